This is an optimization exercise on Yosys and OpenROAD, whose aim is small area and a short achievable clock period, not a production implementation.
RTL that was checked went through simulation tests only; none was proved equivalent to the original.
The runs stand in the order in which they began. Some may have run side by side, so a run need not build on the results above it, and the first need not be the original design.
The series may have gaps, and a smaller design here may also do less where the tests do not look.
The RTL of runs 2 and 3 was laid out without a check of its function.
The clock port is modelled as an ideal driver; clocking choices that lean on that would not hold on a real chip.

==> flow/run.sh <==
#!/bin/bash
# synth_recipe.tcl (not shown) runs the flow's synth.tcl, then flattens the netlist and writes it again
# the make line also repeats each setting of config.mk as NAME=value (left out here)
make -C /OpenROAD-flow-scripts/flow DESIGN_CONFIG=/design/flow/config.mk WORK_HOME=/design/flow/orfs CLKGATE_MAP_FILE= SYNTH_SCRIPT=/design/flow/synth_recipe.tcl finish
==> flow/config.mk <==
export PLATFORM = sky130hd
export DESIGN_NAME = mem_responder
export DESIGN_NICKNAME = mem_responder
export VERILOG_FILES = /design/flow/design.v
export SDC_FILE = /design/flow/constraint.sdc
export NUM_CORES = 4
export LEC_CHECK = 0
export CAP_MARGIN = 20
export CORE_MARGIN = 2
export CORE_UTILIZATION = 40
export SLEW_MARGIN = 20
==> flow/constraint.sdc <==
create_clock -name core_clock -period 4.2 [get_ports {clk}]
set_input_delay 0.8400 -clock core_clock [delete_from_list [all_inputs] [get_ports {clk}]]
set_output_delay 0.8400 -clock core_clock [all_outputs]
set_load 0.01 [all_outputs]
==> flow/design.v <==
package mem_pkg;
    localparam int unsigned ADDR_W_DEF = 8;
    localparam int unsigned DATA_W_DEF = 16;
    typedef enum logic [1:0] {
        IDLE,
        WAIT,
        RESP
    } state_e;
    typedef enum logic [1:0] {
        OP_RD,
        OP_WR,
        OP_BAD
    } op_e;
endpackage
import mem_pkg::*;
module mem_array
#(
    parameter int unsigned ADDR_W = mem_pkg::ADDR_W_DEF,
    parameter int unsigned DATA_W = mem_pkg::DATA_W_DEF,
    parameter int unsigned DEPTH  = 200
) (
    input  logic              clk,
    input  logic              we,
    input  logic [ADDR_W-1:0] addr,
    input  logic [DATA_W-1:0] wdata,
    output logic [DATA_W-1:0] rdata
);
    logic [DATA_W-1:0] mem [DEPTH];
    logic [DATA_W-1:0] rdata_q;
    logic              in_range;
    assign in_range = 32'(addr) < DEPTH;
    assign rdata    = rdata_q;
    always_ff @(posedge clk) begin
        if (we && in_range) begin
            mem[addr] <= wdata;
        end
        rdata_q <= in_range ? mem[addr] : '0;
    end
endmodule
import mem_pkg::*;
module mem_responder
#(
    parameter int unsigned ADDR_W  = mem_pkg::ADDR_W_DEF,
    parameter int unsigned DATA_W  = mem_pkg::DATA_W_DEF,
    parameter int unsigned DEPTH   = 200,
    parameter int unsigned LATENCY = 2
) (
    input  logic              clk,
    input  logic              rst,
    input  logic              MemRead,
    input  logic              MemWrite,
    input  logic [ADDR_W-1:0] addr,
    input  logic [DATA_W-1:0] wdata,
    output logic [DATA_W-1:0] rdata,
    output logic              ready,
    output logic              busy,
    output logic              err
);
    localparam logic [3:0] CntInit = (LATENCY > 0) ? 4'(LATENCY - 1) : 4'd0;
    mem_pkg::state_e   state_q, state_d;
    mem_pkg::op_e      op_q, op_d;
    logic [ADDR_W-1:0] addr_q, addr_d;
    logic [DATA_W-1:0] wdata_q, wdata_d;
    logic [3:0]        cnt_q, cnt_d;
    logic [DATA_W-1:0] rdata_q, rdata_d;
    logic              ready_q, ready_d;
    logic              busy_q, busy_d;
    logic              err_q, err_d;
    logic              bad_req;
    logic              ram_we;
    logic [ADDR_W-1:0] ram_addr;
    logic [DATA_W-1:0] ram_rdata;
    assign bad_req = (op_q == OP_BAD) || (32'(addr_q) >= DEPTH);
    assign ram_we  = (state_q == RESP) && (op_q == OP_WR) && !bad_req;
    assign ram_addr = (state_q == IDLE) ? addr : addr_q;
    mem_array #(
        .ADDR_W (ADDR_W),
        .DATA_W (DATA_W),
        .DEPTH  (DEPTH)
    ) u_mem_array (
        .clk   (clk),
        .we    (ram_we),
        .addr  (ram_addr),
        .wdata (wdata_q),
        .rdata (ram_rdata)
    );
    always_comb begin
        state_d = state_q;
        op_d    = op_q;
        addr_d  = addr_q;
        wdata_d = wdata_q;
        cnt_d   = cnt_q;
        rdata_d = rdata_q;
        ready_d = 1'b0;
        busy_d  = busy_q;
        err_d   = 1'b0;
        unique case (state_q)
            IDLE: begin
                if (MemRead || MemWrite) begin
                    addr_d  = addr;
                    wdata_d = wdata;
                    if (MemRead && MemWrite) begin
                        op_d = OP_BAD;
                    end else if (MemWrite) begin
                        op_d = OP_WR;
                    end else begin
                        op_d = OP_RD;
                    end
                    busy_d  = 1'b1;
                    cnt_d   = CntInit;
                    state_d = (LATENCY > 0) ? WAIT : RESP;
                end
            end
            WAIT: begin
                if (cnt_q == 4'd0) begin
                    state_d = RESP;
                end else begin
                    cnt_d = cnt_q - 4'd1;
                end
            end
            RESP: begin
                ready_d = 1'b1;
                err_d   = bad_req;
                busy_d  = 1'b0;
                state_d = IDLE;
                if (op_q != OP_WR) begin
                    rdata_d = bad_req ? '0 : ram_rdata;
                end
            end
            default: state_d = IDLE;
        endcase
    end
    always_ff @(posedge clk or posedge rst) begin
        if (rst) begin
            state_q <= IDLE;
            op_q    <= OP_RD;
            addr_q  <= '0;
            wdata_q <= '0;
            cnt_q   <= 4'd0;
            rdata_q <= '0;
            ready_q <= 1'b0;
            busy_q  <= 1'b0;
            err_q   <= 1'b0;
        end else begin
            state_q <= state_d;
            op_q    <= op_d;
            addr_q  <= addr_d;
            wdata_q <= wdata_d;
            cnt_q   <= cnt_d;
            rdata_q <= rdata_d;
            ready_q <= ready_d;
            busy_q  <= busy_d;
            err_q   <= err_d;
        end
    end
    assign rdata = rdata_q;
    assign ready = ready_q;
    assign busy  = busy_q;
    assign err   = err_q;
endmodule
==> flow_metrics.tcl, run 1 <==
set metrics [dict create \
    yosys_warnings 2 \
    cts.sinks 3267 \
    ios 47 \
    initial_utilization_pct 40.2 \
    ant_nets 0 \
    track_usage_pct 22.7 \
    drt-wirelength-per-cell_um 30.7 \
    syn_to_final_growth_pct 19.9 \
    skew_ns 0.0569 \
    met3_length_um 35100 \
    antenna_found_initial 12 \
    max_freq_mhz 244 \
    clock_latency_ns 0.88 \
    syn_inst 6439 \
    max_slew.worst_pin.slew_ns 1.26 \
    multi_input_area_mm2 0.0198 \
    core-area_mm2 0.297 \
    hpwlAfterDp_um 221000 \
    setup_violations 0 \
    rsz0062_at_grt "no" \
    dieArea_mm2 0.303 \
    grt_pass1_vias 68196 \
    final_nets 7290 \
    drt-vias-per-instance 6.11 \
    maxCapViolCount 0 \
    max_slew_margin_pct 15.9 \
    clk_pin_slew_ns 0.07 \
    die_h_um 551 \
    regArea_mm2 0.0977 \
    hold_violations 0 \
    drive_gt1_share_pct 19.0 \
    grt_pass1_wl_um 500000 \
    period_needed_ns 4.09 \
    cp_max_fo 16 \
    holdBufCountCts 0 \
    critPathKind "reg -> reg" \
    avgSynthCellArea_um2 18.6 \
    synth_area_mm2 0.120 \
    start_kind "flop" \
    cts_buffers 333 \
    grt_max_degree 141 \
    vias 69968 \
    post-route-period-util_pct 97.4 \
    htreeDepth 5 \
    wl_met1_um 142000 \
    drc 0 \
    synth-edff-count 3200 \
    ys_async_sr_fraction_pct 1.56 \
    fin_area_mm2 0.143 \
    cts_tree "done" \
    highest_layer "met5" \
    place_congestion 0.894 \
    end_kind "flop" \
    drt_first_pass_iters 6 \
    synth_seq_cells 3267 \
    synth_cell_types 52 \
    fill_cells 24151 \
    synthFlopType "edfxtp_1" \
    port_buffers 46 \
    rows 200 \
    synth_seq_area_share_pct 81.7 \
    status "finished clean" \
    hp-class "reg -> reg" \
    die_w_um 551 \
    finalWirelength_um 351000 \
    overflow 0 \
    clockRootBuffer "clkbuf_16" \
    wl_met2_um 161000 \
    maxSlewViolCount 0 \
    drtIter0Drc 9611 \
    place_area_mm2 0.133 \
    arrival_ns 4.85 \
    clk_path_buf_depth 4 \
    cp.required_ns 4.96 \
]
cell families after synthesis:
| family | count (synthesis) | synth area share [%] |
|---|---|---|
| AOI/OAI and AO/OA | 2104 | 13.9 |
| xor gates and xnor gates | 3 | 0.0220 |
| adders and majority gates | 2 | 0.0209 |
| buffers and inverters | 490 | 1.79 |
| DFF | 3267 | 81.7 |
| muxes | 25 | 0.238 |
| and+or+nand+nor | 548 | 2.26 |
flip-flops by register name (all words and copies together) (netlist names):
| name | cells |
|---|---|
| ready_q | 1 |
| u_mem_array.rdata_q | 16 |
| state_q | 2 |
| u_mem_array.mem | 3200 |
| rdata_q | 16 |
| wdata_q | 16 |
| op_q | 2 |
| addr_q | 8 |
| cnt_q | 4 |
| busy_q | 1 |
| err_q | 1 |
cell usage after synthesis (2+ instances only):
master	n	area, um2
a22o_1	576	5040
o21ai_0	25	125
nor2_1	210	788
nand3_1	118	591
o21a_1	3	22.5
o41ai_1	20	175
o31ai_1	2	15.0
mux2_2	24	270
and2b_1	2	15.0
o21ai_2	2	17.5
inv_1	6	22.5
nand4_1	59	369
nand2b_1	9	56.3
a221oi_1	624	5470
or4b_1	2	20.0
nand2_1	66	248
nand3b_1	4	30.0
a22oi_1	424	3180
and3_1	2	12.5
buf_1	49	184
xnor2_1	2	17.5
a221o_1	12	120
clkbuf_1	242	908
o22ai_1	280	1750
dfrtp_1	51	1280
or4_1	65	488
dfxtp_1	16	320
nor3_1	2	10.0
ha_1	2	25.0
buf_2	170	851
a21oi_1	95	475
o21ai_1	28	140
nor2b_1	3	18.8
edfxtp_1	3200	96100
buf_4	22	165
a41o_1	6	60.1
cell type report:
cell class	instances	share of cell area, %
Timing Repair Buffer	970	7.39
Sequential cell	3267	68.2
Inverter	6	0.0157
Tap cell	3939	3.44
Antenna cell	2	0.00349
Clock inverter	186	1.03
Clock buffer	402	6.09
Multi-Input combinational cell	2682	13.8
metal layers:
metal  track usage, %  up-vias
met5                0        -
met4             7.96        2
met3             4.65      597
met2             35.2     3753
met1             31.8    36343
li1                 -    29273
cell usage in the layout, fill, tap and decap left out, types with 8 or more instances in the layout:
master           count
a221oi_1           624
clkbuf_16          339
bufinv_16           18
clkinvlp_4          11
dfrtp_1             35
clkinv_2            57
nand2b_1             9
clkbuf_1            62
buf_12             255
clkinv_1            80
nand3_1            116
nor2_1             210
nand2_1             65
edfxtp_1          3200
inv_6                8
clkdlybuf4s50_1     46
o21ai_1             29
mux2_2              24
o41ai_1             20
o21ai_0             20
a22o_1             576
dfxtp_1             16
dfrtp_4             16
o22ai_1            280
or4_1               65
a21oi_1             95
buf_4              669
nand4_1             59
a221o_1             12
a22oi_1            424
per-stage QoR:
stage | utilization (%) | setup TNS [ns] | instances | hold slack [ns] | worst slack [ns]
after floorplan | - | 0 | 6439 | 0.427 | 0.296
after global placement | 44.8 | -15.92 | 10864 | 0.436 | -0.636
after detailed placement | 44.8 | -18.91 | 10864 | 0.441 | -0.655
after CTS | 48.2 | 0 | 11452 | 0.453 | 0.0797
after global routing | 48.2 | 0 | 11453 | 0.469 | 0.0490
final | 48.2 | 0 | 11454 | 0.460 | 0.108
repair_timing:
| action | CTS | global route |
|---|---|---|
| resized for setup | 0 | 1 |
| setup buffers | 0 | 0 |
| endpoints found under the setup margin | 0 | 1 |
final timing paths:
kind / from / to / slack, ns / cells after the start
worst max register to register: state_q[1] / u_mem_array.rdata_q[8] / 0.11 / 12
worst max-delay path: state_q[1] / u_mem_array.rdata_q[8] / 0.11 / 12
worst min register to register: u_mem_array.rdata_q[1] / rdata_q[1] / 0.46 / 1
min in group asynchronous: rst / err_q / 0.48 / 2
max in group asynchronous: rst / addr_q[7] / 2.93 / 3
worst min-delay path: u_mem_array.rdata_q[1] / rdata_q[1] / 0.46 / 1
worst max-delay path: stages (launching register included):
cell	delay, ns
dfrtp_1	0.66
or4b_1	0.24
o21ai_4	0.19
buf_4	0.22
buf_12	0.15
buf_12	0.16
a22o_1	0.23
a221oi_1	0.36
o22ai_1	0.26
or4_1	0.60
o21ai_1	0.54
buf_4	0.22
nand4_1	0.09
Power of run 1 is not shown: the default activity estimate is doubtful for this run.
==> run 2: changes to the inputs <==
==> flow/design.v (replaced) <==
package mem_pkg;
    localparam int unsigned ADDR_W_DEF = 8;
    localparam int unsigned DATA_W_DEF = 16;
endpackage
import mem_pkg::*;
module mem_array
#(
    parameter int unsigned DATA_W = mem_pkg::DATA_W_DEF,
    parameter int unsigned DEPTH  = 200
) (
    input  logic              clk,
    input  logic [DEPTH-1:0]  we,
    input  logic [DEPTH-1:0]  hold,
    input  logic [DATA_W-1:0] wdata,
    input  logic [DEPTH-1:0]  sel,
    output logic [DATA_W-1:0] rdata
);
    logic [DEPTH-1:0][DATA_W-1:0] mem;
    for (genvar w = 0; w < DEPTH; w++) begin : g_word
        always_ff @(posedge clk) begin
            mem[w] <= (mem[w] & {DATA_W{hold[w]}}) | (wdata & {DATA_W{we[w]}});
        end
    end
    always_comb begin
        rdata = '0;
        for (int w = 0; w < DEPTH; w++) begin
            rdata = rdata | (mem[w] & {DATA_W{sel[w]}});
        end
    end
endmodule
import mem_pkg::*;
module mem_responder
#(
    parameter int unsigned ADDR_W = mem_pkg::ADDR_W_DEF,
    parameter int unsigned DATA_W = mem_pkg::DATA_W_DEF,
    parameter int unsigned DEPTH  = 200
) (
    input  logic              clk,
    input  logic              rst,
    input  logic              MemRead,
    input  logic              MemWrite,
    input  logic [ADDR_W-1:0] addr,
    input  logic [DATA_W-1:0] wdata,
    output logic [DATA_W-1:0] rdata,
    output logic              ready,
    output logic              busy,
    output logic              err
);
    logic [ADDR_W-1:0] addr_q;
    logic [DATA_W-1:0] wdata_q;
    logic              rd_q;       
    logic              wr_q;       
    logic              bad_q;      
    logic [DATA_W-1:0] rpre_q;     
    logic              p1_q, p2_q, p3_q;
    logic              p3n_q;      
    logic              busy_q, ready_q, err_q;
    logic [DATA_W-1:0] rdata_q;
    logic              accept;
    logic              in_range;
    logic [DEPTH-1:0]  dec;
    logic [DEPTH-1:0]  we;
    logic [DEPTH-1:0]  hold;
    logic [DATA_W-1:0] ram_rdata;
    assign accept   = !busy_q && (MemRead || MemWrite);
    assign in_range = 32'(addr) < DEPTH;
    always_ff @(posedge clk) begin
        if (accept) begin
            addr_q  <= addr;
            wdata_q <= wdata;
            rd_q    <= MemRead;
            wr_q    <= MemWrite && !MemRead && in_range;
            bad_q   <= (MemRead && MemWrite) || !in_range;
        end
        rpre_q <= ram_rdata;
    end
    always_comb begin
        for (int w = 0; w < DEPTH; w++) begin
            dec[w] = (addr_q == ADDR_W'(w));
            we[w]   = dec[w] && p3_q && wr_q;
            hold[w] = !(dec[w] && !p3n_q && wr_q);
        end
    end
    mem_array #(
        .DATA_W (DATA_W),
        .DEPTH  (DEPTH)
    ) u_mem_array (
        .clk   (clk),
        .we    (we),
        .hold  (hold),
        .wdata (wdata_q),
        .sel   (dec),
        .rdata (ram_rdata)
    );
    always_ff @(posedge clk or posedge rst) begin
        if (rst) begin
            p3n_q <= 1'b1;
        end else begin
            p3n_q <= !p2_q;
        end
    end
    always_ff @(posedge clk or posedge rst) begin
        if (rst) begin
            p1_q    <= 1'b0;
            p2_q    <= 1'b0;
            p3_q    <= 1'b0;
            busy_q  <= 1'b0;
            ready_q <= 1'b0;
            err_q   <= 1'b0;
            rdata_q <= '0;
        end else begin
            p1_q    <= accept;
            p2_q    <= p1_q;
            p3_q    <= p2_q;
            busy_q  <= accept || (busy_q && !p3_q);
            ready_q <= p3_q;
            err_q   <= p3_q && bad_q;
            if (p3_q && rd_q) begin
                rdata_q <= bad_q ? '0 : rpre_q;
            end
        end
    end
    assign rdata = rdata_q;
    assign ready = ready_q;
    assign busy  = busy_q;
    assign err   = err_q;
endmodule
--- a/flow/config.mk
+++ b/flow/config.mk
@@ -7,5 +7,5 @@
 export LEC_CHECK = 0
 export CAP_MARGIN = 20
 export CORE_MARGIN = 2
-export CORE_UTILIZATION = 40
+export CORE_UTILIZATION = 60
 export SLEW_MARGIN = 20
==> flow_metrics.tcl, run 2 <==
set metrics [dict create \
    cts.sinks 3266 \
    clockRootBuffer "clkbuf_16" \
    synth_top_cell_area_share_pct 53.6 \
    synth_seq_cells 3266 \
    synth-compound-area-share_pct 35.4 \
    synth_cell_types 63 \
    yosys_warnings 2 \
    status "stopped before the end" \
    ys_top_cells_by_area "dfxtp_1, a22o_1, a22oi_1" \
    grt_max_degree 114 \
    yosys.area.top_type "dfxtp_1" \
    overflow 7388 \
    place_congestion 1.59 \
    port_buffers 46 \
    synthTopCellsByCount "a22o_1, dfxtp_1, a22oi_1" \
    rows 164 \
    synth_fa_ha_area_share_pct 0 \
    synth-edff-count 27 \
    lastStage "global routing" \
    htreeDepth 5 \
    die_h_um 451 \
    synthFlopType "dfxtp_1" \
    avgSynthCellArea_um2 11.1 \
    error_line "[ERROR GRT-0116] Global routing finished with congestion. Check the congestion regions in the DRC Viewer." \
    ios 47 \
    muxShareOfSynthArea_pct 0.0614 \
    synth_simple_gate_area_share_pct 5.59 \
    grt_pass1_wl_um 1370000 \
    grt_pass1_vias 140080 \
    synth_area_mm2 0.120 \
    ys_async_sr_fraction_pct 0.704 \
    post-synth-top-count-cell "a22o_1" \
    cts_buffers 340 \
    syn_inst 10865 \
    place_area_mm2 0.132 \
    synth_seq_area_share_pct 54.7 \
    synth_comb_area_leader "compound AO/OA/AOI/OAI gates" \
    track_usage_pct 95.9 \
    initial_utilization_pct 60.2 \
    hpwlAfterDp_um 629000 \
    synth_xor_xnor_area_share_pct 0 \
    clk_path_buf_depth 4 \
    die_w_um 451 \
]
## run 2: worst max path at each step
stage	depth (start not counted)	startpoint	slack, ns	to
4_1_cts	9	addr_q[6]	0.02	rpre_q[0]
3_5_place_dp	10	addr_q[2]	-0.29	rpre_q[0]
3_3_place_gp	8	addr_q[6]	-0.37	rpre_q[11]
2_1_floorplan	10	addr_q[1]	1.59	rpre_q[13]
## run 2: per-stage QoR
| stage | setup WS, ns | TNS [ns] | std cells | util [%] |
|---|---|---|---|---|
| floorplan | 1.59 | 0 | 10865 | - |
| global placement | -0.365 | -4.23 | 13708 | 66.3 |
| detailed placement | -0.294 | -0.572 | 13716 | 66.3 |
| CTS | 0.0174 | 0 | 14303 | 71.9 |
## run 2: repair_timing
item                       CTS
setup buffers                0
setup endpoints to repair    4
hold buffers                 0
gates resized for setup      5
pin swaps                    0
## run 2: logic make-up after synthesis
logic type             after synthesis
flip-flops                        3266
buffers and inverters             1220
AO/OA/AOI/OAI                     5113
AND/OR/NAND/NOR                   1259
multiplexers                         7
## run 2: layer usage
metal	GRT usage (%)	GRT overflow
met1	95.3	990
met4	92.5	1597
met5	80.2	139
met2	104	3639
met3	90.4	1023
==> run 3: changes to the inputs <==
--- a/flow/design.v
+++ b/flow/design.v
@@ -46,19 +46,22 @@
     output logic              busy,
     output logic              err
 );
-    logic [ADDR_W-1:0] addr_q;
+    logic [7:0]        lo_q;       
+    logic [7:0]        mid_q;      
+    logic [3:0]        hi_q;       
     logic [DATA_W-1:0] wdata_q;
     logic              rd_q;       
     logic              wr_q;       
     logic              bad_q;      
     logic [DATA_W-1:0] rpre_q;     
     logic              p1_q, p2_q, p3_q;
-    logic              p3n_q;      
+    logic [3:0]        hwe_q;      
+    logic [3:0]        hwe_n_q;    
     logic              busy_q, ready_q, err_q;
     logic [DATA_W-1:0] rdata_q;
     logic              accept;
     logic              in_range;
-    logic [DEPTH-1:0]  dec;
+    logic [DEPTH-1:0]  sel;
     logic [DEPTH-1:0]  we;
     logic [DEPTH-1:0]  hold;
     logic [DATA_W-1:0] ram_rdata;
@@ -66,7 +69,13 @@
     assign in_range = 32'(addr) < DEPTH;
     always_ff @(posedge clk) begin
         if (accept) begin
-            addr_q  <= addr;
+            for (int i = 0; i < 8; i++) begin
+                lo_q[i]  <= (addr[2:0] == 3'(i));
+                mid_q[i] <= (addr[5:3] == 3'(i));
+            end
+            for (int i = 0; i < 4; i++) begin
+                hi_q[i] <= (addr[7:6] == 2'(i));
+            end
             wdata_q <= wdata;
             rd_q    <= MemRead;
             wr_q    <= MemWrite && !MemRead && in_range;
@@ -74,11 +83,22 @@
         end
         rpre_q <= ram_rdata;
     end
+    always_ff @(posedge clk or posedge rst) begin
+        if (rst) begin
+            hwe_q   <= '0;
+            hwe_n_q <= '1;
+        end else begin
+            for (int i = 0; i < 4; i++) begin
+                hwe_q[i]   <= p2_q && wr_q && hi_q[i];
+                hwe_n_q[i] <= !(p2_q && wr_q && hi_q[i]);
+            end
+        end
+    end
     always_comb begin
         for (int w = 0; w < DEPTH; w++) begin
-            dec[w] = (addr_q == ADDR_W'(w));
-            we[w]   = dec[w] && p3_q && wr_q;
-            hold[w] = !(dec[w] && !p3n_q && wr_q);
+            sel[w]  = lo_q[w % 8] && mid_q[(w / 8) % 8] && hi_q[w / 64];
+            we[w]   = lo_q[w % 8] && mid_q[(w / 8) % 8] && hwe_q[w / 64];
+            hold[w] = !(lo_q[w % 8] && mid_q[(w / 8) % 8] && !hwe_n_q[w / 64]);
         end
     end
     mem_array #(
@@ -89,16 +109,9 @@
         .we    (we),
         .hold  (hold),
         .wdata (wdata_q),
-        .sel   (dec),
+        .sel   (sel),
         .rdata (ram_rdata)
     );
-    always_ff @(posedge clk or posedge rst) begin
-        if (rst) begin
-            p3n_q <= 1'b1;
-        end else begin
-            p3n_q <= !p2_q;
-        end
-    end
     always_ff @(posedge clk or posedge rst) begin
         if (rst) begin
             p1_q    <= 1'b0;
==> flow_metrics.tcl, run 3 <==
set metrics [dict create \
    postCtsSetupBuffers 0 \
    dp.cells 13005 \
    rows 165 \
    place_congestion 1.48 \
    post-synth-top-count-cell "a22o_1" \
    holdBufCountCts 0 \
    hpwlAfterDp_um 660000 \
    lastStage "global routing" \
    yosys_warnings 2 \
    synth_cell_types 43 \
    synth-edff-count 39 \
    ys_top_cells_by_area "dfxtp_1, a22o_1, clkbuf_1" \
    grt_pass1_wl_um 1440000 \
    port_buffers 46 \
    synthTopCellsByCount "a22o_1, dfxtp_1, clkbuf_1" \
    synth_seq_area_share_pct 54.5 \
    pre_cts_ws_ns -0.109 \
    grt_pass1_vias 141028 \
    error_line "[ERROR GRT-0116] Global routing finished with congestion. Check the congestion regions in the DRC Viewer." \
    synth_seq_cells 3285 \
    ys_async_sr_fraction_pct 0.913 \
    cts_buffers 343 \
    avgSynthCellArea_um2 11.0 \
    grt_max_degree 134 \
    ios 47 \
    overflow 10628 \
    die_w_um 454 \
    place_area_mm2 0.128 \
    status "stopped before the end" \
    clockRootBuffer "clkbuf_16" \
    syn_inst 11066 \
    die_h_um 454 \
    cts.sinks 3285 \
    clk_path_buf_depth 4 \
    synthFlopType "dfxtp_1" \
    synth_area_mm2 0.122 \
    track_usage_pct 101 \
    htreeDepth 5 \
    yosys.area.top_type "dfxtp_1" \
    synth_top_cell_area_share_pct 52.9 \
    initial_utilization_pct 60.2 \
]
-- run 3: changes by cell type after synthesis, moves of 244 or more --
cell / before / now
a22oi_1: 1130 / 510
a22o_1: 3337 / 3684
buf_2: 310 / 12
a221oi_1: 82 / 506
clkbuf_1: 796 / 1670
nand2_1: 363 / 119
and3_1: 26 / 402
-- run 3: worst max path at each step --
| stage | slack (ns) | startpoint | cells past startpoint | to |
|---|---|---|---|---|
| after floorplan | 1.21 | MemRead | 2 | bad_q |
| after global placement | -0.61 | hi_q[1] | 9 | rpre_q[0] |
| after detailed placement | -0.11 | hi_q[0] | 8 | rpre_q[12] |
| after CTS | 0.02 | hi_q[0] | 9 | rpre_q[1] |
-- run 3: repair_timing --
item	4_1_cts
gates resized for setup	2
hold endpoints to repair	0
setup endpoints to repair	2
gates cloned	0
-- run 3: per-layer routing --
| metal | track usage [%] | GRT overflow |
|---|---|---|
| met2 | 108 | 4586 |
| met4 | 101 | 2033 |
| met5 | 89.1 | 200 |
| met1 | 99.5 | 2040 |
| met3 | 97.0 | 1769 |
-- run 3: kinds of logic after synthesis --
logic type / count (synthesis) / synth area share, %
AOI/OAI and AO/OA: 4829 / 34.1
DFF: 3285 / 54.5
buffers and inverters: 1732 / 5.38
and+or+nand+nor: 1220 / 5.96
-- run 3: through the flow --
step	TNS (ns)	hold slack, ns	util [%]
CTS	0	0.263	68.8
detailed placement	-0.117	0.345	63.2
global placement	-2.48	0.335	63.1
floorplan	0	0.331	-
==> run 4: changes to the inputs <==
==> flow/design.v (replaced) <==
package mem_pkg;
    localparam int unsigned ADDR_W_DEF = 8;
    localparam int unsigned DATA_W_DEF = 16;
endpackage
import mem_pkg::*;
module mem_array
#(
    parameter int unsigned DATA_W = mem_pkg::DATA_W_DEF,
    parameter int unsigned DEPTH  = 200,
    parameter int unsigned NGRP   = 4,
    parameter int unsigned GSIZE  = (DEPTH + NGRP - 1) / NGRP
) (
    input  logic                        clk,
    input  logic [DEPTH-1:0]            we,
    input  logic [DEPTH-1:0]            hold,
    input  logic [DATA_W-1:0]           wdata,
    input  logic [DEPTH-1:0]            sel,
    output logic [NGRP-1:0][DATA_W-1:0] part
);
    localparam int unsigned NTRI = (GSIZE + 2) / 3;
    logic [DEPTH-1:0][DATA_W-1:0] mem;
    for (genvar w = 0; w < DEPTH; w++) begin : g_word
        always_ff @(posedge clk) begin
            mem[w] <= (mem[w] & {DATA_W{hold[w]}}) | (wdata & {DATA_W{we[w]}});
        end
    end
    logic [NGRP*NTRI*3-1:0]             sel_p;
    logic [NGRP*NTRI*3-1:0][DATA_W-1:0] mem_p;
    logic [NGRP*NTRI-1:0][DATA_W-1:0]   tri_n;
    for (genvar g = 0; g < NGRP; g++) begin : g_grp
        for (genvar i = 0; i < NTRI * 3; i++) begin : g_in
            if (g * GSIZE + i < DEPTH && i < GSIZE) begin : g_on
                assign sel_p[g * NTRI * 3 + i] = sel[g * GSIZE + i];
                assign mem_p[g * NTRI * 3 + i] = mem[g * GSIZE + i];
            end else begin : g_off
                assign sel_p[g * NTRI * 3 + i] = 1'b0;
                assign mem_p[g * NTRI * 3 + i] = '0;
            end
        end
    end
    for (genvar j = 0; j < NGRP * NTRI; j++) begin : g_tri
        mem_rd3 #(.DATA_W(DATA_W)) u_rd3 (
            .s   (sel_p[3 * j +: 3]),
            .d   (mem_p[3 * j +: 3]),
            .y_n (tri_n[j])
        );
    end
    always_comb begin
        part = '0;
        for (int g = 0; g < NGRP; g++) begin
            for (int t = 0; t < NTRI; t++) begin
                part[g] = part[g] | ~tri_n[g * NTRI + t];
            end
        end
    end
endmodule
module mem_rd3
#(
    parameter int unsigned DATA_W = mem_pkg::DATA_W_DEF
) (
    input  logic [2:0]             s,
    input  logic [2:0][DATA_W-1:0] d,
    output logic [DATA_W-1:0]      y_n
);
    for (genvar b = 0; b < DATA_W; b++) begin : g_bit
        mem_aoi222 u_aoi (
            .a0 (s[0]), .b0 (d[0][b]),
            .a1 (s[1]), .b1 (d[1][b]),
            .a2 (s[2]), .b2 (d[2][b]),
            .y  (y_n[b])
        );
    end
endmodule
module mem_aoi222 (
    input  logic a0, b0, a1, b1, a2, b2,
    output logic y
);
    assign y = !((a0 && b0) || (a1 && b1) || (a2 && b2));
endmodule
import mem_pkg::*;
module mem_responder
#(
    parameter int unsigned ADDR_W = mem_pkg::ADDR_W_DEF,
    parameter int unsigned DATA_W = mem_pkg::DATA_W_DEF,
    parameter int unsigned DEPTH  = 200,
    parameter int unsigned NGRP   = 4
) (
    input  logic              clk,
    input  logic              rst,
    input  logic              MemRead,
    input  logic              MemWrite,
    input  logic [ADDR_W-1:0] addr,
    input  logic [DATA_W-1:0] wdata,
    output logic [DATA_W-1:0] rdata,
    output logic              ready,
    output logic              busy,
    output logic              err
);
    logic [7:0]        lo_q;       
    logic [7:0]        mid_q;      
    logic [3:0]        hi_q;       
    logic [DATA_W-1:0] wdata_q;
    logic              rd_q;       
    logic              wr_q;       
    logic              bad_q;      
    logic [DEPTH-1:0]  sel_q;      
    logic [NGRP-1:0][DATA_W-1:0] part_q;
    logic              p1_q, p2_q, p3_q;
    logic [3:0]        hwe_q;      
    logic              busy_q, ready_q, err_q;
    logic [DATA_W-1:0] rdata_q;
    logic              accept;
    logic              in_range;
    logic [DEPTH-1:0]  sel;
    logic [DEPTH-1:0]  we;
    logic [DEPTH-1:0]  hold;
    logic [NGRP-1:0][DATA_W-1:0] part;
    logic [DATA_W-1:0] rd_word;
    assign accept   = !busy_q && (MemRead || MemWrite);
    assign in_range = 32'(addr) < DEPTH;
    always_ff @(posedge clk) begin
        if (accept) begin
            for (int i = 0; i < 8; i++) begin
                lo_q[i]  <= (addr[2:0] == 3'(i));
                mid_q[i] <= (addr[5:3] == 3'(i));
            end
            for (int i = 0; i < 4; i++) begin
                hi_q[i] <= (addr[7:6] == 2'(i));
            end
            wdata_q <= wdata;
            rd_q    <= MemRead;
            wr_q    <= MemWrite && !MemRead && in_range;
            bad_q   <= (MemRead && MemWrite) || !in_range;
        end
        sel_q  <= sel;
        part_q <= part;
    end
    always_comb begin
        for (int w = 0; w < DEPTH; w++) begin
            sel[w]  = lo_q[w % 8] && mid_q[(w / 8) % 8] && hi_q[w / 64];
            we[w]   = sel_q[w] && hwe_q[w / 64];
            hold[w] = !we[w];
        end
        rd_word = '0;
        for (int g = 0; g < NGRP; g++) begin
            rd_word = rd_word | part_q[g];
        end
    end
    mem_array #(
        .DATA_W (DATA_W),
        .DEPTH  (DEPTH),
        .NGRP   (NGRP)
    ) u_mem_array (
        .clk   (clk),
        .we    (we),
        .hold  (hold),
        .wdata (wdata_q),
        .sel   (sel_q),
        .part  (part)
    );
    always_ff @(posedge clk or posedge rst) begin
        if (rst) begin
            p1_q    <= 1'b0;
            p2_q    <= 1'b0;
            p3_q    <= 1'b0;
            hwe_q   <= '0;
            busy_q  <= 1'b0;
            ready_q <= 1'b0;
            err_q   <= 1'b0;
            rdata_q <= '0;
        end else begin
            p1_q    <= accept;
            p2_q    <= p1_q;
            p3_q    <= p2_q;
            for (int i = 0; i < 4; i++) begin
                hwe_q[i] <= p2_q && wr_q && hi_q[i];
            end
            busy_q  <= accept || (busy_q && !p3_q);
            ready_q <= p3_q;
            err_q   <= p3_q && bad_q;
            if (p3_q && rd_q) begin
                rdata_q <= bad_q ? '0 : rd_word;
            end
        end
    end
    assign rdata = rdata_q;
    assign ready = ready_q;
    assign busy  = busy_q;
    assign err   = err_q;
endmodule
--- a/flow/config.mk
+++ b/flow/config.mk
@@ -7,5 +7,10 @@
 export LEC_CHECK = 0
 export CAP_MARGIN = 20
 export CORE_MARGIN = 2
-export CORE_UTILIZATION = 60
+export CORE_UTILIZATION = 40
+export CTS_CLUSTER_DIAMETER = 150
+export CTS_CLUSTER_SIZE = 30
+export SETUP_SLACK_MARGIN = 2.0
 export SLEW_MARGIN = 20
+export SYNTH_HIERARCHICAL = 1
+export SYNTH_MINIMUM_KEEP_SIZE = 0
==> flow_metrics.tcl, run 4 <==
set metrics [dict create \
    cp.required_ns 4.84 \
    syn_inst 10105 \
    port_buffers 46 \
    critPathKind "reg -> reg" \
    synth_cell_types 30 \
    dieArea_mm2 0.312 \
    synth-edff-count 39 \
    core-area_mm2 0.306 \
    clk_path_buf_depth 4 \
    finalWirelength_um 422000 \
    setup_violations 0 \
    arrival_ns 3.16 \
    cts_tree "done" \
    synthTopCellsByCount "dfxtp_1, a22o_1, a222oi_1" \
    ant_nets 0 \
    post-route-period-util_pct 59.9 \
    clock_latency_ns 0.91 \
    maxSlewViolCount 0 \
    largest-register "u_mem_array.mem" \
    start_kind "flop" \
    yosys.area.top_type "dfxtp_1" \
    maxCapViolCount 0 \
    drt_first_pass_iters 14 \
    track_usage_pct 25.6 \
    hp-class "reg -> reg" \
    r2r_end "part_q[43]" \
    synth_seq_area_share_pct 57.9 \
    rows 203 \
    r2r_cells 4 \
    drt-wirelength-per-cell_um 30.6 \
    grt_pass1_vias 87845 \
    endpoint "part_q[43]" \
    ys_async_sr_fraction_pct 0.737 \
    avgSynthCellArea_um2 12.2 \
    crit_path_start "sel_q[118]" \
    final_common_cell "dfxtp_1" \
    drc 0 \
    largestRegisters "u_mem_array.mem x3200, sel_q x200, part_q x64" \
    final_nets 9673 \
    largest_reg_flops 3200 \
    ff2ff_setup_slack_ns 1.68 \
    synth_seq_cells 3529 \
    overflow 0 \
    max_slew_margin_pct 14.6 \
    vias 94296 \
    grt_max_degree 150 \
    skew_ns 0.0742 \
    cts_buffers 143 \
    synth_area_mm2 0.123 \
    synth_top_cell_area_share_pct 56.4 \
    yosys_warnings 8 \
    status "finished clean" \
    ys_top_cells_by_area "dfxtp_1, a22o_1, a222oi_1" \
    die_h_um 559 \
    rsz0062_at_grt "yes" \
    tns_ns 0 \
    drt-vias-per-instance 6.83 \
    place_congestion 0.883 \
    htreeDepth 4 \
    die_w_um 559 \
    hold_violations 0 \
    max_slew.worst_pin.slew_ns 1.28 \
    drive_gt1_share_pct 11.2 \
    clk_pin_slew_ns 0.11 \
    r2r-start "sel_q[118]" \
    max_freq_mhz 398 \
    end_kind "flop" \
    cts.sinks 3529 \
    syn_to_final_growth_pct 6.60 \
    final_cell_mix "dfxtp_1, a22o_1, a222oi_1" \
    grt_pass1_wl_um 614000 \
    initial_utilization_pct 40.2 \
    period_needed_ns 2.52 \
    synthFlopType "dfxtp_1" \
    clockRootBuffer "clkbuf_16" \
    post-synth-top-count-cell "dfxtp_1" \
    cp_max_fo 4 \
    hpwlAfterDp_um 245000 \
    drtIter0Drc 17189 \
    ios 47 \
    antenna_found_initial 22 \
]
==> run 4: cell count changes after synthesis, moves of 248 or more <==
cell	previous run	this run
clkbuf_1	1670	63
a22oi_1	510	0
a221oi_1	506	0
a22o_1	3684	3000
dfxtp_1	3216	3464
clkbuf_2	1	390
buf_2	12	577
a222oi_1	16	1088
==> run 4: through the flow <==
stage          utilization (%)  cell area, um2  cells  setup slack [ns]  hold slack, ns
5_1_grt                   42.8          131000  13766              1.69           0.371
3_3_place_gp              40.6          124000  13399              1.36           0.334
6_report                  42.9          131000  13801              1.68           0.370
4_1_cts                   42.5          130000  13681              1.67           0.363
3_5_place_dp              40.6          124000  13401              1.32           0.345
2_1_floorplan                -          123000  10232              2.32           0.331
==> run 4: worst max-delay path, stage by stage, from the launching register on <==
cell,delay (ns)
dfxtp_4,0.38
a222oi_1,0.70
nand4_1,0.51
nor4_4,0.45
nand4_1,0.24
==> run 4: how the worst min path moves through the flow <==
stage / from / to / slack [ns] / cells after the start
6_report: p1_q / p2_q / 0.37 / 0
5_1_grt: p1_q / p2_q / 0.37 / 0
4_1_cts: p1_q / p2_q / 0.36 / 0
3_5_place_dp: p1_q / p2_q / 0.34 / 0
3_3_place_gp: p1_q / p2_q / 0.33 / 0
2_1_floorplan: p1_q / p2_q / 0.33 / 0
==> run 4: per-layer routing <==
metal,vias to the layer above,routed length (um),global-route usage [%]
met5,-,53,0
met4,8,19100,10.5
met3,753,39300,3.93
met2,5697,187000,39.1
met1,47911,176000,36.0
li1,39927,-,-
==> run 4: area by class of cell <==
class | instances | area (um2)
clock inverters | 2 | 25.0
multi-input cells | 5269 | 45200
clock buffers | 156 | 3710
inverters | 201 | 893
diodes | 43 | 108
repair buffers | 501 | 4540
flip-flops and latches | 3529 | 71500
well taps | 4100 | 5130
fillers | 28001 | 175000
==> run 4: Yosys stat by module (local to each module, per instance), a selection <==
module / area, um2 / flops+latches / cells inside
mem_aoi222: 10.0 / 0 / 1
mem_responder: 10700 / 329 / 1080
==> run 4: timing repair <==
item | CTS | global route
pin swaps | 173 | 169
hold buffers | 0 | 0
endpoints found under the hold margin | 0 | 0
setup buffers | 122 | 74
gates resized for setup | 392 | 104
setup endpoints to repair | 1791 | 243
==> run 4: cell families (layout without fill, tap and decap cells) <==
group	Yosys count	in the layout	share of synthesized area [%]
AO/OA/AOI/OAI	4307	4307	32.0
buffers and inverters	1434	860	6.46
flip-flops	3529	3529	57.9
other	1	171	0.00305
AND/OR/NAND/NOR	834	834	3.70
Power of run 4 is not shown: the default activity estimate is doubtful for this run.
==> run 5: changes to the inputs <==
--- a/flow/design.v
+++ b/flow/design.v
@@ -7,8 +7,7 @@
 #(
     parameter int unsigned DATA_W = mem_pkg::DATA_W_DEF,
     parameter int unsigned DEPTH  = 200,
-    parameter int unsigned NGRP   = 4,
-    parameter int unsigned GSIZE  = (DEPTH + NGRP - 1) / NGRP
+    parameter int unsigned NGRP   = 8
 ) (
     input  logic                        clk,
     input  logic [DEPTH-1:0]            we,
@@ -17,58 +16,44 @@
     input  logic [DEPTH-1:0]            sel,
     output logic [NGRP-1:0][DATA_W-1:0] part
 );
-    localparam int unsigned NTRI = (GSIZE + 2) / 3;
+    localparam int unsigned NTRI  = DEPTH / 3;
+    localparam int unsigned NREM  = DEPTH % 3;
+    localparam int unsigned NUNIT = NTRI + (NREM != 0 ? 1 : 0);
     logic [DEPTH-1:0][DATA_W-1:0] mem;
+    logic [NUNIT-1:0][DATA_W-1:0] unit_n;
     for (genvar w = 0; w < DEPTH; w++) begin : g_word
         always_ff @(posedge clk) begin
             mem[w] <= (mem[w] & {DATA_W{hold[w]}}) | (wdata & {DATA_W{we[w]}});
         end
     end
-    logic [NGRP*NTRI*3-1:0]             sel_p;
-    logic [NGRP*NTRI*3-1:0][DATA_W-1:0] mem_p;
-    logic [NGRP*NTRI-1:0][DATA_W-1:0]   tri_n;
-    for (genvar g = 0; g < NGRP; g++) begin : g_grp
-        for (genvar i = 0; i < NTRI * 3; i++) begin : g_in
-            if (g * GSIZE + i < DEPTH && i < GSIZE) begin : g_on
-                assign sel_p[g * NTRI * 3 + i] = sel[g * GSIZE + i];
-                assign mem_p[g * NTRI * 3 + i] = mem[g * GSIZE + i];
-            end else begin : g_off
-                assign sel_p[g * NTRI * 3 + i] = 1'b0;
-                assign mem_p[g * NTRI * 3 + i] = '0;
-            end
+    for (genvar j = 0; j < NTRI; j++) begin : g_tri
+        for (genvar b = 0; b < DATA_W; b++) begin : g_bit
+            mem_aoi222 u_aoi (
+                .a0 (sel[3 * j]),     .b0 (mem[3 * j][b]),
+                .a1 (sel[3 * j + 1]), .b1 (mem[3 * j + 1][b]),
+                .a2 (sel[3 * j + 2]), .b2 (mem[3 * j + 2][b]),
+                .y  (unit_n[j][b])
+            );
         end
     end
-    for (genvar j = 0; j < NGRP * NTRI; j++) begin : g_tri
-        mem_rd3 #(.DATA_W(DATA_W)) u_rd3 (
-            .s   (sel_p[3 * j +: 3]),
-            .d   (mem_p[3 * j +: 3]),
-            .y_n (tri_n[j])
-        );
+    if (NREM == 2) begin : g_rem2
+        for (genvar b = 0; b < DATA_W; b++) begin : g_bit
+            mem_aoi22 u_aoi (
+                .a0 (sel[3 * NTRI]),     .b0 (mem[3 * NTRI][b]),
+                .a1 (sel[3 * NTRI + 1]), .b1 (mem[3 * NTRI + 1][b]),
+                .y  (unit_n[NTRI][b])
+            );
+        end
+    end else if (NREM == 1) begin : g_rem1
+        for (genvar b = 0; b < DATA_W; b++) begin : g_bit
+            assign unit_n[NTRI][b] = !(sel[3 * NTRI] && mem[3 * NTRI][b]);
+        end
     end
     always_comb begin
         part = '0;
-        for (int g = 0; g < NGRP; g++) begin
-            for (int t = 0; t < NTRI; t++) begin
-                part[g] = part[g] | ~tri_n[g * NTRI + t];
-            end
+        for (int u = 0; u < NUNIT; u++) begin
+            part[u * NGRP / NUNIT] = part[u * NGRP / NUNIT] | ~unit_n[u];
         end
-    end
-endmodule
-module mem_rd3
-#(
-    parameter int unsigned DATA_W = mem_pkg::DATA_W_DEF
-) (
-    input  logic [2:0]             s,
-    input  logic [2:0][DATA_W-1:0] d,
-    output logic [DATA_W-1:0]      y_n
-);
-    for (genvar b = 0; b < DATA_W; b++) begin : g_bit
-        mem_aoi222 u_aoi (
-            .a0 (s[0]), .b0 (d[0][b]),
-            .a1 (s[1]), .b1 (d[1][b]),
-            .a2 (s[2]), .b2 (d[2][b]),
-            .y  (y_n[b])
-        );
     end
 endmodule
 module mem_aoi222 (
@@ -77,13 +62,20 @@
 );
     assign y = !((a0 && b0) || (a1 && b1) || (a2 && b2));
 endmodule
+module mem_aoi22 (
+    input  logic a0, b0, a1, b1,
+    output logic y
+);
+    assign y = !((a0 && b0) || (a1 && b1));
+endmodule
 import mem_pkg::*;
 module mem_responder
 #(
     parameter int unsigned ADDR_W = mem_pkg::ADDR_W_DEF,
     parameter int unsigned DATA_W = mem_pkg::DATA_W_DEF,
     parameter int unsigned DEPTH  = 200,
-    parameter int unsigned NGRP   = 4
+    parameter int unsigned NGRP   = 8,
+    parameter int unsigned NWG    = (DEPTH + 7) / 8
 ) (
     input  logic              clk,
     input  logic              rst,
@@ -106,7 +98,7 @@
     logic [DEPTH-1:0]  sel_q;      
     logic [NGRP-1:0][DATA_W-1:0] part_q;
     logic              p1_q, p2_q, p3_q;
-    logic [3:0]        hwe_q;      
+    logic [NWG-1:0]    hwe_q;      
     logic              busy_q, ready_q, err_q;
     logic [DATA_W-1:0] rdata_q;
     logic              accept;
@@ -138,7 +130,7 @@
     always_comb begin
         for (int w = 0; w < DEPTH; w++) begin
             sel[w]  = lo_q[w % 8] && mid_q[(w / 8) % 8] && hi_q[w / 64];
-            we[w]   = sel_q[w] && hwe_q[w / 64];
+            we[w]   = sel_q[w] && hwe_q[w / 8];
             hold[w] = !we[w];
         end
         rd_word = '0;
@@ -172,8 +164,8 @@
             p1_q    <= accept;
             p2_q    <= p1_q;
             p3_q    <= p2_q;
-            for (int i = 0; i < 4; i++) begin
-                hwe_q[i] <= p2_q && wr_q && hi_q[i];
+            for (int i = 0; i < NWG; i++) begin
+                hwe_q[i] <= p2_q && wr_q && hi_q[i / 8] && mid_q[i % 8];
             end
             busy_q  <= accept || (busy_q && !p3_q);
             ready_q <= p3_q;
==> flow/flow/run.sh (new file) <==
#!/bin/bash
set -euo pipefail
work=$(cd "$(dirname "$0")/.." && pwd)
bash standard.sh \
  "PRE_IO_PLACEMENT_TCL=$work/flow/io.tcl" \
  "BUFFER_PORTS_ARGS=-buffer_cell sky130_fd_sc_hd__buf_4" \
  finish > "$work/standard.log" 2>&1
==> flow/flow/io.tcl (new file) <==
# Keep every port in one stretch in the middle of the top edge, so the
# registers that drive the outputs and take the inputs sit together near it.
set die [ord::get_db_block]
set dx [expr [[$die getDieArea] xMax] / 1000.0]
set lo [expr $dx * 0.35]
set hi [expr $dx * 0.65]
set_io_pin_constraint -pin_names {clk rst MemRead MemWrite addr* wdata* rdata* ready busy err} -region top:$lo-$hi
==> flow/standard.sh (new file) <==
#!/bin/bash
# synth_recipe.tcl (not shown) runs the flow's synth.tcl, then flattens the netlist and writes it again
# the make line also repeats each setting of config.mk as NAME=value (left out here)
make -C /OpenROAD-flow-scripts/flow DESIGN_CONFIG=/design/flow/config.mk WORK_HOME=/design/flow/orfs CLKGATE_MAP_FILE= SYNTH_SCRIPT=/design/flow/synth_recipe.tcl "${@:-finish}"
--- a/flow/config.mk
+++ b/flow/config.mk
@@ -7,7 +7,7 @@
 export LEC_CHECK = 0
 export CAP_MARGIN = 20
 export CORE_MARGIN = 2
-export CORE_UTILIZATION = 40
+export CORE_UTILIZATION = 55
 export CTS_CLUSTER_DIAMETER = 150
 export CTS_CLUSTER_SIZE = 30
 export SETUP_SLACK_MARGIN = 2.0
removed: flow/run.sh
==> flow_metrics.tcl, run 5 <==
set metrics [dict create \
    status "finished clean" \
    clk_pin_slew_ns 0.12 \
    track_usage_pct 33.3 \
    start_kind "flop" \
    synth_simple_gate_area_share_pct 4.13 \
    regArea_mm2 0.0730 \
    max_slew_margin_pct 19.9 \
    rows 175 \
    drt_first_pass_iters 13 \
    cts_tree "done" \
    antenna_found_initial 30 \
    synth_area_mm2 0.125 \
    synth_seq_area_share_pct 58.2 \
    ys_top_cells_by_area "dfxtp_1, a22o_1, a222oi_1" \
    largestRegisters "u_mem_array.mem x3200, sel_q x200, part_q x128" \
    ff2ff_setup_slack_ns 1.92 \
    synthFlopType "dfxtp_1" \
    min-delay-start "wdata[6]" \
    ant_nets 0 \
    syn_to_final_growth_pct 2.46 \
    synth_top_cell_area_share_pct 56.4 \
    muxShareOfSynthArea_pct 0 \
    cp_max_fo 2 \
    synth-compound-area-share_pct 31.3 \
    largest_reg_flops 3200 \
    ys_async_sr_fraction_pct 1.30 \
    core-area_mm2 0.227 \
    max_slew.worst_pin.slew_ns 1.20 \
    arrival_ns 1.48 \
    crit_family "flip-flops" \
    end_kind "primary output" \
    die_w_um 481 \
    synth_fa_ha_area_share_pct 0 \
    final_common_cell "dfxtp_1" \
    avgSynthCellArea_um2 12.2 \
    hold_violations 0 \
    drt-wirelength-per-cell_um 32.5 \
    critPathKind "reg -> out" \
    synth_seq_cells 3614 \
    cp_slowest_stage_delay_ns 0.49 \
    multi_input_area_mm2 0.0448 \
    grt_pass1_vias 84957 \
    yosys_warnings 8 \
    drtIter0Drc 16277 \
    cp.required_ns 3.36 \
    grt_pass1_wl_um 590000 \
    post-route-period-util_pct 55.1 \
    ios 47 \
    final_nets 9395 \
    skew_ns 0.0364 \
    synth_xor_xnor_area_share_pct 0 \
    drt-vias-per-instance 7.36 \
    period_needed_ns 2.32 \
    synthTopCellsByCount "dfxtp_1, a22o_1, a222oi_1" \
    die_h_um 481 \
    clock_latency_ns 0.85 \
    crit_chain "buf_6" \
    syn_inst 10279 \
    finalWirelength_um 404000 \
    rsz0062_at_grt "yes" \
    maxCapViolCount 0 \
    holdBufCountCts 0 \
    fill_cells 18772 \
    synth-edff-count 39 \
    tns_ns 0 \
    critPathBufInv 1 \
    grt_max_degree 165 \
    synth_comb_area_leader "compound AO/OA/AOI/OAI gates" \
    maxSlewViolCount 0 \
    largest-register "u_mem_array.mem" \
    port_buffers 46 \
    htreeDepth 4 \
    max_freq_mhz 432 \
    slowest_stage "dfrtp_2" \
    drc 0 \
    setup_violations 0 \
    post-synth-top-count-cell "dfxtp_1" \
    dieArea_mm2 0.232 \
    hpwlAfterDp_um 239000 \
    yosys.area.top_type "dfxtp_1" \
    initial_utilization_pct 55.2 \
    cts.sinks 3614 \
    clk_path_buf_depth 3 \
    r2r-start "sel_q[48]" \
    drive_gt1_share_pct 10.3 \
    place_congestion 0.901 \
    clockRootBuffer "clkbuf_16" \
    hp-class "in -> reg" \
    cts_buffers 138 \
    vias 91553 \
    crit_path_start "rdata_q[13]" \
    synth_cell_types 36 \
    final_cell_mix "dfxtp_1, a22o_1, a222oi_1" \
    overflow 0 \
]
==> run 5: changes by cell type in the layout (fill, tap and decap cells not counted), sizes merged, moves of 27 or more <==
cell           delta
or2              +80
dfxtp            +64
clkdlybuf4s50    -27
or3              +48
nand4            -48
clkinvlp        +100
conb            -128
buf             -291
inv              -98
a222oi           -32
nor4             -48
nand3            +48
==> run 5: worst paths after layout <==
path                              endpoint  cells after the start
worst max register to register  part_q[30]                      3
worst min register to register        p2_q                      0
worst max-delay path             rdata[13]                      1
max in group asynchronous        hwe_q[12]                      3
min in group asynchronous            err_q                      2
worst min-delay path            wdata_q[6]                      1
==> run 5: routing by layer <==
metal,routed length [um],global-route usage (%)
met3,33600,4.61
met2,183000,51.1
met5,95,0
met1,171000,47.5
met4,16800,12.8
==> run 5: Yosys stat by module (local to each module, per instance), excerpt <==
module | cell area [um2] | times used | flops+latches
mem_aoi22 | 12.5 | 16 | 0
mem_aoi222 | 10.0 | 1056 | 0
mem_responder | 12800 | 1 | 414
==> run 5: logic make-up after synthesis <==
family | count (synthesis)
compound gates | 4290
buf+inv | 1435
simple gates | 940
flops | 3614
==> run 5: final cells by class <==
class                           instances  share of cell area (%)
Tap cell                             3009                    2.93
Sequential cell                      3614                    56.9
Multi-Input combinational cell       5230                    34.9
Clock buffer                          170                    2.87
Antenna cell                           24                  0.0468
Clock inverter                          2                  0.0195
Inverter                              202                   0.992
Timing Repair Buffer                  181                    1.37
==> run 5: stage by stage <==
| stage | hold slack, ns | area [um2] | std cells | worst slack, ns | utilization (%) |
|---|---|---|---|---|---|
| after CTS | 0.113 | 128000 | 12402 | 1.86 | 56.4 |
| after detailed placement | 0.335 | 123000 | 12224 | 1.75 | 54.4 |
| final | 0.157 | 128000 | 12432 | 1.88 | 56.6 |
| after global placement | 0.333 | 123000 | 12223 | 1.77 | 54.4 |
| after global routing | 0.132 | 128000 | 12409 | 1.86 | 56.6 |
| after floorplan | 0.331 | 125000 | 10279 | 2.24 | - |
==> run 5: timing repair <==
action                     in CTS  in global routing
cloned                          0                  0
setup endpoints to repair    2070                815
hold endpoints to repair        0                  0
resized for setup             269                 74
pin swaps                      17                 27
setup buffers                   6                  4
Power of run 5 is not shown: the default activity estimate is doubtful for this run.
==> run 6: changes to the inputs <==
==> flow/run.sh (new file) <==
#!/bin/bash
# synth_recipe.tcl (not shown) runs the flow's synth.tcl, then flattens the netlist and writes it again
# the make line also repeats each setting of config.mk as NAME=value (left out here)
make -C /OpenROAD-flow-scripts/flow DESIGN_CONFIG=/design/flow/config.mk WORK_HOME=/design/flow/orfs CLKGATE_MAP_FILE= SYNTH_SCRIPT=/design/flow/synth_recipe.tcl finish
removed: flow/flow/run.sh
removed: flow/flow/io.tcl
removed: flow/standard.sh
==> flow_metrics.tcl, run 6 <==
set metrics [dict create \
    cts_buffers 138 \
    clock_latency_ns 0.85 \
    place_area_mm2 0.124 \
    synth_cell_types 36 \
    antenna_found_initial 27 \
    crit_chain "buf_6" \
    status "finished clean" \
    drive_gt1_share_pct 10.6 \
    finalWirelength_um 410000 \
    drt-wirelength-per-cell_um 32.9 \
    final_nets 9413 \
    cp.required_ns 3.36 \
    drc 0 \
    tns_ns 0 \
    yosys_warnings 8 \
    crit_family "flip-flops" \
    hp-class "reg -> reg" \
    synth_simple_gate_area_share_pct 4.13 \
    drt_first_pass_iters 10 \
    clockRootBuffer "clkbuf_16" \
    ys_top_cells_by_area "dfxtp_1, a22o_1, a222oi_1" \
    final_common_cell "dfxtp_1" \
    core-area_mm2 0.227 \
    post-synth-top-count-cell "dfxtp_1" \
    fill_cells 18615 \
    clk_path_buf_depth 3 \
    start_kind "flop" \
    rows 175 \
    cp_slowest_stage_delay_ns 0.50 \
    syn_inst 10279 \
    hold_violations 0 \
    maxSlewViolCount 0 \
    synth_seq_cells 3614 \
    rsz0062_at_grt "yes" \
    yosys.area.top_type "dfxtp_1" \
    drt-vias-per-instance 7.43 \
    finalNonFillerCells 12451 \
    track_usage_pct 33.7 \
    synth_comb_area_leader "compound AO/OA/AOI/OAI gates" \
    dp.cells 12245 \
    post-route-period-util_pct 55.7 \
    htreeDepth 4 \
    skew_ns 0.0237 \
    die_w_um 481 \
    syn_to_final_growth_pct 2.77 \
    ys_async_sr_fraction_pct 1.30 \
    clk_pin_slew_ns 0.11 \
    ff2ff_setup_slack_ns 1.92 \
    grt_max_degree 159 \
    cp_max_fo 2 \
    vias 92538 \
    holdBufCountCts 0 \
    utilization_pct 56.8 \
    synth-edff-count 39 \
    ant_nets 0 \
    synth_seq_area_share_pct 58.2 \
    avgSynthCellArea_um2 12.2 \
    largest-register "u_mem_array.mem" \
    synth_top_cell_area_share_pct 56.4 \
    synthTopCellsByCount "dfxtp_1, a22o_1, a222oi_1" \
    initial_utilization_pct 55.2 \
    cts.sinks 3614 \
    ios 47 \
    critPathKind "reg -> out" \
    synth-compound-area-share_pct 31.3 \
    max_slew_margin_pct 14.4 \
    final_cell_mix "dfxtp_1, a22o_1, a222oi_1" \
    synth_area_mm2 0.125 \
    synthFlopType "dfxtp_1" \
    end_kind "primary output" \
    overflow 0 \
    synth_fa_ha_area_share_pct 0 \
    drtIter0Drc 15854 \
    hpwlAfterDp_um 243000 \
    fin_area_mm2 0.129 \
    dieArea_mm2 0.232 \
    die_h_um 481 \
    setup_violations 0 \
    port_buffers 46 \
    largestRegisters "u_mem_array.mem x3200, sel_q x200, part_q x128" \
    grt_pass1_vias 86015 \
    place_congestion 0.851 \
    period_needed_ns 2.34 \
    synth_xor_xnor_area_share_pct 0 \
    max_freq_mhz 427 \
    arrival_ns 1.50 \
    cts_tree "done" \
    grt_pass1_wl_um 598000 \
    maxCapViolCount 0 \
    slowest_stage "dfrtp_2" \
    muxShareOfSynthArea_pct 0 \
    critPathBufInv 1 \
    largest_reg_flops 3200 \
    max_slew.worst_pin.slew_ns 1.27 \
]
run 6: cell counts after synthesis:
No cell type changed its count.
run 6: Yosys stat by module, one instance, submodules excluded, a selection:
| module | cells inside | flops+latches |
|---|---|---|
| mem_responder | 1223 | 414 |
| mem_aoi22 | 1 | 0 |
| mem_aoi222 | 1 | 0 |
run 6: final timing paths:
kind                                     to  startpoint  cells past startpoint
worst max register to register   part_q[54]   sel_q[78]                      3
max in group asynchronous          hwe_q[4]         rst                      3
worst min-delay path                   p2_q        p1_q                      0
worst max-delay path               rdata[2]  rdata_q[2]                      1
worst min register to register         p2_q        p1_q                      0
min in group asynchronous       rdata_q[13]         rst                      2
run 6: repair_timing:
action / CTS / global route
endpoints found under the hold margin: 0 / 0
endpoints found under the setup margin: 2408 / 526
resized for setup: 409 / 55
gates cloned: 0 / 0
setup buffers: 2 / 4
pin swaps: 27 / 14
run 6: layout make-up:
cell class / instances / area [um2] / area share, %
multi-input cells: 5230 / 44800 / 34.8
flip-flops and latches: 3614 / 73100 / 56.7
inverters: 202 / 1330 / 1.03
clock buffers: 173 / 3690 / 2.87
well taps: 3009 / 3760 / 2.92
diodes: 22 / 55.1 / 0.0427
clock inverters: 2 / 25.0 / 0.0194
repair buffers: 199 / 2050 / 1.59
run 6: through the flow:
step / setup slack, ns / hold slack, ns
2_1_floorplan: 2.24 / 0.331
3_3_place_gp: 1.23 / 0.338
3_5_place_dp: 1.27 / 0.341
4_1_cts: 1.70 / 0.367
5_1_grt: 1.82 / 0.392
6_report: 1.86 / 0.369
run 6: cells by family after synthesis:
group,Yosys count
buf+inv,1435
compound gates,4290
simple gates,940
flops,3614
run 6: layer usage:
layer / track usage [%] / wire [um] / vias to the layer above
met1: 48.8 / 172000 / 47137
met2: 51.6 / 185000 / 5269
met3: 4.59 / 36300 / 601
met4: 11.8 / 15500 / 8
met5: 0 / 55 / -
li1: - / - / 39523
Power of run 6 is not shown: the default activity estimate is doubtful for this run.
==> run 7: changes to the inputs <==
--- a/flow/design.v
+++ b/flow/design.v
@@ -99,6 +99,7 @@
     logic [NGRP-1:0][DATA_W-1:0] part_q;
     logic              p1_q, p2_q, p3_q;
     logic [NWG-1:0]    hwe_q;      
+    logic [NWG-1:0]    hwe_n_q;    
     logic              busy_q, ready_q, err_q;
     logic [DATA_W-1:0] rdata_q;
     logic              accept;
@@ -131,7 +132,7 @@
         for (int w = 0; w < DEPTH; w++) begin
             sel[w]  = lo_q[w % 8] && mid_q[(w / 8) % 8] && hi_q[w / 64];
             we[w]   = sel_q[w] && hwe_q[w / 8];
-            hold[w] = !we[w];
+            hold[w] = !(sel_q[w] && !hwe_n_q[w / 8]);
         end
         rd_word = '0;
         for (int g = 0; g < NGRP; g++) begin
@@ -156,6 +157,7 @@
             p2_q    <= 1'b0;
             p3_q    <= 1'b0;
             hwe_q   <= '0;
+            hwe_n_q <= '1;
             busy_q  <= 1'b0;
             ready_q <= 1'b0;
             err_q   <= 1'b0;
@@ -165,7 +167,8 @@
             p2_q    <= p1_q;
             p3_q    <= p2_q;
             for (int i = 0; i < NWG; i++) begin
-                hwe_q[i] <= p2_q && wr_q && hi_q[i / 8] && mid_q[i % 8];
+                hwe_q[i]   <= p2_q && wr_q && hi_q[i / 8] && mid_q[i % 8];
+                hwe_n_q[i] <= !(p2_q && wr_q && hi_q[i / 8] && mid_q[i % 8]);
             end
             busy_q  <= accept || (busy_q && !p3_q);
             ready_q <= p3_q;
==> flow/flow/run.sh (new file) <==
#!/bin/bash
set -euo pipefail
work=$(cd "$(dirname "$0")/.." && pwd)
bash standard.sh \
  "PRE_IO_PLACEMENT_TCL=$work/flow/io.tcl" \
  "BUFFER_PORTS_ARGS=-buffer_cell sky130_fd_sc_hd__buf_4" \
  "PRE_DETAIL_PLACE_TCL=$work/flow/outbuf.tcl" \
  "POST_CTS_TCL=$work/flow/post_cts.tcl" \
  finish > "$work/standard.log" 2>&1
==> flow/flow/io.tcl (new file) <==
# Keep every port in one stretch in the middle of the top edge, so the
# registers that drive the outputs and take the inputs sit together near it.
set die [ord::get_db_block]
set dx [expr [[$die getDieArea] xMax] / 1000.0]
set lo [expr $dx * 0.35]
set hi [expr $dx * 0.65]
set_io_pin_constraint -pin_names {clk rst MemRead MemWrite addr* wdata* rdata* ready busy err} -region top:$lo-$hi
==> flow/flow/outbuf.tcl (new file) <==
# Before detailed placement: put each output port's buffer right beside the
# register that drives it, so the register's output wire is short;
# detailed placement then legalizes the moved cells.
set block [ord::get_db_block]
set moved 0
foreach bterm [$block getBTerms] {
  if {[$bterm getIoType] != "OUTPUT"} { continue }
  set pnet [$bterm getNet]
  set buf ""
  foreach it [$pnet getITerms] {
    if {[$it isOutputSignal]} { set buf [$it getInst] }
  }
  if {$buf == ""} { continue }
  set ff ""
  foreach it [$buf getITerms] {
    if {[$it isInputSignal] && [$it getNet] != "NULL"} {
      foreach it2 [[$it getNet] getITerms] {
        if {[$it2 isOutputSignal]} { set ff [$it2 getInst] }
      }
    }
  }
  if {$ff == ""} { continue }
  if {![[$ff getMaster] isSequential]} { continue }
  set loc [$ff getLocation]
  $buf setLocation [lindex $loc 0] [expr {[lindex $loc 1] + 2720}]
  incr moved
}
puts "outbuf.tcl: moved $moved port buffers beside their registers"
==> flow/flow/post_cts.tcl (new file) <==
# After CTS: one more setup repair of the paths between registers and from
# the inputs. The paths to the outputs, which only the clock tree and the
# output registers limit, are set aside while it runs so they do not stop
# the repair early, and put back after it.
estimate_parasitics -placement
set_false_path -to [all_outputs]
repair_timing -setup -setup_margin 2.1 -repair_tns 100 -verbose
unset_path_exceptions -to [all_outputs]
detailed_placement
check_placement -verbose
==> flow/standard.sh (new file) <==
#!/bin/bash
# synth_recipe.tcl (not shown) runs the flow's synth.tcl, then flattens the netlist and writes it again
# the make line also repeats each setting of config.mk as NAME=value (left out here)
make -C /OpenROAD-flow-scripts/flow DESIGN_CONFIG=/design/flow/config.mk WORK_HOME=/design/flow/orfs CLKGATE_MAP_FILE= SYNTH_SCRIPT=/design/flow/synth_recipe.tcl "${@:-finish}"
removed: flow/run.sh
==> flow_metrics.tcl, run 7 <==
set metrics [dict create \
    arrival_ns 1.45 \
    vias 93821 \
    track_usage_pct 34.5 \
    ant_nets 0 \
    rsz0062_at_grt "yes" \
    cts.sinks 3639 \
    hold_violations 0 \
    maxSlewViolCount 0 \
    utilization_pct 56.3 \
    yosys_warnings 8 \
    synth_seq_area_share_pct 58.0 \
    end_kind "primary output" \
    max_freq_mhz 437 \
    drc 0 \
    drt_first_pass_iters 10 \
    largestRegisters "u_mem_array.mem x3200, sel_q x200, part_q x128" \
    yosys.area.top_type "dfxtp_1" \
    drt-vias-per-instance 7.52 \
    avgSynthCellArea_um2 12.3 \
    grt_pass1_vias 86691 \
    synth_seq_cells 3639 \
    drtIter0Drc 16904 \
    slowest_stage "dfrtp_1" \
    cts_tree "done" \
    rows 176 \
    drive_gt1_share_pct 7.44 \
    final_common_cell "dfxtp_1" \
    crit_chain "buf_6" \
    ys_async_sr_fraction_pct 1.98 \
    critPathBufInv 1 \
    synth_cell_types 37 \
    overflow 0 \
    tns_ns 0 \
    core-area_mm2 0.230 \
    max_slew_margin_pct 18.1 \
    cp.required_ns 3.36 \
    post-route-period-util_pct 54.5 \
    clock_latency_ns 0.84 \
    critPathKind "reg -> out" \
    max_slew.worst_pin.slew_ns 1.23 \
    dieArea_mm2 0.235 \
    skew_ns 0.0275 \
    drt-wirelength-per-cell_um 34.2 \
    antenna_found_initial 29 \
    finalWirelength_um 427000 \
    ys_top_cells_by_area "dfxtp_1, a22o_1, a222oi_1" \
    cp_max_fo 2 \
    hpwlAfterDp_um 256000 \
    post-synth-top-count-cell "dfxtp_1" \
    start_kind "flop" \
    crit_family "flip-flops" \
    synthFlopType "dfxtp_1" \
    largest-register "u_mem_array.mem" \
    status "finished clean" \
    final_nets 9424 \
    initial_utilization_pct 55.3 \
    maxCapViolCount 0 \
    grt_pass1_wl_um 619000 \
    grt_max_degree 153 \
    final_cell_mix "dfxtp_1, a22o_1, a222oi_1" \
    die_h_um 484 \
    ios 47 \
    cp_slowest_stage_delay_ns 0.43 \
    die_w_um 484 \
    regArea_mm2 0.0737 \
    synth-edff-count 39 \
    syn_to_final_growth_pct 1.84 \
    port_buffers 46 \
    clk_pin_slew_ns 0.12 \
    synthTopCellsByCount "dfxtp_1, a22o_1, a222oi_1" \
    setup_violations 0 \
    synth_area_mm2 0.127 \
    place_congestion 0.876 \
    period_needed_ns 2.29 \
    syn_inst 10307 \
    largest_reg_flops 3200 \
    multi_input_area_mm2 0.0462 \
    synth_top_cell_area_share_pct 55.6 \
    hp-class "in -> async" \
    fill_cells 18891 \
]
## run 7: changes by cell type after synthesis
cell	delta
clkbuf_2	+7
clkbuf_1	-34
inv_1	-175
buf_2	+4
nand4_1	+1
nand2b_1	+200
buf_4	+1
and2_1	+178
and3_1	-1
and3_2	-2
dfstp_2	+25
nand2_1	-176
## run 7: area by class of cell
cell class | instances | share of cell area [%]
multi-input combinational | 5430 | 35.8
antenna | 24 | 0.0465
clock inverter | 1 | 0.0232
sequential | 3639 | 57.0
timing repair buffer | 159 | 1.25
inverter | 27 | 0.0813
clock buffer | 178 | 2.90
tap | 3026 | 2.93
## run 7: worst paths after layout
path,start,endpoint,slack (ns),depth (start not counted)
hold reg to reg,p1_q,p2_q,0.36,0
setup reg to reg,sel_q[115],part_q[76],1.95,3
hold / removal,rst,rdata_q[7],0.17,3
setup / recovery,rdata_q[15],rdata[15],1.91,1
max in group asynchronous,rst,hwe_q[13],3.45,3
min in group core_clock,wdata[1],wdata_q[1],0.17,1
## run 7: metal layers
| metal | up-vias | part of all wire, % | GRT usage, % |
|---|---|---|---|
| met3 | 657 | 9.1 | 4.91 |
| met1 | 47878 | 42 | 49.3 |
| met5 | - | 0.017 | 0 |
| li1 | 39766 | - | - |
| met4 | 12 | 4.4 | 13.6 |
| met2 | 5508 | 45 | 52.7 |
## run 7: cells by family after synthesis
group                  after synthesis  share of synthesized area, %
AOI/OAI and AO/OA                 4290                          30.9
buffers and inverters             1238                          5.69
DFF                               3639                          58.0
and+or+nand+nor                   1140                          5.41
## run 7: Yosys stat by module (local to each module, per instance), excerpt
module / flip-flops and latches / cells / copies in the design / cell area [um2]
mem_aoi22: 0 / 1 / 16 / 12.5
mem_aoi222: 0 / 1 / 1056 / 10.0
mem_responder: 439 / 1251 / 1 / 14500
## run 7: stage by stage
step                      hold slack (ns)  worst slack [ns]  cell area [um2]  cells
final                               0.169              1.91           129000  12484
after global routing                0.139              1.87           129000  12461
after detailed placement            0.335              1.89           125000  12261
after global placement              0.334              1.53           125000  12254
after floorplan                     0.331              2.32           127000  10307
Power of run 7 is not shown: the default activity estimate is doubtful for this run.
==> run 8: changes to the inputs <==
--- a/flow/config.mk
+++ b/flow/config.mk
@@ -7,7 +7,7 @@
 export LEC_CHECK = 0
 export CAP_MARGIN = 20
 export CORE_MARGIN = 2
-export CORE_UTILIZATION = 55
+export CORE_UTILIZATION = 65
 export CTS_CLUSTER_DIAMETER = 150
 export CTS_CLUSTER_SIZE = 30
 export SETUP_SLACK_MARGIN = 2.0
==> flow_metrics.tcl, run 8 <==
set metrics [dict create \
    cp_max_fo 2 \
    yosys.area.top_type "dfxtp_1" \
    grt_pass1_vias 87276 \
    overflow 0 \
    final_nets 9418 \
    rows 162 \
    max_freq_mhz 437 \
    arrival_ns 1.45 \
    die_h_um 446 \
    skew_ns 0.0357 \
    place_congestion 0.910 \
    maxCapViolCount 0 \
    cp_slowest_stage_delay_ns 0.41 \
    final_cell_mix "dfxtp_1, a22o_1, a222oi_1" \
    syn_to_final_growth_pct 1.41 \
    grt_max_degree 162 \
    status "finished clean" \
    finalWirelength_um 405000 \
    avgSynthCellArea_um2 12.3 \
    setup_ws_ns 1.91 \
    critPathKind "reg -> out" \
    ys_async_sr_fraction_pct 1.98 \
    critPathBufInv 1 \
    synth_top_cell_area_share_pct 55.6 \
    crit_family "flip-flops" \
    synth-edff-count 39 \
    end_kind "primary output" \
    track_usage_pct 38.7 \
    drt_first_pass_iters 10 \
    die_w_um 446 \
    ant_nets 0 \
    rsz0062_at_grt "yes" \
    tns_ns 0 \
    synth_seq_cells 3639 \
    port_buffers 46 \
    maxSlewViolCount 0 \
    yosys_warnings 8 \
    grt_pass1_wl_um 591000 \
    synthFlopType "dfxtp_1" \
    post-synth-top-count-cell "dfxtp_1" \
    clock_latency_ns 0.86 \
    drive_gt1_share_pct 7.14 \
    hp-class "in -> async" \
    multi_input_area_mm2 0.0462 \
    dieArea_mm2 0.199 \
    largest-register "u_mem_array.mem" \
    max_slew.worst_pin.slew_ns 1.23 \
    drt-vias-per-instance 7.85 \
    ff2ff_setup_slack_ns 1.99 \
    ios 47 \
    ys_top_cells_by_area "dfxtp_1, a22o_1, a222oi_1" \
    drc 0 \
    crit_chain "buf_6" \
    max_slew_margin_pct 18.1 \
    slowest_stage "dfrtp_1" \
    largest_reg_flops 3200 \
    clk_pin_slew_ns 0.12 \
    final_common_cell "dfxtp_1" \
    start_kind "flop" \
    synthTopCellsByCount "dfxtp_1, a22o_1, a222oi_1" \
    hold_violations 0 \
    r2r_cells 3 \
    r2r-start "sel_q[103]" \
    post-route-period-util_pct 54.5 \
    period_needed_ns 2.29 \
    cp.required_ns 3.36 \
    drt-wirelength-per-cell_um 33.7 \
    largestRegisters "u_mem_array.mem x3200, sel_q x200, part_q x128" \
    cts_tree "done" \
    r2r_end "part_q[70]" \
    regArea_mm2 0.0737 \
    setup_violations 0 \
    hpwlAfterDp_um 242000 \
    fill_cells 14591 \
    antenna_found_initial 26 \
    synth_seq_area_share_pct 58.0 \
    core-area_mm2 0.195 \
    drtIter0Drc 17895 \
    synth_area_mm2 0.127 \
    synth_cell_types 37 \
    syn_inst 10307 \
    pre_cts_ws_ns 1.91 \
    cts.sinks 3639 \
    vias 94246 \
    initial_utilization_pct 65.2 \
]
## run 8: kinds of logic after synthesis
group | after synthesis | synth area share [%]
AO/OA/AOI/OAI | 4290 | 30.9
flip-flops | 3639 | 58.0
buffers and inverters | 1238 | 5.69
AND/OR/NAND/NOR | 1140 | 5.41
## run 8: cell type report
cell class              count  share of cell area (%)
multi-input cells        5430                    35.9
repair buffers            153                    1.28
diodes                     27                  0.0525
clock inverters             8                  0.0710
inverters                  27                  0.0817
clock buffers             181                    2.96
flip-flops and latches   3639                    57.2
well taps                2542                    2.47
## run 8: modules after synthesis (local to each module, per instance), a selection
module | flops+latches | area [um2] | copies in the design
mem_aoi22 | 0 | 12.5 | 16
mem_aoi222 | 0 | 10.0 | 1056
mem_responder | 439 | 14500 | 1
## run 8: worst max-delay path by stage
stage                            from    endpoint  depth (start not counted)
after floorplan               MemRead       bad_q                          2
after global routing      rdata_q[15]   rdata[15]                          1
after detailed placement      MemRead    mid_q[3]                          3
final                     rdata_q[15]   rdata[15]                          1
after global placement     part_q[17]  rdata_q[1]                          3
## run 8: per-layer routing
| layer | vias to the layer above | global-route usage, % | wire (um) |
|---|---|---|---|
| li1 | 39747 | - | - |
| met4 | 12 | 19.6 | 22100 |
| met2 | 6330 | 57.5 | 177000 |
| met5 | - | 0 | 79 |
| met1 | 47325 | 54.3 | 161000 |
| met3 | 832 | 7.01 | 44600 |
## run 8: per-stage QoR
| stage | cell area [um2] | util, % | std cells | hold WS [ns] |
|---|---|---|---|---|
| 6_report | 129000 | 66.1 | 12007 | 0.134 |
| 5_1_grt | 129000 | 66.1 | 11982 | 0.116 |
| 3_5_place_dp | 124000 | 64.0 | 11776 | 0.335 |
| 3_3_place_gp | 124000 | 63.9 | 11771 | 0.333 |
| 2_1_floorplan | 127000 | - | 10307 | 0.331 |
Power of run 8 is not shown: the default activity estimate is doubtful for this run.
==> run 9: changes to the inputs <==
==> flow/flow/run.sh (replaced) <==
#!/bin/bash
set -euo pipefail
work=$(cd "$(dirname "$0")/.." && pwd)
bash standard.sh \
  "PRE_IO_PLACEMENT_TCL=$work/flow/io.tcl" \
  "BUFFER_PORTS_ARGS=-buffer_cell sky130_fd_sc_hd__buf_4" \
  "PRE_DETAIL_PLACE_TCL=$work/flow/outreg.tcl" \
  "POST_CTS_TCL=$work/flow/post_cts.tcl" \
  finish > "$work/standard.log" 2>&1
==> flow/flow/outreg.tcl (new file) <==
# Before detailed placement: put each register that drives an output port
# right beside that port's buffer, so the register's output wire is short;
# detailed placement then legalizes the moved cells.
set block [ord::get_db_block]
set moved 0
foreach bterm [$block getBTerms] {
  if {[$bterm getIoType] != "OUTPUT"} { continue }
  set pnet [$bterm getNet]
  set buf ""
  foreach it [$pnet getITerms] {
    if {[$it isOutputSignal]} { set buf [$it getInst] }
  }
  if {$buf == ""} { continue }
  set ff ""
  foreach it [$buf getITerms] {
    if {[$it isInputSignal] && [$it getNet] != "NULL"} {
      foreach it2 [[$it getNet] getITerms] {
        if {[$it2 isOutputSignal]} { set ff [$it2 getInst] }
      }
    }
  }
  if {$ff == ""} { continue }
  if {![[$ff getMaster] isSequential]} { continue }
  set loc [$buf getLocation]
  $ff setLocation [lindex $loc 0] [expr {[lindex $loc 1] - 2720}]
  incr moved
}
puts "outreg.tcl: moved $moved output registers beside their port buffers"
removed: flow/flow/outbuf.tcl
==> flow_metrics.tcl, run 9 <==
set metrics [dict create \
    core-area_mm2 0.195 \
    post-route-period-util_pct 54.6 \
    synth_seq_cells 3639 \
    yosys_warnings 8 \
    drt-vias-per-instance 7.86 \
    synthTopCellsByCount "dfxtp_1, a22o_1, a222oi_1" \
    die_h_um 446 \
    initial_utilization_pct 65.2 \
    critPathKind "reg -> out" \
    cts_tree "done" \
    setup_violations 0 \
    cp_max_fo 2 \
    avgSynthCellArea_um2 12.3 \
    synth-edff-count 39 \
    grt_pass1_wl_um 592000 \
    syn_inst 10307 \
    clock_latency_ns 0.86 \
    place_area_mm2 0.124 \
    period_needed_ns 2.29 \
    port_buffers 46 \
    drc 0 \
    skew_ns 0.0241 \
    final_nets 9427 \
    finalWirelength_um 406000 \
    hold_violations 0 \
    rsz0062_at_grt "yes" \
    max_freq_mhz 436 \
    cp_slowest_stage_delay_ns 0.45 \
    synth_top_cell_area_share_pct 55.6 \
    drt-wirelength-per-cell_um 33.8 \
    tns_ns 0 \
    crit_chain "buf_6" \
    max_slew_margin_pct 16.9 \
    hpwlAfterDp_um 244000 \
    final_common_cell "dfxtp_1" \
    cts.sinks 3639 \
    post-synth-top-count-cell "dfxtp_1" \
    arrival_ns 1.45 \
    antenna_found_initial 26 \
    die_w_um 446 \
    crit_family "flip-flops" \
    synthFlopType "dfxtp_1" \
    fin_area_mm2 0.129 \
    largestRegisters "u_mem_array.mem x3200, sel_q x200, part_q x128" \
    grt_max_degree 162 \
    critPathBufInv 1 \
    vias 94429 \
    status "finished clean" \
    rows 162 \
    synth_seq_area_share_pct 58.0 \
    final_cell_mix "dfxtp_1, a22o_1, a222oi_1" \
    place_congestion 0.910 \
    utilization_pct 66.2 \
    ios 47 \
    ys_top_cells_by_area "dfxtp_1, a22o_1, a222oi_1" \
    maxSlewViolCount 0 \
    grt_pass1_vias 87084 \
    overflow 0 \
    syn_to_final_growth_pct 1.46 \
    largest-register "u_mem_array.mem" \
    start_kind "flop" \
    synth_cell_types 37 \
    largest_reg_flops 3200 \
    drive_gt1_share_pct 7.31 \
    slowest_stage "dfrtp_1" \
    ys_async_sr_fraction_pct 1.98 \
    max_slew.worst_pin.slew_ns 1.25 \
    cp.required_ns 3.36 \
    end_kind "primary output" \
    clk_pin_slew_ns 0.12 \
    dieArea_mm2 0.199 \
    yosys.area.top_type "dfxtp_1" \
    track_usage_pct 38.9 \
    hp-class "in -> async" \
    maxCapViolCount 0 \
    ant_nets 0 \
    holdWs_ns 0.137 \
    synth_area_mm2 0.127 \
    drt_first_pass_iters 10 \
    drtIter0Drc 18007 \
]
[run 9: cell counts after synthesis]
Identical to the previous run, type by type.
[run 9: cell type report]
class	count	area, um2
fill	14551	65800
timing repair buffer	162	1720
multi-input combinational	5430	46200
antenna	30	75.1
inverter	27	105
sequential	3639	73700
clock inverter	8	91.3
tap	2542	3180
clock buffer	178	3790
[run 9: per-stage QoR]
step	std cells	setup WS, ns
after detailed placement	11776	1.93
final	12016	1.91
after global routing	11987	1.88
after floorplan	10307	2.32
after global placement	11771	1.79
[run 9: Yosys stat by module (local to each module, per instance), excerpt]
module         cells inside  copies in the design
mem_responder          1251                     1
mem_aoi22                 1                    16
mem_aoi222                1                  1056
[run 9: cell families after synthesis]
family,Yosys count,share of synthesized area [%]
flip-flops,3639,58.0
buffers and inverters,1238,5.69
AO/OA/AOI/OAI,4290,30.9
AND/OR/NAND/NOR,1140,5.41
[run 9: worst paths after layout]
check,depth (start not counted),slack (ns),start,end
worst min register to register,0,0.39,p1_q,p2_q
max in group asynchronous,3,3.06,rst,hwe_n_q[23]
worst max-delay path,1,1.91,rdata_q[6],rdata[6]
min in group core_clock,1,0.14,wdata[15],wdata_q[15]
worst min-delay path,2,0.14,rst,ready_q
worst max register to register,3,1.92,part_q[6],rdata_q[6]
[run 9: metal layers]
layer,routed length (um),global-route usage (%)
met4,21700,19.0
met3,44200,7.15
met5,34,0
met2,178000,57.7
met1,162000,54.6
Power of run 9 is not shown: the default activity estimate is doubtful for this run.
==> run 10: changes to the inputs <==
--- a/flow/design.v
+++ b/flow/design.v
@@ -99,7 +99,6 @@
     logic [NGRP-1:0][DATA_W-1:0] part_q;
     logic              p1_q, p2_q, p3_q;
     logic [NWG-1:0]    hwe_q;      
-    logic [NWG-1:0]    hwe_n_q;    
     logic              busy_q, ready_q, err_q;
     logic [DATA_W-1:0] rdata_q;
     logic              accept;
@@ -132,7 +131,7 @@
         for (int w = 0; w < DEPTH; w++) begin
             sel[w]  = lo_q[w % 8] && mid_q[(w / 8) % 8] && hi_q[w / 64];
             we[w]   = sel_q[w] && hwe_q[w / 8];
-            hold[w] = !(sel_q[w] && !hwe_n_q[w / 8]);
+            hold[w] = !we[w];
         end
         rd_word = '0;
         for (int g = 0; g < NGRP; g++) begin
@@ -157,7 +156,6 @@
             p2_q    <= 1'b0;
             p3_q    <= 1'b0;
             hwe_q   <= '0;
-            hwe_n_q <= '1;
             busy_q  <= 1'b0;
             ready_q <= 1'b0;
             err_q   <= 1'b0;
@@ -167,8 +165,7 @@
             p2_q    <= p1_q;
             p3_q    <= p2_q;
             for (int i = 0; i < NWG; i++) begin
-                hwe_q[i]   <= p2_q && wr_q && hi_q[i / 8] && mid_q[i % 8];
-                hwe_n_q[i] <= !(p2_q && wr_q && hi_q[i / 8] && mid_q[i % 8]);
+                hwe_q[i] <= p2_q && wr_q && hi_q[i / 8] && mid_q[i % 8];
             end
             busy_q  <= accept || (busy_q && !p3_q);
             ready_q <= p3_q;
==> flow/flow/run.sh (replaced) <==
#!/bin/bash
set -euo pipefail
work=$(cd "$(dirname "$0")/.." && pwd)
bash standard.sh \
  "PRE_IO_PLACEMENT_TCL=$work/flow/io.tcl" \
  "BUFFER_PORTS_ARGS=-buffer_cell sky130_fd_sc_hd__buf_4" \
  "PRE_DETAIL_PLACE_TCL=$work/flow/outbuf.tcl" \
  "POST_CTS_TCL=$work/flow/post_cts.tcl" \
  finish > "$work/standard.log" 2>&1
==> flow/flow/outbuf.tcl (new file) <==
# Before detailed placement: put each output port's buffer right beside the
# register that drives it, so the register's output wire is short;
# detailed placement then legalizes the moved cells.
set block [ord::get_db_block]
set moved 0
foreach bterm [$block getBTerms] {
  if {[$bterm getIoType] != "OUTPUT"} { continue }
  set pnet [$bterm getNet]
  set buf ""
  foreach it [$pnet getITerms] {
    if {[$it isOutputSignal]} { set buf [$it getInst] }
  }
  if {$buf == ""} { continue }
  set ff ""
  foreach it [$buf getITerms] {
    if {[$it isInputSignal] && [$it getNet] != "NULL"} {
      foreach it2 [[$it getNet] getITerms] {
        if {[$it2 isOutputSignal]} { set ff [$it2 getInst] }
      }
    }
  }
  if {$ff == ""} { continue }
  if {![[$ff getMaster] isSequential]} { continue }
  set loc [$ff getLocation]
  $buf setLocation [lindex $loc 0] [expr {[lindex $loc 1] + 2720}]
  incr moved
}
puts "outbuf.tcl: moved $moved port buffers beside their registers"
removed: flow/flow/outreg.tcl
==> flow_metrics.tcl, run 10 <==
set metrics [dict create \
    grt_pass1_vias 85714 \
    cts.sinks 3614 \
    post-synth-top-count-cell "dfxtp_1" \
    synth_top_cell_area_share_pct 56.4 \
    synth_seq_area_share_pct 58.2 \
    drc 0 \
    die_w_um 443 \
    grt_pass1_wl_um 578000 \
    drtIter0Drc 18901 \
    drive_gt1_share_pct 10.8 \
    cp.required_ns 4.95 \
    status "complete, but fails checks" \
    arrival_ns 3.14 \
    syn_to_final_growth_pct 2.13 \
    core-area_mm2 0.192 \
    ant_nets 2 \
    port_buffers 46 \
    ys_top_cells_by_area "dfxtp_1, a22o_1, a222oi_1" \
    maxSlewViolCount 0 \
    place_area_mm2 0.123 \
    yosys_warnings 8 \
    cp_max_fo 17 \
    holdWs_ns 0.139 \
    pre_cts_ws_ns 1.79 \
    max_slew.worst_pin.slew_ns 1.22 \
    synth_cell_types 36 \
    finalWirelength_um 393000 \
    end_kind "flop" \
    max_slew_margin_pct 18.8 \
    start_kind "flop" \
    synthTopCellsByCount "dfxtp_1, a22o_1, a222oi_1" \
    fin_area_mm2 0.128 \
    hp-class "in -> reg" \
    yosys.area.top_type "dfxtp_1" \
    dieArea_mm2 0.196 \
    vias 93573 \
    rsz0062_at_grt "yes" \
    synth-edff-count 39 \
    largestRegisters "u_mem_array.mem x3200, sel_q x200, part_q x128" \
    period_needed_ns 2.39 \
    cts_tree "done" \
    tns_ns 0 \
    antenna_found_initial 29 \
    drt_first_pass_iters 10 \
    grt_max_degree 153 \
    rows 161 \
    final_common_cell "dfxtp_1" \
    skew_ns 0.0374 \
    syn_inst 10279 \
    hpwlAfterDp_um 231000 \
    avgSynthCellArea_um2 12.2 \
    largest-register "u_mem_array.mem" \
    fill_cells 14260 \
    maxCapViolCount 0 \
    setup_ws_ns 1.81 \
    ys_async_sr_fraction_pct 1.30 \
    regArea_mm2 0.0731 \
    synthFlopType "dfxtp_1" \
    clock_latency_ns 0.87 \
    largest_reg_flops 3200 \
    die_h_um 443 \
    synth_area_mm2 0.125 \
    clk_pin_slew_ns 0.11 \
    max_freq_mhz 418 \
    final_nets 9389 \
    drt-vias-per-instance 7.82 \
    setup_violations 0 \
    track_usage_pct 38.0 \
    critPathKind "reg -> reg" \
    so.violations "antenna violations" \
    post-route-period-util_pct 57.0 \
    hold_violations 0 \
    overflow 0 \
    initial_utilization_pct 65.3 \
    multi_input_area_mm2 0.0448 \
    ios 47 \
    place_congestion 0.895 \
    final_cell_mix "dfxtp_1, a22o_1, a222oi_1" \
    synth_seq_cells 3614 \
    drt-wirelength-per-cell_um 32.9 \
]
==> run 10: cell count changes in the layout (fill, tap and decap cells not counted), sizes merged <==
cell         previous run  this run
nand4                 209       208
clkbuf                178       172
and2                  201        23
buf                   162       174
inv                    33        38
clkinvlp                1       164
dfstp                  25         0
nand2                  93       269
and3                  206       209
nand2b                200         0
dlygate4sd3             0         1
diode                  30        43
==> run 10: final cells by class <==
type                            instances  area share, %
Sequential cell                      3614           57.1
Multi-Input combinational cell       5230           35.0
Clock buffer                          172           2.91
Tap cell                             2526           2.47
Timing Repair Buffer                  175           1.32
Inverter                              202           1.07
Antenna cell                           43         0.0841
Clock inverter                          1         0.0127
==> run 10: cells by family after synthesis <==
kind of cell | Yosys count | share of synthesized area, %
flip-flops | 3614 | 58.2
AO/OA/AOI/OAI | 4290 | 31.3
buffers and inverters | 1435 | 6.34
AND/OR/NAND/NOR | 940 | 4.13
==> run 10: worst paths after layout <==
check / start / to / slack, ns / depth (start not counted)
setup / recovery: hwe_q[15] / u_mem_array.mem[1924] / 1.81 / 3
hold / removal: wdata[5] / wdata_q[5] / 0.14 / 1
setup reg to reg: hwe_q[15] / u_mem_array.mem[1924] / 1.81 / 3
hold reg to reg: p1_q / p2_q / 0.36 / 0
max in group asynchronous: rst / hwe_q[7] / 2.80 / 4
min in group asynchronous: rst / rdata_q[1] / 0.53 / 3
==> run 10: worst max-delay path: stages, from the launching register on <==
cell and delay [ns]:
dfrtp_1 0.63, nand2_1 0.69, clkinvlp_4 0.59, a22o_1 0.37
==> run 10: metrics by stage <==
step,util (%),cells
final,66.7,11963
after global routing,66.6,11922
after detailed placement,63.9,11721
after global placement,63.9,11720
after floorplan,-,10279
==> run 10: Yosys stat by module, one instance, submodules excluded, a selection <==
| module | cell area, um2 | flip-flops and latches |
|---|---|---|
| mem_responder | 12800 | 414 |
| mem_aoi222 | 10.0 | 0 |
| mem_aoi22 | 12.5 | 0 |
==> run 10: layer usage <==
metal	track usage, %	part of all wire (%)	vias up
li1	-	-	39530
met1	55.0	41	47041
met2	56.5	44	6187
met3	5.19	10	805
met4	17.7	4.9	10
met5	0	0.016	-
Power of run 10 is not shown: the default activity estimate is doubtful for this run.
==> run 11: changes to the inputs <==
--- a/flow/design.v
+++ b/flow/design.v
@@ -99,6 +99,7 @@
     logic [NGRP-1:0][DATA_W-1:0] part_q;
     logic              p1_q, p2_q, p3_q;
     logic [NWG-1:0]    hwe_q;      
+    logic [NWG-1:0]    hwe_n_q;    
     logic              busy_q, ready_q, err_q;
     logic [DATA_W-1:0] rdata_q;
     logic              accept;
@@ -131,7 +132,7 @@
         for (int w = 0; w < DEPTH; w++) begin
             sel[w]  = lo_q[w % 8] && mid_q[(w / 8) % 8] && hi_q[w / 64];
             we[w]   = sel_q[w] && hwe_q[w / 8];
-            hold[w] = !we[w];
+            hold[w] = !(sel_q[w] && !hwe_n_q[w / 8]);
         end
         rd_word = '0;
         for (int g = 0; g < NGRP; g++) begin
@@ -156,6 +157,7 @@
             p2_q    <= 1'b0;
             p3_q    <= 1'b0;
             hwe_q   <= '0;
+            hwe_n_q <= '1;
             busy_q  <= 1'b0;
             ready_q <= 1'b0;
             err_q   <= 1'b0;
@@ -165,7 +167,8 @@
             p2_q    <= p1_q;
             p3_q    <= p2_q;
             for (int i = 0; i < NWG; i++) begin
-                hwe_q[i] <= p2_q && wr_q && hi_q[i / 8] && mid_q[i % 8];
+                hwe_q[i]   <= p2_q && wr_q && hi_q[i / 8] && mid_q[i % 8];
+                hwe_n_q[i] <= !(p2_q && wr_q && hi_q[i / 8] && mid_q[i % 8]);
             end
             busy_q  <= accept || (busy_q && !p3_q);
             ready_q <= p3_q;
--- a/flow/config.mk
+++ b/flow/config.mk
@@ -7,7 +7,7 @@
 export LEC_CHECK = 0
 export CAP_MARGIN = 20
 export CORE_MARGIN = 2
-export CORE_UTILIZATION = 65
+export CORE_UTILIZATION = 80
 export CTS_CLUSTER_DIAMETER = 150
 export CTS_CLUSTER_SIZE = 30
 export SETUP_SLACK_MARGIN = 2.0
==> flow_metrics.tcl, run 11 <==
set metrics [dict create \
    largest-register "u_mem_array.mem" \
    grt_pass1_vias 88516 \
    hpwlAfterDp_um 230000 \
    synth_cell_types 37 \
    synth_seq_cells 3639 \
    finalNonFillerCells 11520 \
    final_cell_mix "dfxtp_1, a22o_1, a222oi_1" \
    syn_to_final_growth_pct 0.735 \
    track_usage_pct 45.3 \
    max_slew.worst_pin.slew_ns 1.22 \
    die_h_um 402 \
    overflow 0 \
    cp_max_fo 1 \
    yosys.area.top_type "dfxtp_1" \
    synthFlopType "dfxtp_1" \
    grt_pass1_wl_um 572000 \
    port_buffers 46 \
    rsz0062_at_grt "yes" \
    drc 0 \
    maxSlewViolCount 0 \
    end_kind "flop" \
    period_needed_ns 2.38 \
    final_common_cell "dfxtp_1" \
    yosys_warnings 8 \
    ios 47 \
    skew_ns 0.0277 \
    synth-edff-count 39 \
    clk_pin_slew_ns 0.11 \
    crit_family "simple AND/OR/NAND/NOR gates" \
    grt_max_degree 159 \
    ys_top_cells_by_area "dfxtp_1, a22o_1, a222oi_1" \
    cts_tree "done" \
    antenna_found_initial 27 \
    ant_nets 0 \
    vias 96627 \
    syn_inst 10307 \
    final_nets 9391 \
    drt-vias-per-instance 8.39 \
    largestRegisters "u_mem_array.mem x3200, sel_q x200, part_q x128" \
    dp.cells 11285 \
    status "finished clean" \
    synth_seq_area_share_pct 58.0 \
    max_freq_mhz 421 \
    cp_slowest_stage_delay_ns 0.98 \
    critPathBufInv 0 \
    ys_async_sr_fraction_pct 1.98 \
    tns_ns 0 \
    core-area_mm2 0.158 \
    die_w_um 402 \
    hold_violations 0 \
    max_slew_margin_pct 18.2 \
    synthTopCellsByCount "dfxtp_1, a22o_1, a222oi_1" \
    synth_area_mm2 0.127 \
    cp.required_ns 4.92 \
    arrival_ns 3.10 \
    clock_latency_ns 0.83 \
    drt-wirelength-per-cell_um 33.5 \
    drtIter0Drc 22979 \
    critPathKind "reg -> reg" \
    synth_top_cell_area_share_pct 55.6 \
    hp-class "in -> reg" \
    maxCapViolCount 0 \
    crit_chain "nor4_1 -> nand2_1 -> a22o_1" \
    finalWirelength_um 386000 \
    drive_gt1_share_pct 6.65 \
    slowest_stage "nor4_1" \
    rows 146 \
    post-route-period-util_pct 56.6 \
    start_kind "flop" \
    drt_first_pass_iters 13 \
    place_congestion 0.947 \
    cts.sinks 3639 \
    setup_violations 0 \
    post-synth-top-count-cell "dfxtp_1" \
    dieArea_mm2 0.162 \
    largest_reg_flops 3200 \
    avgSynthCellArea_um2 12.3 \
    initial_utilization_pct 80.3 \
]
[run 11: cell types whose count changed after synthesis, sizes merged]
cell / previous run / this run
nand2: 269 / 93
buf: 735 / 740
nand4: 208 / 209
dfstp: 0 / 25
clkbuf: 498 / 471
and2: 23 / 201
inv: 202 / 27
and3: 209 / 206
nand2b: 0 / 200
[run 11: per-layer routing]
layer | GRT usage, % | wire length, um
met4 | 28.3 | 27500
met5 | 0 | 176
met1 | 62.2 | 142000
met3 | 9.21 | 49300
met2 | 65.9 | 167000
[run 11: final timing paths]
| check | slack (ns) | end | cells past startpoint | startpoint |
|---|---|---|---|---|
| worst min-delay path | 0.19 | wdata_q[14] | 1 | wdata[14] |
| min in group asynchronous | 0.54 | busy_q | 3 | rst |
| max in group asynchronous | 2.82 | hwe_n_q[5] | 4 | rst |
| worst max register to register | 1.82 | rdata_q[1] | 3 | part_q[113] |
| worst max-delay path | 1.82 | rdata_q[1] | 3 | part_q[113] |
| worst min register to register | 0.36 | p2_q | 0 | p1_q |
[run 11: final cells by class]
| cell class | instances | area (um2) |
|---|---|---|
| Sequential cell | 3639 | 73600 |
| Clock inverter | 8 | 91.3 |
| Timing Repair Buffer | 126 | 1420 |
| Multi-Input combinational cell | 5430 | 46100 |
| Inverter | 27 | 105 |
| Fill cell | 9339 | 30100 |
| Antenna cell | 37 | 92.6 |
| Tap cell | 2072 | 2590 |
| Clock buffer | 181 | 3810 |
[run 11: cell families (layout without fill, tap and decap cells)]
logic type | after synthesis | count (layout) | synth area share, %
buffers and inverters | 1238 | 342 | 5.69
flip-flops | 3639 | 3639 | 58.0
AO/OA/AOI/OAI | 4290 | 4290 | 30.9
other | 0 | 37 | 0
AND/OR/NAND/NOR | 1140 | 1140 | 5.41
[run 11: Yosys stat by module (local to each module, per instance), a selection]
module / flops+latches / cells
mem_responder: 439 / 1251
mem_aoi222: 0 / 1
mem_aoi22: 0 / 1
[run 11: through the flow]
| step | hold slack [ns] | util (%) | setup WS (ns) | area (um2) |
|---|---|---|---|---|
| global placement | 0.333 | 78.2 | 1.98 | 124000 |
| detailed placement | 0.344 | 78.3 | 1.90 | 124000 |
| global route | 0.163 | 80.9 | 1.94 | 128000 |
| floorplan | 0.331 | - | 2.32 | 127000 |
| finish | 0.185 | 80.9 | 1.82 | 128000 |
Power of run 11 is not shown: the default activity estimate is doubtful for this run.
==> run 12: changes to the inputs <==
--- a/flow/config.mk
+++ b/flow/config.mk
@@ -7,7 +7,7 @@
 export LEC_CHECK = 0
 export CAP_MARGIN = 20
 export CORE_MARGIN = 2
-export CORE_UTILIZATION = 80
+export CORE_UTILIZATION = 75
 export CTS_CLUSTER_DIAMETER = 150
 export CTS_CLUSTER_SIZE = 30
 export SETUP_SLACK_MARGIN = 2.0
==> flow_metrics.tcl, run 12 <==
set metrics [dict create \
    drt_first_pass_iters 11 \
    die_h_um 415 \
    grt_pass1_wl_um 580000 \
    largest-register "u_mem_array.mem" \
    ys_top_cells_by_area "dfxtp_1, a22o_1, a222oi_1" \
    avgSynthCellArea_um2 12.3 \
    ys_async_sr_fraction_pct 1.98 \
    finalWirelength_um 392000 \
    hp-class "in -> reg" \
    drc 0 \
    rows 150 \
    syn_to_final_growth_pct 0.962 \
    cp_slowest_stage_delay_ns 0.41 \
    syn_inst 10307 \
    r2r_cells 3 \
    maxSlewViolCount 0 \
    place_congestion 0.918 \
    antenna_found_initial 23 \
    crit_family "flip-flops" \
    clk_pin_slew_ns 0.12 \
    cp.required_ns 3.36 \
    synth_seq_area_share_pct 58.0 \
    synth_seq_cells 3639 \
    critPathKind "reg -> out" \
    final_nets 9400 \
    cts.sinks 3639 \
    so.violations "antenna violations" \
    arrival_ns 1.44 \
    setup_violations 0 \
    die_w_um 415 \
    skew_ns 0.0280 \
    slowest_stage "dfrtp_1" \
    hold_violations 0 \
    yosys_warnings 8 \
    hold_depth 1 \
    vias 95919 \
    r2r-start "sel_q[191]" \
    largest_reg_flops 3200 \
    grt_pass1_vias 88346 \
    post-route-period-util_pct 54.2 \
    maxCapViolCount 0 \
    synthTopCellsByCount "dfxtp_1, a22o_1, a222oi_1" \
    grt_max_degree 167 \
    rsz0062_at_grt "yes" \
    min-delay-start "wdata[3]" \
    cp_max_fo 2 \
    core-area_mm2 0.168 \
    max_slew_margin_pct 18.0 \
    final_cell_mix "dfxtp_1, a22o_1, a222oi_1" \
    period_needed_ns 2.28 \
    tns_ns 0 \
    critPathBufInv 1 \
    synth_top_cell_area_share_pct 55.6 \
    synth_area_mm2 0.127 \
    ff2ff_setup_slack_ns 1.97 \
    synth_cell_types 37 \
    cts_tree "done" \
    synth-edff-count 39 \
    drive_gt1_share_pct 6.98 \
    holdPathEnd "wdata_q[3]" \
    crit_chain "buf_6" \
    clock_latency_ns 0.84 \
    yosys.area.top_type "dfxtp_1" \
    drt-wirelength-per-cell_um 33.6 \
    r2r_end "part_q[121]" \
    ant_nets 1 \
    max_slew.worst_pin.slew_ns 1.23 \
    largestRegisters "u_mem_array.mem x3200, sel_q x200, part_q x128" \
    hpwlAfterDp_um 236000 \
    dieArea_mm2 0.173 \
    track_usage_pct 43.1 \
    overflow 0 \
    final_common_cell "dfxtp_1" \
    max_freq_mhz 439 \
    port_buffers 46 \
    initial_utilization_pct 75.7 \
    post-synth-top-count-cell "dfxtp_1" \
    ios 47 \
    drtIter0Drc 19674 \
    start_kind "flop" \
    status "complete, but fails checks" \
    drt-vias-per-instance 8.23 \
    synthFlopType "dfxtp_1" \
    end_kind "primary output" \
]
[run 12: changes by cell type in the layout (fill, tap and decap cells not counted), moves of 9 or more]
cell,change
buf_4,+14
dfxtp_1,-12
nor4_1,-11
nor4_2,+11
dfxtp_2,+9
[run 12: worst max-delay path by stage]
stage / startpoint / end / slack (ns) / depth (start not counted)
after detailed placement: sel_q[189] / part_q[121] / 1.89 / 3
after global placement: part_q[13] / rdata_q[13] / 1.66 / 3
final: rdata_q[6] / rdata[6] / 1.92 / 1
after floorplan: MemRead / bad_q / 2.32 / 2
after global routing: rdata_q[6] / rdata[6] / 1.90 / 1
[run 12: logic make-up (layout without fill, tap and decap cells)]
| family | Yosys count | after routing | synth area share, % |
|---|---|---|---|
| buf+inv | 1238 | 352 | 5.69 |
| other cells | 0 | 36 | 0 |
| compound gates | 4290 | 4290 | 30.9 |
| flops | 3639 | 3639 | 58.0 |
| simple gates | 1140 | 1140 | 5.41 |
[run 12: modules after synthesis, one instance, submodules excluded, excerpt]
module         copies in the design  cells  cell area [um2]  flops+latches
mem_responder                     1   1251            14500            439
mem_aoi22                        16      1             12.5              0
mem_aoi222                     1056      1             10.0              0
[run 12: final cells by class]
| cell class | count | area [um2] |
|---|---|---|
| antenna | 36 | 90.1 |
| clock buffer | 182 | 3810 |
| clock inverter | 8 | 91.3 |
| fill | 10803 | 39400 |
| inverter | 27 | 105 |
| multi-input combinational | 5430 | 46200 |
| sequential | 3639 | 73700 |
| tap | 2204 | 2760 |
| timing repair buffer | 135 | 1460 |
[run 12: stage by stage]
stage	instance area (um2)	setup slack (ns)	util, %	cells	hold WS [ns]
2_1_floorplan	127000	2.32	-	10307	0.331
3_3_place_gp	124000	1.66	73.9	11420	0.333
5_1_grt	128000	1.90	76.4	11630	0.146
3_5_place_dp	124000	1.89	73.9	11425	0.351
6_report	128000	1.92	76.5	11661	0.169
[run 12: layer usage]
layer	global-route usage, %	share of wire, %	vias up
met2	63.2	43	7379
met1	59.0	38	47692
li1	-	-	39710
met3	9.66	12	1122
met5	0	0.026	-
met4	24.7	6.5	16
Power of run 12 is not shown: the default activity estimate is doubtful for this run.

==> afterwards: timing with drivers on the ports <==
The results above use ideal ports. As a check the final layouts listed here were re-extracted and re-timed, cells and wires unchanged.
Step 1 assumes that a clkbuf_16 drives the clock port and a buf_2 every other input.
Step 2 adds t to the input delays and takes it off the output delays; t is the mean of the earliest and latest rising clock arrival at the registers after step 1. Input paths then give back, and output paths get back, about the clock's delay inside the block.
a / b / c = ideal ports / drivers / drivers and shift; a / b = the first two.
run	t (ns)	setup slack, ns	worst setup path after step 2
run 1	0.953	0.108 / 0.108 / -0.684	input to register
run 4	0.979	1.684 / 1.616 / 1.571	input to register
run 5	0.907	1.884 / 1.808 / 1.924	register to register
run 6	0.933	1.859 / 1.769 / 1.266	input to register
run 7	0.907	1.912 / 1.835 / 1.954	register to register
run 8	0.921	1.911 / 1.835 / 1.993	register to register
run 9	0.926	1.908 / 1.835 / 1.920	register to register
run 10	0.921	1.806 / 1.806 / 1.806	register to register
run 11	0.895	1.824 / 1.824 / 1.824	register to register
run 12	0.898	1.922 / 1.851 / 1.968	register to register
With both steps, setup timing fails in run 1, where it was met with ideal ports. For run 1, which loses most, drivers alone change the setup slack by 0.000 ns; drivers and shift together by -0.792 ns.
